What follows belongs to an exercise in optimizing a design on an open flow for small area, a short achievable clock period and few clock cycles per item; a production flow would make more cautious choices.
The RTL was checked by simulation tests, not by an equivalence proof against the original design.
Order is by start time. A run may have started before the one above it ended, and the first run may already hold edits.
The series may have gaps, and a smaller design here may also do less where the tests do not look.
Power figures rest on the tool's default switching activity, not on a simulated workload.

File: flow/run.sh
#!/bin/bash
# synth_recipe.tcl (not shown) runs the flow's synth.tcl, then flattens the netlist and writes it again
# the make line also repeats each setting of config.mk as NAME=value (left out here)
make -C /OpenROAD-flow-scripts/flow DESIGN_CONFIG=/design/flow/config.mk WORK_HOME=/design/flow/orfs CLKGATE_MAP_FILE= SYNTH_SCRIPT=/design/flow/synth_recipe.tcl finish
File: flow/config.mk
export PLATFORM = sky130hd
export DESIGN_NAME = deauth_burst_threat_scorer_top
export DESIGN_NICKNAME = deauth_burst_threat_scorer_top
export VERILOG_FILES = /design/flow/design.v
export SDC_FILE = /design/flow/constraint.sdc
export NUM_CORES = 4
export LEC_CHECK = 0
export ABC_CLOCK_PERIOD_IN_PS = 3000
export CAP_MARGIN = 20
export CORE_MARGIN = 2
export CORE_UTILIZATION = 40
export SETUP_SLACK_MARGIN = 4.5
export SLEW_MARGIN = 20
export TNS_END_PERCENT = 0
File: flow/constraint.sdc
create_clock -name core_clock -period 8.0 [get_ports {clk}]
set_input_delay 1.6000 -clock core_clock [delete_from_list [all_inputs] [get_ports {clk}]]
set_output_delay 1.6000 -clock core_clock [all_outputs]
set_load 0.01 [all_outputs]
File: flow/design.v
package dbts_pkg;
    localparam logic [1:0] OP_FRAME = 2'd0;
    localparam logic [1:0] OP_TICK  = 2'd1;
    localparam logic [1:0] OP_CLEAR = 2'd2;
    localparam logic [1:0] OP_NONE  = 2'd3;
    localparam logic [1:0] ST_COUNTED  = 2'd0;
    localparam logic [1:0] ST_FILTERED = 2'd1;
    localparam logic [1:0] ST_FULL     = 2'd2;
    localparam logic [1:0] ST_NOFRAME  = 2'd3;
    localparam logic [2:0] REG_WINDOW    = 3'd0;
    localparam logic [2:0] REG_CAUT_CNT  = 3'd1;
    localparam logic [2:0] REG_ALERT_CNT = 3'd2;
    localparam logic [2:0] REG_BCAST_CNT = 3'd3;
    localparam logic [2:0] REG_CEILING   = 3'd4;
    localparam logic [2:0] REG_CAUT_SC   = 3'd5;
    localparam logic [2:0] REG_ALERT_SC  = 3'd6;
    localparam logic [2:0] REG_DECAY     = 3'd7;
    localparam logic signed [7:0] SIGNAL_FLOOR = -8'sd95;
    localparam logic [3:0] SUB_DISASSOC = 4'd10;
    localparam logic [3:0] SUB_DEAUTH   = 4'd12;
endpackage
module deauth_burst_threat_scorer_top #(
    parameter int SOURCE_SLOTS = 32,
    parameter int COUNT_BITS = 16
) (
    input  logic              clk,
    input  logic              rst_n,
    input  logic              start,
    output logic              busy,
    output logic              done,
    input  logic              cfg_we,
    input  logic [2:0]        cfg_index,
    input  logic [31:0]       cfg_data,
    input  logic [1:0]        opcode,
    input  logic [31:0]       time_ms,
    input  logic [47:0]       source_mac,
    input  logic [47:0]       dest_mac,
    input  logic [7:0]        frame_control_low,
    input  logic signed [7:0] signal_dbm,
    input  logic              analysis_enabled,
    output logic [4:0]        score,
    output logic [1:0]        level,
    output logic [1:0]        frame_status,
    output logic [7:0]        points_raised
);
    localparam int N  = SOURCE_SLOTS;
    localparam int CW = COUNT_BITS;
    localparam int IW = $clog2(N);
    localparam int NW = IW + 1;
    localparam logic [CW-1:0] CMAX = '1;
    function automatic logic in_window(input logic [31:0] x, input logic [31:0] t,
                                       input logic [31:0] lo, input logic wrap);
        logic le, ge;
        le = x <= t;
        ge = x >= lo;
        in_window = wrap ? (le || ge) : (le && ge);
    endfunction
    logic [31:0]   window_reg, decay_reg;
    logic [CW-1:0] caut_cnt_reg, alert_cnt_reg, bcast_cnt_reg;
    logic [4:0]    ceil_reg, caut_sc_reg, alert_sc_reg;
    logic [CW-1:0] caut_m1, alert_m1, bcast_m1;
    logic          caut_z, alert_z, bcast_z, caut_le1, alert_le1, bcast_le1;
    logic          cnt_cfg_wr;
    assign cnt_cfg_wr = cfg_we && (cfg_index == dbts_pkg::REG_CAUT_CNT
                                || cfg_index == dbts_pkg::REG_ALERT_CNT
                                || cfg_index == dbts_pkg::REG_BCAST_CNT);
    always_ff @(posedge clk or negedge rst_n)
    begin
        if (!rst_n)
        begin
            window_reg    <= 32'd5000;
            caut_cnt_reg  <= 16'd8;
            alert_cnt_reg <= 16'd20;
            bcast_cnt_reg <= 16'd5;
            ceil_reg      <= 5'd20;
            caut_sc_reg   <= 5'd3;
            alert_sc_reg  <= 5'd6;
            decay_reg     <= 32'd60000;
            caut_m1       <= 16'd7;
            alert_m1      <= 16'd19;
            bcast_m1      <= 16'd4;
            caut_z        <= 1'b0;
            alert_z       <= 1'b0;
            bcast_z       <= 1'b0;
            caut_le1      <= 1'b0;
            alert_le1     <= 1'b0;
            bcast_le1     <= 1'b0;
        end
        else if (cfg_we)
        begin
            case (cfg_index)
                dbts_pkg::REG_WINDOW:    window_reg <= cfg_data;
                dbts_pkg::REG_CAUT_CNT:
                begin
                    caut_cnt_reg <= cfg_data[15:0];
                    caut_m1      <= cfg_data[15:0] - 16'd1;
                    caut_z       <= cfg_data[15:0] == 16'd0;
                    caut_le1     <= cfg_data[15:1] == 15'd0;
                end
                dbts_pkg::REG_ALERT_CNT:
                begin
                    alert_cnt_reg <= cfg_data[15:0];
                    alert_m1      <= cfg_data[15:0] - 16'd1;
                    alert_z       <= cfg_data[15:0] == 16'd0;
                    alert_le1     <= cfg_data[15:1] == 15'd0;
                end
                dbts_pkg::REG_BCAST_CNT:
                begin
                    bcast_cnt_reg <= cfg_data[15:0];
                    bcast_m1      <= cfg_data[15:0] - 16'd1;
                    bcast_z       <= cfg_data[15:0] == 16'd0;
                    bcast_le1     <= cfg_data[15:1] == 15'd0;
                end
                dbts_pkg::REG_CEILING:   ceil_reg     <= cfg_data[4:0];
                dbts_pkg::REG_CAUT_SC:   caut_sc_reg  <= cfg_data[4:0];
                dbts_pkg::REG_ALERT_SC:  alert_sc_reg <= cfg_data[4:0];
                default:                 decay_reg    <= cfg_data;
            endcase
        end
    end
    logic          walk_reg;
    logic [IW-1:0] walk_idx;
    always_ff @(posedge clk or negedge rst_n)
    begin
        if (!rst_n)
        begin
            walk_reg <= 1'b0;
            walk_idx <= '0;
        end
        else if (cnt_cfg_wr)
        begin
            walk_reg <= 1'b1;
            walk_idx <= '0;
        end
        else if (walk_reg)
        begin
            walk_idx <= walk_idx + 1'b1;
            if (walk_idx == IW'(N - 1)) walk_reg <= 1'b0;
        end
    end
    assign busy = walk_reg;
    logic        v0;
    logic [1:0]  op0;
    logic [31:0] t0;
    logic [47:0] src0;
    logic        b0, pass0, en0;
    always_ff @(posedge clk or negedge rst_n)
    begin
        if (!rst_n) v0 <= 1'b0;
        else        v0 <= start && !walk_reg;
    end
    always_ff @(posedge clk)
    begin
        op0   <= opcode;
        t0    <= time_ms;
        src0  <= source_mac;
        b0    <= &dest_mac;
        pass0 <= (signal_dbm >= dbts_pkg::SIGNAL_FLOOR) && (frame_control_low[3:2] == 2'b00)
              && (frame_control_low[7:4] == dbts_pkg::SUB_DISASSOC
               || frame_control_low[7:4] == dbts_pkg::SUB_DEAUTH);
        en0   <= analysis_enabled;
    end
    logic [47:0]   src_tab [N];
    logic [NW-1:0] n_reg;           
    logic [47:0]   src1;
    logic          v1, frame1, tick1, clear1, nonframe1, b1, en1, same1, wrap1, dwrap1;
    logic [N-1:0]  m1;
    logic [31:0]   t1, lo1, dlo1;
    always_ff @(posedge clk or negedge rst_n)
    begin
        if (!rst_n) v1 <= 1'b0;
        else        v1 <= v0;
    end
    always_ff @(posedge clk)
    begin
        for (int k = 0; k < N; k++)
            m1[k] <= (NW'(k) < n_reg) && (src_tab[k] == src0);
        same1     <= src0 == src1;
        src1      <= src0;
        frame1    <= op0 == dbts_pkg::OP_FRAME && pass0;
        nonframe1 <= op0 != dbts_pkg::OP_FRAME;
        tick1     <= op0 == dbts_pkg::OP_TICK;
        clear1    <= op0 == dbts_pkg::OP_CLEAR;
        b1        <= b0;
        en1       <= en0;
        t1        <= t0;
        {wrap1, lo1}   <= {1'b0, t0} - {1'b0, window_reg};
        {dwrap1, dlo1} <= {1'b0, t0} - {1'b0, decay_reg};
    end
    logic          v2, upd2, tick2, clear2, walk2, new2, b2, en2, wrap2, dwrap2;
    logic [1:0]    st2;
    logic [N-1:0]  sel2;
    logic [31:0]   t2, lo2, dlo2;
    logic          fwdnew, hit1, full1, alloc1;
    logic [N-1:0]  sel1;
    assign fwdnew = same1 && new2;
    assign hit1   = (|m1) || fwdnew;
    assign full1  = n_reg[NW-1];
    assign alloc1 = v1 && frame1 && !hit1 && !full1;
    always_comb
    begin
        for (int k = 0; k < N; k++)
            sel1[k] = walk_reg ? (walk_idx == IW'(k))
                    : v1 && frame1 && (m1[k] || (fwdnew && sel2[k]) || (alloc1 && n_reg == NW'(k)));
    end
    always_ff @(posedge clk)
    begin
        for (int k = 0; k < N; k++)
            if (n_reg == NW'(k)) src_tab[k] <= src1;
    end
    always_ff @(posedge clk or negedge rst_n)
    begin
        if (!rst_n)
        begin
            v2    <= 1'b0;
            n_reg <= '0;
            new2  <= 1'b0;
            upd2  <= 1'b0;
        end
        else
        begin
            v2    <= v1;
            new2  <= alloc1;
            upd2  <= v1 && frame1 && (hit1 || !full1);
            if (alloc1) n_reg <= n_reg + 1'b1;
        end
    end
    always_ff @(posedge clk)
    begin
        sel2   <= sel1;
        tick2  <= tick1;
        clear2 <= clear1;
        walk2  <= walk_reg;
        b2     <= b1;
        en2    <= en1;
        t2     <= t1;
        lo2    <= lo1;
        wrap2  <= wrap1;
        dlo2   <= dlo1;
        dwrap2 <= dwrap1;
        if (nonframe1)               st2 <= dbts_pkg::ST_NOFRAME;
        else if (!frame1)            st2 <= dbts_pkg::ST_FILTERED;
        else if (hit1 || !full1)     st2 <= dbts_pkg::ST_COUNTED;
        else                         st2 <= dbts_pkg::ST_FULL;
    end
    logic [CW-1:0] fc [N];
    logic [CW-1:0] bc [N];
    logic [31:0]   ws [N];
    logic [N-1:0]  fla, flc, flb;   
    logic [N-1:0]  sel3, inw3;
    logic          upd3, new3, roll4;
    logic [31:0]   t3;
    logic          inw_fwd2;
    logic [N-1:0]  inw2;
    logic [CW-1:0] fcr2, bcr2;
    logic          fwd2;
    assign inw_fwd2 = in_window(t3, t2, lo2, wrap2);
    always_comb
    begin
        fcr2 = '0;
        bcr2 = '0;
        for (int k = 0; k < N; k++)
        begin
            inw2[k] = (upd3 && sel3[k] && roll4) ? inw_fwd2 : in_window(ws[k], t2, lo2, wrap2);
            fcr2 = fcr2 | (fc[k] & {CW{sel2[k]}});
            bcr2 = bcr2 | (bc[k] & {CW{sel2[k]}});
        end
    end
    assign fwd2 = upd2 && upd3 && |(sel2 & sel3);
    logic [31:0] last_decay_reg;
    logic        elapsed2, dle, dgt;
    assign dle = last_decay_reg <= t2;
    assign dgt = last_decay_reg > dlo2;
    assign elapsed2 = !(dwrap2 ? (dle || dgt) : (dle && dgt));
    always_ff @(posedge clk or negedge rst_n)
    begin
        if (!rst_n) last_decay_reg <= '0;
        else if (v2 && tick2 && elapsed2) last_decay_reg <= t2;
    end
    logic          v3, tick3, clear3, walk3, b3, en3, el3, fwd3;
    logic [1:0]    st3;
    logic [CW-1:0] fcr3, bcr3;
    always_ff @(posedge clk or negedge rst_n)
    begin
        if (!rst_n)
        begin
            v3   <= 1'b0;
            upd3 <= 1'b0;
            new3 <= 1'b0;
        end
        else
        begin
            v3   <= v2;
            upd3 <= upd2;
            new3 <= new2;
        end
    end
    always_ff @(posedge clk)
    begin
        tick3  <= tick2;
        clear3 <= clear2;
        walk3  <= walk2;
        sel3   <= sel2;
        inw3   <= inw2;
        fcr3   <= fcr2;
        bcr3   <= bcr2;
        fwd3   <= fwd2;
        b3     <= b2;
        en3    <= en2;
        el3    <= elapsed2;
        st3    <= st2;
        t3     <= t2;
    end
    logic [CW-1:0] fc_last, bc_last;
    logic [CW-1:0] xf, xb, fc_new, bc_new;
    logic          fa_new, fc_flag_new, fb_new;
    logic [NW-1:0] n4;              
    assign roll4 = new3 || !(|(sel3 & inw3));
    assign xf = fwd3 ? fc_last : fcr3;
    assign xb = fwd3 ? bc_last : bcr3;
    always_comb
    begin
        if (walk3)
        begin
            fc_new      = xf;
            bc_new      = xb;
            fa_new      = xf >= alert_cnt_reg;
            fc_flag_new = xf >= caut_cnt_reg;
            fb_new      = xb >= bcast_cnt_reg;
        end
        else if (roll4)
        begin
            fc_new      = CW'(1);
            bc_new      = CW'(b3);
            fa_new      = alert_le1;
            fc_flag_new = caut_le1;
            fb_new      = b3 ? bcast_le1 : bcast_z;
        end
        else
        begin
            fc_new      = (xf == CMAX) ? xf : xf + 1'b1;
            bc_new      = (b3 && xb != CMAX) ? xb + 1'b1 : xb;
            fa_new      = alert_z || xf >= alert_m1;
            fc_flag_new = caut_z || xf >= caut_m1;
            fb_new      = b3 ? (bcast_z || xb >= bcast_m1) : (xb >= bcast_cnt_reg);
        end
    end
    always_ff @(posedge clk)
    begin
        fc_last <= fc_new;
        bc_last <= bc_new;
        for (int k = 0; k < N; k++)
        begin
            if (sel3[k] && (upd3 || walk3))
            begin
                fla[k] <= fa_new;
                flc[k] <= fc_flag_new;
                flb[k] <= fb_new;
            end
            if (sel3[k] && upd3)
            begin
                fc[k] <= fc_new;
                bc[k] <= bc_new;
                if (roll4) ws[k] <= t3;
            end
        end
    end
    always_ff @(posedge clk or negedge rst_n)
    begin
        if (!rst_n) n4 <= '0;
        else if (new3) n4 <= n4 + 1'b1;
    end
    logic [N-1:0] live3, pa4, pc4, pb4;
    always_comb
    begin
        for (int k = 0; k < N; k++)
            live3[k] = (NW'(k) < n4) && inw3[k] && en3;
    end
    logic        v4, tick4, clear4, en4, el4;
    logic [1:0]  st4;
    always_ff @(posedge clk or negedge rst_n)
    begin
        if (!rst_n) v4 <= 1'b0;
        else        v4 <= v3;
    end
    always_ff @(posedge clk)
    begin
        tick4  <= tick3;
        clear4 <= clear3;
        en4    <= en3;
        el4    <= el3;
        st4    <= st3;
        pa4    <= live3 & fla;
        pc4    <= live3 & ~fla & flc;
        pb4    <= live3 & flb;
    end
    function automatic logic [3:0] pop8(input logic [7:0] x);
        logic [1:0] a0, a1, a2, a3;
        logic [2:0] c0, c1;
        a0 = {1'b0, x[0]} + {1'b0, x[1]};
        a1 = {1'b0, x[2]} + {1'b0, x[3]};
        a2 = {1'b0, x[4]} + {1'b0, x[5]};
        a3 = {1'b0, x[6]} + {1'b0, x[7]};
        c0 = {1'b0, a0} + {1'b0, a1};
        c1 = {1'b0, a2} + {1'b0, a3};
        pop8 = {1'b0, c0} + {1'b0, c1};
    endfunction
    logic        v5, tick5, clear5, en5, el5;
    logic [1:0]  st5;
    logic [3:0]  qa5 [4];
    logic [3:0]  qc5 [4];
    logic [3:0]  qb5 [4];
    always_ff @(posedge clk or negedge rst_n)
    begin
        if (!rst_n) v5 <= 1'b0;
        else        v5 <= v4;
    end
    always_ff @(posedge clk)
    begin
        tick5  <= tick4;
        clear5 <= clear4;
        en5    <= en4;
        el5    <= el4;
        st5    <= st4;
        for (int g = 0; g < 4; g++)
        begin
            qa5[g] <= pop8(pa4[8*g +: 8]);
            qc5[g] <= pop8(pc4[8*g +: 8]);
            qb5[g] <= pop8(pb4[8*g +: 8]);
        end
    end
    logic        v6, tick6, clear6, en6, el6;
    logic [1:0]  st6;
    logic [5:0]  sa6, sc6, sb6;
    always_ff @(posedge clk or negedge rst_n)
    begin
        if (!rst_n) v6 <= 1'b0;
        else        v6 <= v5;
    end
    always_ff @(posedge clk)
    begin
        tick6  <= tick5;
        clear6 <= clear5;
        en6    <= en5;
        el6    <= el5;
        st6    <= st5;
        sa6    <= ({2'b00, qa5[0]} + {2'b00, qa5[1]}) + ({2'b00, qa5[2]} + {2'b00, qa5[3]});
        sc6    <= ({2'b00, qc5[0]} + {2'b00, qc5[1]}) + ({2'b00, qc5[2]} + {2'b00, qc5[3]});
        sb6    <= ({2'b00, qb5[0]} + {2'b00, qb5[1]}) + ({2'b00, qb5[2]} + {2'b00, qb5[3]});
    end
    logic        v7, tick7, clear7, en7, el7;
    logic [1:0]  st7;
    logic [7:0]  s7;
    always_ff @(posedge clk or negedge rst_n)
    begin
        if (!rst_n) v7 <= 1'b0;
        else        v7 <= v6;
    end
    always_ff @(posedge clk)
    begin
        tick7  <= tick6;
        clear7 <= clear6;
        en7    <= en6;
        el7    <= el6;
        st7    <= st6;
        s7     <= {sa6, 2'b00} + {1'b0, sc6, 1'b0} + {2'b00, sb6};
    end
    logic [4:0] score_reg;
    logic [5:0] sc_add;
    logic [4:0] sc_inc, sc_dec;
    assign sc_add = {1'b0, score_reg} + {1'b0, s7[4:0]};
    assign sc_inc = (s7 == 8'd0) ? score_reg
                  : ((|s7[7:5]) || sc_add > {1'b0, ceil_reg}) ? ceil_reg : sc_add[4:0];
    assign sc_dec = (el7 && sc_inc != 5'd0) ? sc_inc - 5'd1 : sc_inc;
    logic        v8, tick8, en8;
    logic [1:0]  st8;
    logic [7:0]  s8;
    always_ff @(posedge clk or negedge rst_n)
    begin
        if (!rst_n)
        begin
            score_reg <= '0;
            v8        <= 1'b0;
        end
        else
        begin
            v8 <= v7;
            if (v7 && tick7)       score_reg <= sc_dec;
            else if (v7 && clear7) score_reg <= '0;
        end
    end
    always_ff @(posedge clk)
    begin
        tick8 <= tick7;
        en8   <= en7;
        st8   <= st7;
        s8    <= s7;
    end
    logic [4:0] score_out;
    logic [1:0] level_reg;
    logic       done_reg;
    logic [1:0] status_reg;
    logic [7:0] raised_reg;
    always_ff @(posedge clk or negedge rst_n)
    begin
        if (!rst_n)
        begin
            level_reg <= '0;
            done_reg  <= 1'b0;
        end
        else
        begin
            done_reg <= v8;
            if (v8 && tick8)
            begin
                if (!en8)                           level_reg <= 2'd0;
                else if (score_reg >= alert_sc_reg) level_reg <= 2'd3;
                else if (score_reg >= caut_sc_reg)  level_reg <= 2'd2;
                else                                level_reg <= 2'd1;
            end
        end
    end
    always_ff @(posedge clk)
    begin
        score_out  <= score_reg;
        status_reg <= st8;
        raised_reg <= tick8 ? s8 : 8'd0;
    end
    assign done          = done_reg;
    assign score         = score_out;
    assign level         = level_reg;
    assign frame_status  = status_reg;
    assign points_raised = raised_reg;
endmodule
==> reports/qor.yml, run 1 <==
status: "timing/DRC/antenna clean"
peakVddDrop_mv: 0.2713
ys_seq_area_share_pct: 60.14
grt_max_degree: 98
cts_max_path_buffers: 4
firstDrtPassIters: 7
hp-class: "reg -> reg"
grt_pass1_vias: 141800
final_hold_viol_count: 0
syn_area_per_cell_um2: 13.81
slew_headroom_pct: 13.25
worstSetupEndpointType: "flip-flop"
power.density_mw_per_mm2: 271.1
die_h_um: 747.0
largest_register_ffs: 1536
clk_pin_slew_worst_paths_ps: 60
cellLeakagePower_nw: 95.27
cp.required_ps: 8950
fin_nets: 19450
crit_path_max_fanout: 17
start_util_pct: 40.20
coreArea_mm2: 0.5493
via_per_inst: 5.990
rsz0062_at_grt: "true"
ys.flop_type: "edfxtp_1"
grt_use_total_pct: 27.31
worst_pin_slew_ps: 1290
synth-seq-cells: 4729
die_w_um: 747.0
portBuffers: 202
synth_cells: 16000
yosysUniqueCellTypes: 96
period_share_pct: 49.05
async_flop_share_pct: 5.329
dp_hpwl_um: 478900
min_period_ps: 3924
route.detailed.drc: 0
setup_viol: 0
clock_latency_ps: 1120
maxCapViolCount: 0
gp_congestion: 0.9107
crit_family: "simple AND/OR/NAND/NOR gates"
yosysWarnings: 8
drt_wl_total_um: 788000
fmax_mhz: 254.8
io_pins: 205
critPathMaxStageDelay_ps: 950
synth_area_mm2: 0.2208
layout-drive-gt1-share_pct: 11.11
fin_util_pct: 46.05
crit_type: "reg -> reg"
top_regs: "src_tab: 1536 flops, ws: 1024 flops"
worstPathArrival_ps: 4870
antenna_found_initial: 76
clkSinkCount: 4729
htree_levels: 5
fin_setup_tns_ps: 0
maxSlewViolCount: 0
cp_num_buf_inv: 2
path_cells: "inv_4 > buf_4 > ha_1 > nand4_1 > or2_2 > nor4_1 > o221ai_1 > nand2_1 > maj3_1 > mux2_2"
grt_remaining_overflow: 0
rows: 272
cts_tree: "done"
cts_buffers: 485
root_buffer: "clkbuf_16"
clock_skew_ps: 155.6
grt_pass1_wl_um: 1083000
die_area_mm2: 0.5581
top_register: "src_tab"
synth_fp_nets: 18690
drtIter0Drc: 18680
antenna_left: 0
synth_edf_count: 3680
areaGrowthSynthToFinish_pct: 14.54
wl_per_cell_um: 32.12
vias: 147000
crit_path_start_kind: "flip-flop"
slowest_stage: "nor4_1"
-- worst paths after layout --
check	start	endpoint	slack, ps	cells after the start
worst max-delay path	lo2[22]$_DFF_P_	inw3[31]$_DFF_P_	4080	10
worst min-delay path	st3[1]$_DFF_P_	st4[1]$_DFF_P_	310	0
worst max register to register	lo2[22]$_DFF_P_	inw3[31]$_DFF_P_	4080	10
worst min register to register	st3[1]$_DFF_P_	st4[1]$_DFF_P_	310	0
max in group asynchronous	rst_n	walk_reg$_DFF_PN0_	5790	3
min in group asynchronous	rst_n	v0$_DFF_PN0_	590	1
-- routing by layer --
layer	vias to the layer above	track usage [%]	wire [um]
met5	-	0	110
met4	16	15.18	51480
met3	1815	4.372	72680
met2	7742	43.68	358400
met1	74260	35.48	305300
li1	63120	-	-
-- cell type report --
class | instances | area (um2)
multi-input combinational | 10270 | 85560
clock inverter | 246 | 2376
tap | 7261 | 9085
clock buffer | 671 | 14050
fill | 48350 | 296300
timing repair buffer | 694 | 6238
sequential | 4729 | 133200
inverter | 573 | 2240
timing repair inverter | 1 | 8.758
antenna | 84 | 210.2
-- cells in the final DEF (no fill, tap or decap), types with 78 or more instances in the layout --
cell             netlist  layout
a221oi_1             131     128
xor2_1              1057    1052
nand3_1              230     226
and2_1               116      78
nor3_1               149     129
edfxtp_1            3680    3680
dfxtp_1              797     628
nor2_1               382     362
a211oi_1             115     110
diode_2                0      84
mux2_2                98      98
nor4_1               353     338
a21oi_1              679     663
nand4_1              613     613
inv_1                573     509
xnor2_1              595     592
o21ai_0              629     613
nor2b_1              177     174
fa_1                  80      79
dfrtp_1              222     216
a21o_1               370     370
buf_4                  0     427
o21a_1                83      83
clkinv_2               0      86
dfxtp_2                0     107
clkdlybuf4s50_1        0     201
clkbuf_16              0     514
clkbuf_1             363      96
nand2_1              490     487
a22oi_1              415     415
nand2b_1             101     100
ha_1                2429    2421
-- cell usage after synthesis, types with 38 or more instances --
| library cell | number | share of area (%) |
|---|---|---|
| a211oi_1 | 115 | 0.39 |
| xnor2_1 | 595 | 2.4 |
| dfrtp_1 | 222 | 2.5 |
| nor4_1 | 353 | 1.0 |
| o22ai_1 | 54 | 0.15 |
| fa_1 | 80 | 0.73 |
| o21a_1 | 83 | 0.28 |
| nor2_1 | 382 | 0.65 |
| a21o_1 | 370 | 1.3 |
| nand3_1 | 230 | 0.52 |
| edfxtp_1 | 3680 | 50 |
| clkbuf_1 | 363 | 0.62 |
| ha_1 | 2429 | 14 |
| mux2_2 | 98 | 0.50 |
| nand2b_1 | 101 | 0.29 |
| a22oi_1 | 415 | 1.4 |
| or4_1 | 50 | 0.17 |
| o211ai_1 | 69 | 0.23 |
| nand2_1 | 490 | 0.83 |
| a21oi_1 | 679 | 1.5 |
| nor2b_1 | 177 | 0.50 |
| o21bai_1 | 38 | 0.13 |
| nand4_1 | 613 | 1.7 |
| a31oi_1 | 49 | 0.14 |
| a2111oi_0 | 80 | 0.32 |
| and3_1 | 85 | 0.24 |
| o21ai_0 | 629 | 1.4 |
| and2_1 | 116 | 0.33 |
| a22o_1 | 72 | 0.29 |
| xor2_1 | 1057 | 4.2 |
| dfxtp_1 | 797 | 7.2 |
| nor3_1 | 149 | 0.34 |
| a221oi_1 | 131 | 0.52 |
| inv_1 | 573 | 0.97 |
| buf_1 | 56 | 0.095 |
-- repair_timing --
item	CTS	global route
setup buffers	44	7
resized for setup	247	10
hold buffers	0	0
pin swaps	47	11
gates cloned	13	0
endpoints found under the setup margin	1504	2122
-- stage by stage --
step                      setup slack [ps]  instance area, um2  instances  power (mW)  hold WS (ps)
final                                 4076              252900      24530       68.57         308.8
after global routing                  3981              252900      24510       71.01         318.0
after CTS                             4224              252500      24440       68.43         309.4
after detailed placement              3171              234500      23460       44.65         312.0
after global placement                3170              234400      23460       44.36         310.3
after floorplan                       3193              220800      16000       37.97         309.6
-- cell families after synthesis --
family / count (synthesis) / share of synthesized area [%]
flops: 4729 / 60.14
compound gates: 3049 / 9.162
simple gates: 2882 / 7.103
fa+ha+maj: 2537 / 14.61
xor+xnor: 1652 / 6.552
buf+inv: 1006 / 1.721
mux: 141 / 0.7116
-- power by group --
part	internal [mW]	switching, mW	total, mW
clock network	13.3	10.1	23.4
registers	28.5	0.997	29.5
logic	5.32	10.4	15.7
total	47.1	21.5	68.6
Testbench counts, summed over its fixed seeds: cycles 12,072, items 12,000.
==> run 2, diff against run 1 <==
--- a/flow/design.v
+++ b/flow/design.v
@@ -163,9 +163,9 @@
     logic [47:0]   src_tab [N];
     logic [NW-1:0] n_reg;           
     logic [47:0]   src1;
-    logic          v1, frame1, tick1, clear1, nonframe1, b1, en1, same1, wrap1, dwrap1;
+    logic          v1, frame1, tick1, clear1, nonframe1, b1, en1, same1;
     logic [N-1:0]  m1;
-    logic [31:0]   t1, lo1, dlo1;
+    logic [31:0]   t1;
     always_ff @(posedge clk or negedge rst_n)
     begin
         if (!rst_n) v1 <= 1'b0;
@@ -184,8 +184,6 @@
         b1        <= b0;
         en1       <= en0;
         t1        <= t0;
-        {wrap1, lo1}   <= {1'b0, t0} - {1'b0, window_reg};
-        {dwrap1, dlo1} <= {1'b0, t0} - {1'b0, decay_reg};
     end
     logic          v2, upd2, tick2, clear2, walk2, new2, b2, en2, wrap2, dwrap2;
     logic [1:0]    st2;
@@ -234,10 +232,8 @@
         b2     <= b1;
         en2    <= en1;
         t2     <= t1;
-        lo2    <= lo1;
-        wrap2  <= wrap1;
-        dlo2   <= dlo1;
-        dwrap2 <= dwrap1;
+        {wrap2, lo2}   <= {1'b0, t1} - {1'b0, window_reg};
+        {dwrap2, dlo2} <= {1'b0, t1} - {1'b0, decay_reg};
         if (nonframe1)               st2 <= dbts_pkg::ST_NOFRAME;
         else if (!frame1)            st2 <= dbts_pkg::ST_FILTERED;
         else if (hit1 || !full1)     st2 <= dbts_pkg::ST_COUNTED;
@@ -465,36 +461,67 @@
         st7    <= st6;
         s7     <= {sa6, 2'b00} + {1'b0, sc6, 1'b0} + {2'b00, sb6};
     end
-    logic [4:0] score_reg;
-    logic [5:0] sc_add;
-    logic [4:0] sc_inc, sc_dec;
-    assign sc_add = {1'b0, score_reg} + {1'b0, s7[4:0]};
-    assign sc_inc = (s7 == 8'd0) ? score_reg
-                  : ((|s7[7:5]) || sc_add > {1'b0, ceil_reg}) ? ceil_reg : sc_add[4:0];
-    assign sc_dec = (el7 && sc_inc != 5'd0) ? sc_inc - 5'd1 : sc_inc;
-    logic        v8, tick8, en8;
+    logic [7:0] q7;
+    logic [4:0] ce7;
+    logic       cz7;
+    assign cz7 = ceil_reg == 5'd0;
+    assign ce7 = ceil_reg - {4'd0, el7 && !cz7};
+    assign q7  = s7 - {7'd0, el7};
+    logic        v8, tick8, clear8, en8, el8, nz8, sat8;
     logic [1:0]  st8;
     logic [7:0]  s8;
+    logic [4:0]  q8, h8, ce8;
+    always_ff @(posedge clk or negedge rst_n)
+    begin
+        if (!rst_n) v8 <= 1'b0;
+        else        v8 <= v7;
+    end
+    always_ff @(posedge clk)
+    begin
+        tick8  <= tick7;
+        clear8 <= clear7;
+        en8    <= en7;
+        el8    <= el7;
+        st8    <= st7;
+        s8     <= s7;
+        nz8    <= s7 != 8'd0;
+        sat8   <= q7 > {3'd0, ce7};
+        q8     <= q7[4:0];
+        h8     <= ce7 - q7[4:0];
+        ce8    <= ce7;
+    end
+    logic [4:0] score_reg;
+    logic [4:0] sc_new;
+    always_comb
+    begin
+        if (nz8)
+            sc_new = (sat8 || score_reg > h8) ? ce8 : score_reg + q8;
+        else
+            sc_new = (el8 && score_reg != 5'd0) ? score_reg - 5'd1 : score_reg;
+    end
+    logic        v9, tick9, en9;
+    logic [1:0]  st9;
+    logic [7:0]  s9;
     always_ff @(posedge clk or negedge rst_n)
     begin
         if (!rst_n)
         begin
             score_reg <= '0;
-            v8        <= 1'b0;
+            v9        <= 1'b0;
         end
         else
         begin
-            v8 <= v7;
-            if (v7 && tick7)       score_reg <= sc_dec;
-            else if (v7 && clear7) score_reg <= '0;
+            v9 <= v8;
+            if (v8 && tick8)       score_reg <= sc_new;
+            else if (v8 && clear8) score_reg <= '0;
         end
     end
     always_ff @(posedge clk)
     begin
-        tick8 <= tick7;
-        en8   <= en7;
-        st8   <= st7;
-        s8    <= s7;
+        tick9 <= tick8;
+        en9   <= en8;
+        st9   <= st8;
+        s9    <= s8;
     end
     logic [4:0] score_out;
     logic [1:0] level_reg;
@@ -510,10 +537,10 @@
         end
         else
         begin
-            done_reg <= v8;
-            if (v8 && tick8)
+            done_reg <= v9;
+            if (v9 && tick9)
             begin
-                if (!en8)                           level_reg <= 2'd0;
+                if (!en9)                           level_reg <= 2'd0;
                 else if (score_reg >= alert_sc_reg) level_reg <= 2'd3;
                 else if (score_reg >= caut_sc_reg)  level_reg <= 2'd2;
                 else                                level_reg <= 2'd1;
@@ -523,8 +550,8 @@
     always_ff @(posedge clk)
     begin
         score_out  <= score_reg;
-        status_reg <= st8;
-        raised_reg <= tick8 ? s8 : 8'd0;
+        status_reg <= st9;
+        raised_reg <= tick9 ? s9 : 8'd0;
     end
     assign done          = done_reg;
     assign score         = score_out;
==> run 2 against run 1 <==
Total power rose by 1.6%. Flip-flop and latch count fell by 34. First-iteration DRC count increased by 4.5%. Hold slack improved by 9.5 ps. Non-clock buffer count decreased by 41. Critical path type unchanged. Highest routed layer unchanged.
==> reports/qor.yml, run 2 <==
die_area_mm2: 0.5578  # was 0.5581 mm2
crit_path_start_kind: "flip-flop"  # unchanged
power_frac_comb_pct: 23.1  # was 22.9%
cts_buffers: 530  # was 485
antenna_found_initial: 73  # was 76
status: "timing/DRC/antenna clean"  # unchanged
clock_latency_ps: 1150  # was 1120 ps
crit_type: "reg -> reg"  # unchanged
nFillCells: 48440  # was 48350
critPathMaxStageDelay_ps: 740  # was 950 ps
top_regs: "src_tab: 1536 flops, ws: 1024 flops"  # unchanged
synth_cells: 16040  # was 16000
layout_common_cells: "edfxtp_1, ha_1, xor2_1, a21oi_1, nand4_1"  # was edfxtp_1, ha_1, xor2_1, a21oi_1, dfxtp_1
worst_pin_slew_ps: 1302  # was 1290 ps
hold_buffers: 0  # unchanged
worstSetupEndpointType: "flip-flop"  # unchanged
reg2reg_from: "lo2[13]$_DFF_P_"  # was lo2[22]$_DFF_P_
ys.flop_type: "edfxtp_1"  # unchanged
finalNonFillerCells: 24560  # was 24530
reg2regPathDepth: 12  # was 10
wl_per_cell_um: 32.35  # was 32.12 um
power.total_mw: 69.68  # was 68.57 mW
period_share_pct: 46.37  # was 49.05%
htree_levels: 6  # was 5
cts_max_path_buffers: 4  # unchanged
die_h_um: 746.8  # was 747.0 um
synth_edf_count: 3680  # unchanged
regToRegEndpoint: "inw3[31]$_DFF_P_"  # unchanged
maxCapViolCount: 0  # unchanged
drtIter0Drc: 19530  # was 18680
route.detailed.drc: 0  # unchanged
crit_path_max_fanout: 18  # was 17
clkSinkCount: 4695  # was 4729
swShare_pct: 31.71  # was 31.36%
final_hold_viol_count: 0  # unchanged
cts_tree: "done"  # unchanged
largest_register_ffs: 1536  # unchanged
synth_area_mm2: 0.2207  # was 0.2208 mm2
peakVddDrop_mv: 0.3212  # was 0.2713 mV
layout-drive-gt1-share_pct: 10.86  # was 11.11%
coreArea_mm2: 0.5493  # unchanged
yosysUniqueCellTypes: 96  # unchanged
ys_top_cells_by_count: "edfxtp_1, ha_1, xor2_1"  # unchanged
synth_fp_nets: 18750  # was 18690
cellLeakagePower_nw: 95.57  # was 95.27 nW
hold_start: "el6$_DFF_P_"  # was st3[1]$_DFF_P_
hold_end: "el7$_DFF_P_"  # was st4[1]$_DFF_P_
start_util_pct: 40.18  # was 40.20%
grt_max_degree: 99  # was 98
async_flop_share_pct: 5.389  # was 5.329%
power.density_mw_per_mm2: 275.3  # was 271.1 mW/mm2
via_per_inst: 5.994  # was 5.990
synth_area_leaders: "edfxtp_1, ha_1, dfxtp_1, xor2_1, dfrtp_1"  # unchanged
slowest_stage: "a21oi_1"  # was nor4_1
setup_viol: 0  # unchanged
maxSlewViolCount: 0  # unchanged
worstPathArrival_ps: 4620  # was 4870 ps
grt_remaining_overflow: 0  # unchanged
dp_hpwl_um: 467300  # was 478900 um
reg2reg_setup_slack_ps: 4290  # was 4080 ps
grt_pass1_wl_um: 1084000  # was 1083000 um
min_period_ps: 3710  # was 3924 ps
vias: 147200  # was 147000
portBuffers: 202  # unchanged
p_int_mw: 47.59  # was 47.06 mW
clock_skew_ps: 109.6  # was 155.6 ps
hp-class: "reg -> reg"  # unchanged
final_area_mm2: 0.2532  # was 0.2529 mm2
whs_path_depth: 0  # unchanged
die_w_um: 746.8  # was 747.0 um
rows: 272  # unchanged
final_common_cell: "edfxtp_1"  # unchanged
rsz0062_at_grt: "true"  # unchanged
path_cells: "clkinv_8 > buf_16 > buf_4 > ha_1 > a21o_1 > a21o_1 > a21oi_1 > o221ai_1 > a21oi_2 > o21a_1 > maj3_1 > mux2i_1"  # was inv_4 > buf_4 > ha_1 > nand4_1 > or2_2 > nor4_1 > o221ai_1 > nand2_1 > maj3_1 > mux2_2
syn_area_per_cell_um2: 13.76  # was 13.81 um2
place_area_mm2: 0.2341  # was 0.2345 mm2
root_buffer: "clkbuf_16"  # unchanged
switching_power_mw: 22.10  # was 21.51 mW
io_pins: 205  # unchanged
ys_seq_area_share_pct: 59.86  # was 60.14%
firstDrtPassIters: 6  # was 7
dp_cells: 23480  # was 23460
top_register: "src_tab"  # unchanged
yosysWarnings: 8  # unchanged
synth-seq-cells: 4695  # was 4729
antenna_left: 0  # unchanged
synth_top_area_share_pct: 50.07  # was 50.04%
fmax_mhz: 269.5  # was 254.8 MHz
yosysTopAreaCell: "edfxtp_1"  # unchanged
drt_wl_total_um: 794500  # was 788000 um
fin_nets: 19510  # was 19450
cp.required_ps: 8910  # was 8950 ps
gp_congestion: 0.9004  # was 0.9107
p_clk_share_pct: 35.0  # was 34.1%
slew_headroom_pct: 12.43  # was 13.25%
grt_pass1_vias: 140800  # was 141800
crit_top_cell: "a21o_1"
fin_setup_tns_ps: 0  # unchanged
sequentialPowerShare_pct: 41.9  # was 43.0%
grt_use_total_pct: 27.43  # was 27.31%
clk_pin_slew_worst_paths_ps: 60  # about the same
areaGrowthSynthToFinish_pct: 14.69  # was 14.54%
synth_most_common_cell: "edfxtp_1"  # unchanged
## run 2: how the worst max path moves through the flow
stage | depth (start not counted) | start | slack, ps | end
6_report | 12 | lo2[13]$_DFF_P_ | 4290 | inw3[31]$_DFF_P_
5_1_grt | 12 | t2[23]$_DFF_P_ | 4320 | inw3[15]$_DFF_P_
4_1_cts | 13 | fwd3$_DFF_P_ | 4250 | bc[29][15]$_DFFE_PP_
3_5_place_dp | 11 | t3[5]$_DFF_P_ | 3240 | inw3[2]$_DFF_P_
3_3_place_gp | 11 | t3[5]$_DFF_P_ | 2870 | inw3[2]$_DFF_P_
2_1_floorplan | 6 | n_reg[2]$_DFFE_PN0P_ | 3070 | sel2[13]$_DFF_P_
## run 2: layer usage
| metal | track usage [%] | up-vias | share of wire (%) |
|---|---|---|---|
| met5 | 0 | - | 0.0091 |
| met4 | 14.75 | 12 | 6.5 |
| met3 | 5.179 | 1742 | 10 |
| met2 | 43.44 | 8096 | 45 |
| met1 | 35.70 | 74130 | 39 |
| li1 | - | 63220 | - |
## run 2: cell families (layout without fill, tap and decap cells)
kind of cell    count (synthesis)  in the layout  synth area share [%]
simple gates                 2925           2930                 7.247
compound gates               3036           3038                 8.992
mux                           151            151                0.8050
fa+ha+maj                    2550           2552                 14.70
other cells                     0             59                     0
flops                        4695           4695                 59.86
xor+xnor                     1676           1676                 6.650
buf+inv                      1003           2196                 1.741
## run 2: final cells by class
type | count | area (um2) | area share (%)
Antenna cell | 59 | 147.6 | 0.05832
Inverter | 570 | 2251 | 0.8891
Clock buffer | 731 | 14620 | 5.776
Clock inverter | 242 | 2605 | 1.029
Tap cell | 7261 | 9085 | 3.589
Timing Repair Buffer | 653 | 6280 | 2.481
Sequential cell | 4695 | 132500 | 52.33
Multi-Input combinational cell | 10350 | 85690 | 33.85
## run 2: critical path, delay by kind of cell (launching register included)
kind / cells / cell delay, ps
buffers and inverters: 3 / 540
DFF: 1 / 380
muxes: 1 / 80
AOI/OAI and AO/OA: 6 / 1970
adders and majority gates: 2 / 480
## run 2: repair_timing
action | 4_1_cts | 5_1_grt
setup buffers | 5 | 27
resized for setup | 145 | 156
pin swaps | 7 | 18
endpoints found under the setup margin | 1177 | 1558
cloned | 3 | 10
## run 2: power by group through the flow
stage | registers [mW] | clock network [mW] | logic (mW)
finish | 29.2 | 24.4 | 16.1
global route | 29.2 | 25.6 | 17.3
CTS | 29.2 | 24.6 | 15.3
detailed placement | 29.7 | 0 | 15.0
global placement | 29.6 | 0 | 14.7
floorplan | 29.1 | 0 | 8.76
## run 2: per-stage QoR
stage / hold slack [ps] / util (%) / setup WS (ps)
2_1_floorplan: 309.6 / - / 3070
4_1_cts: 317.8 / 45.87 / 4247
6_report: 318.3 / 46.09 / 4290
3_5_place_dp: 312.1 / 42.62 / 3239
3_3_place_gp: 309.9 / 42.61 / 2866
5_1_grt: 316.0 / 46.07 / 4322
Testbench counts for the RTL of run 2, summed over its fixed seeds: cycles 12,080, items 12,000.
==> run 3, diff against run 2 <==
--- a/flow/config.mk
+++ b/flow/config.mk
@@ -9,6 +9,8 @@
 export CAP_MARGIN = 20
 export CORE_MARGIN = 2
 export CORE_UTILIZATION = 40
+export CTS_CLUSTER_DIAMETER = 150
+export CTS_CLUSTER_SIZE = 20
 export SETUP_SLACK_MARGIN = 4.5
 export SLEW_MARGIN = 20
-export TNS_END_PERCENT = 0
+export TNS_END_PERCENT = 20
==> run 3 against run 2 <==
Clock power fell by 37%. Still clean on timing, DRC and antenna. Clock skew shrank 9.2 ps. Non-clock buffer count down 9. Sequential power barely moved. Die area stayed put. Worst setup slack worse by 91 ps. Count of clock-buffer cells in the layout decreased by 259. Sequential share of layout area increased by 1.9 points. Synthesized area unchanged. Core utilization is 1.6 points lower. Flip-flop and latch count stayed put. Final area is 3.5% lower.
==> reports/qor.yml, run 3 <==
rows: 272  # unchanged
largest_register_ffs: 1536  # unchanged
start_util_pct: 40.18  # unchanged
whs_path_depth: 0  # unchanged
peakVddDrop_mv: 0.2198  # was 0.3212 mV
cts_buffers: 274  # was 530
final_common_cell: "edfxtp_1"  # unchanged
period_share_pct: 47.51  # was 46.37%
synth_edf_count: 3680  # unchanged
final_hold_viol_count: 0  # unchanged
layout_common_cells: "edfxtp_1, ha_1, xor2_1, a21oi_1, nand4_1"  # unchanged
p_clk_share_pct: 25.2  # was 35.0%
wl_per_cell_um: 33.29  # was 32.35 um
cp.required_ps: 8790  # was 8910 ps
crit_path_max_fanout: 25  # was 18
via_per_inst: 6.117  # was 5.994
power.density_mw_per_mm2: 248.0  # was 275.3 mW/mm2
synth_most_common_cell: "edfxtp_1"  # unchanged
fin_util_pct: 44.49  # was 46.09%
cellLeakagePower_nw: 91.08  # was 95.57 nW
grt_pass1_vias: 139400  # was 140800
maxSlewViolCount: 0  # unchanged
yosysWarnings: 8  # unchanged
multiInputGateArea_mm2: 0.08591  # was 0.08569 mm2
swShare_pct: 33.42  # was 31.71%
die_h_um: 746.8  # unchanged
cts_tree: "done"  # unchanged
coreArea_mm2: 0.5493  # unchanged
reg2regPathDepth: 6  # was 12
nFillCells: 49170  # was 48440
worstSetupEndpointType: "flip-flop"  # unchanged
synth_area_leaders: "edfxtp_1, ha_1, dfxtp_1, xor2_1, dfrtp_1"  # unchanged
power_frac_comb_pct: 26.6  # was 23.1%
async_flop_share_pct: 5.389  # unchanged
fin_setup_tns_ps: 0  # unchanged
cts_max_path_buffers: 4  # unchanged
power.total_mw: 60.61  # was 69.68 mW
synth_fp_nets: 18750  # unchanged
hold_slack_ps: 306.9  # was 318.3 ps
finalNonFillerCells: 24050  # was 24560
fmax_mhz: 263.1  # was 269.5 MHz
io_pins: 205  # unchanged
ys_seq_area_share_pct: 59.86  # unchanged
crit_path_start_kind: "flip-flop"  # unchanged
slew_headroom_pct: 11.06  # was 12.43%
drtIter0Drc: 20490  # was 19530
crit_type: "reg -> reg"  # unchanged
worst_pin_slew_ps: 1323  # was 1302 ps
cp-endpoint: "m1[27]$_DFF_P_"  # was inw3[31]$_DFF_P_
vias: 147100  # was 147200
reg2reg_setup_slack_ps: 4200  # was 4290 ps
syn_area_per_cell_um2: 13.76  # unchanged
regToRegEndpoint: "m1[27]$_DFF_P_"  # was inw3[31]$_DFF_P_
ys_top_cells_by_count: "edfxtp_1, ha_1, xor2_1"  # unchanged
grt_use_total_pct: 27.69  # was 27.43%
antenna_found_initial: 68  # was 73
regArea_mm2: 0.1325  # about the same
top_register: "src_tab"  # unchanged
setup_viol: 0  # unchanged
synth_top_area_share_pct: 50.07  # unchanged
gp_congestion: 0.9367  # was 0.9004
status: "timing/DRC/antenna clean"  # unchanged
synth-seq-cells: 4695  # unchanged
top_regs: "src_tab: 1536 flops, ws: 1024 flops"  # unchanged
min_period_ps: 3801  # was 3710 ps
layout-drive-gt1-share_pct: 8.375  # was 10.86%
route.detailed.drc: 0  # unchanged
clkSinkCount: 4695  # unchanged
firstDrtPassIters: 7  # was 6
yosysTopAreaCell: "edfxtp_1"  # unchanged
setup_ws_ps: 4199  # was 4290 ps
maxCapViolCount: 0  # unchanged
yosysUniqueCellTypes: 96  # unchanged
clk_pin_slew_worst_paths_ps: 90  # was 60 ps
grt_pass1_wl_um: 1091000  # was 1084000 um
post-place-ws_ps: 3067  # was 3239 ps
final_area_mm2: 0.2444  # was 0.2532 mm2
antenna_left: 0  # unchanged
portBuffers: 202  # unchanged
synth_cells: 16040  # unchanged
startpoint: "src0[43]$_DFF_P_"  # was lo2[13]$_DFF_P_
p_int_mw: 40.35  # was 47.59 mW
dp_hpwl_um: 480200  # was 467300 um
clock_latency_ps: 1040  # was 1150 ps
root_buffer: "clkbuf_16"  # unchanged
ys.flop_type: "edfxtp_1"  # unchanged
htree_levels: 5  # was 6
areaGrowthSynthToFinish_pct: 10.71  # was 14.69%
reg2reg_from: "src0[43]$_DFF_P_"  # was lo2[13]$_DFF_P_
sequentialPowerShare_pct: 48.2  # was 41.9%
hp-class: "reg -> reg"  # unchanged
fin_nets: 19240  # was 19510
synth_area_mm2: 0.2207  # unchanged
place_area_mm2: 0.2340  # was 0.2341 mm2
rsz0062_at_grt: "true"  # unchanged
grt_max_degree: 100  # was 99
worstPathArrival_ps: 4590  # was 4620 ps
drt_wl_total_um: 800700  # was 794500 um
grt_remaining_overflow: 0  # unchanged
dp_cells: 23460  # was 23480
die_area_mm2: 0.5578  # unchanged
clock_skew_ps: 100.4  # was 109.6 ps
die_w_um: 746.8  # unchanged
hold_buffers: 0  # unchanged
switching_power_mw: 20.26  # was 22.10 mW
-- run 3: cell counts after synthesis --
Identical to the previous run, type by type.
-- run 3: area by class of cell --
class,instances,area share (%)
Clock buffer,472,3.162
Timing Repair Buffer,644,2.591
Multi-Input combinational cell,10350,35.15
Clock inverter,25,0.1864
Antenna cell,36,0.03686
Sequential cell,4695,54.22
Inverter,570,0.9360
Tap cell,7261,3.718
-- run 3: worst max-delay path: stages (launching register included) --
cell and delay, ps:
dfxtp_4 700, buf_4 760, xnor2_1 210, nand4_1 120, nor4_1 400, nand4_1 200, nor4_2 1140
-- run 3: cell families after synthesis --
family                     share of synthesized area [%]
muxes                                             0.8050
AOI/OAI and AO/OA                                  8.992
buffers and inverters                              1.741
adders and majority gates                          14.70
DFF                                                59.86
and+or+nand+nor                                    7.247
xor gates and xnor gates                           6.650
-- run 3: worst min-delay path by stage --
stage,startpoint,to
6_report,t0[30]$_DFF_P_,t1[30]$_DFF_P_
2_1_floorplan,b0$_DFF_P_,b1$_DFF_P_
4_1_cts,t0[30]$_DFF_P_,t1[30]$_DFF_P_
3_5_place_dp,clear6$_DFF_P_,clear7$_DFF_P_
3_3_place_gp,st3[0]$_DFF_P_,st4[0]$_DFF_P_
5_1_grt,t0[30]$_DFF_P_,t1[30]$_DFF_P_
-- run 3: power by group through the flow --
stage	Sequential, mW	Combinational (mW)	Clock (mW)
CTS	29.2	15.5	15.4
detailed placement	29.7	14.9	0
global route	29.3	17.4	16.2
global placement	29.7	14.7	0
finish	29.2	16.1	15.3
floorplan	29.1	8.77	0
-- run 3: metal layers --
layer  track usage [%]  vias to the layer above  wire, um
met2             43.09                     8458    355800
li1                  -                    62370         -
met5                 0                        -        77
met4             13.42                       12     45410
met3             4.469                     1701     80980
met1             37.77                    74570    318400
-- run 3: timing repair --
| item | in CTS | in global routing |
|---|---|---|
| cloned | 8 | 7 |
| pin swaps | 15 | 12 |
| setup endpoints to repair | 1901 | 1413 |
| resized for setup | 279 | 83 |
| setup buffers | 24 | 14 |
==> run 4, diff against run 3 <==
--- a/flow/config.mk
+++ b/flow/config.mk
@@ -8,9 +8,10 @@
 export ABC_CLOCK_PERIOD_IN_PS = 3000
 export CAP_MARGIN = 20
 export CORE_MARGIN = 2
-export CORE_UTILIZATION = 40
+export CORE_UTILIZATION = 52
 export CTS_CLUSTER_DIAMETER = 150
 export CTS_CLUSTER_SIZE = 20
+export PLACE_DENSITY = 0.62
 export SETUP_SLACK_MARGIN = 4.5
 export SLEW_MARGIN = 20
 export TNS_END_PERCENT = 20
==> run 4 against run 3 <==
Sequential power about the same. Final area decreased by 0.88%. Critical path depth increased by 1. Via count increased by 0.44%. Largest power group unchanged. Flip-flop and latch count unchanged. Wire length decreased by 1.9%. Worst setup slack got worse by 110 ps. Global-route usage increased by 7.9 points. Final cell count decreased by 6.6%. Maximum frequency decreased by 2.7%. Clock power about the same. Still clean on timing, DRC and antenna.
==> reports/qor.yml, run 4 <==
period_share_pct: 48.83  # was 47.51%
layout-drive-gt1-share_pct: 8.282  # was 8.375%
ys_top_cells_by_count: "edfxtp_1, ha_1, xor2_1"  # unchanged
final_area_mm2: 0.2422  # was 0.2444 mm2
dp_hpwl_um: 458800  # was 480200 um
reg2reg_setup_slack_ps: 4090  # was 4200 ps
final_common_cell: "edfxtp_1"  # unchanged
top_register: "src_tab"  # unchanged
synth_area_leaders: "edfxtp_1, ha_1, dfxtp_1, xor2_1, dfrtp_1"  # unchanged
grt_use_total_pct: 35.60  # was 27.69%
vias: 147700  # was 147100
worstSetupEndpointType: "flip-flop"  # unchanged
yosysWarnings: 8  # unchanged
synth_top_area_share_pct: 50.07  # unchanged
wl_per_cell_um: 34.97  # was 33.29 um
cts_buffers: 272  # was 274
areaGrowthSynthToFinish_pct: 9.745  # was 10.71%
coreArea_mm2: 0.4231  # was 0.5493 mm2
route.detailed.drc: 0  # unchanged
path_cells: "buf_4 > xor2_1 > nor4_1 > nand4_1 > nor4_1 > o21ai_0 > nor4_1"  # was buf_4 > xnor2_1 > nand4_1 > nor4_1 > nand4_1 > nor4_2
hold_buffers: 0  # unchanged
clkSinkCount: 4695  # unchanged
crit_path_start_kind: "flip-flop"  # unchanged
io_pins: 205  # unchanged
reg2regPathDepth: 7  # was 6
synth_most_common_cell: "edfxtp_1"  # unchanged
grt_remaining_overflow: 0  # unchanged
power.total_mw: 60.45  # was 60.61 mW
layout_common_cells: "edfxtp_1, ha_1, xor2_1, a21oi_1, nand4_1"  # unchanged
synth_fp_nets: 18750  # unchanged
crit_type: "reg -> reg"  # unchanged
hold_slack_ps: 319.5  # was 306.9 ps
rows: 239  # was 272
crit_path_max_fanout: 14  # was 25
fmax_mhz: 256.0  # was 263.1 MHz
root_buffer: "clkbuf_16"  # unchanged
post-place-ws_ps: 3375  # was 3067 ps
place_area_mm2: 0.2319  # was 0.2340 mm2
cts_tree: "done"  # unchanged
htree_levels: 5  # unchanged
yosysTopAreaCell: "edfxtp_1"  # unchanged
startpoint: "src0[8]$_DFF_P_"  # was src0[43]$_DFF_P_
power.density_mw_per_mm2: 249.6  # was 248.0 mW/mm2
largest_register_ffs: 1536  # unchanged
critPathMaxStageDelay_ps: 820  # was 1140 ps
gp_congestion: 0.8989  # was 0.9367
regToRegEndpoint: "m1[22]$_DFF_P_"  # was m1[27]$_DFF_P_
synth_edf_count: 3680  # unchanged
crit_top_cell: "nor4_1"  # was nand4_1
regArea_mm2: 0.1325  # about the same
grt_pass1_wl_um: 1073000  # was 1091000 um
hp-class: "reg -> reg"  # unchanged
setup_viol: 0  # unchanged
worst_pin_slew_ps: 1293  # was 1323 ps
clock_skew_ps: 66.74  # was 100.4 ps
maxCapViolCount: 0  # unchanged
peakVddDrop_mv: 0.2741  # was 0.2198 mV
die_h_um: 655.5  # was 746.8 um
portBuffers: 202  # unchanged
slew_headroom_pct: 13.45  # was 11.06%
async_flop_share_pct: 5.389  # unchanged
yosysUniqueCellTypes: 96  # unchanged
maxSlewViolCount: 0  # unchanged
reg2reg_from: "src0[8]$_DFF_P_"  # was src0[43]$_DFF_P_
clk_pin_slew_worst_paths_ps: 90  # about the same
die_area_mm2: 0.4297  # was 0.5578 mm2
antenna_found_initial: 85  # was 68
grt_pass1_vias: 137500  # was 139400
rsz0062_at_grt: "true"  # unchanged
slowest_stage: "nor4_1"  # was nor4_2
start_util_pct: 52.16  # was 40.18%
final_hold_viol_count: 0  # unchanged
die_w_um: 655.5  # was 746.8 um
ys_seq_area_share_pct: 59.86  # unchanged
cp-endpoint: "m1[22]$_DFF_P_"  # was m1[27]$_DFF_P_
synth_cells: 16040  # unchanged
setup_ws_ps: 4094  # was 4199 ps
nFillCells: 33810  # was 49170
top_regs: "src_tab: 1536 flops, ws: 1024 flops"  # unchanged
antenna_left: 0  # unchanged
fin_nets: 19250  # was 19240
firstDrtPassIters: 6  # was 7
drtIter0Drc: 22030  # was 20490
grt_max_degree: 77  # was 100
dp_cells: 21880  # was 23460
ys.flop_type: "edfxtp_1"  # unchanged
clock_latency_ps: 1010  # was 1040 ps
fin_setup_tns_ps: 0  # unchanged
via_per_inst: 6.579  # was 6.117
cts_max_path_buffers: 4  # unchanged
drt_wl_total_um: 785500  # was 800700 um
cp.required_ps: 8770  # was 8790 ps
fin_util_pct: 57.25  # was 44.49%
min_period_ps: 3906  # was 3801 ps
status: "timing/DRC/antenna clean"  # unchanged
multiInputGateArea_mm2: 0.08559  # was 0.08591 mm2
finalNonFillerCells: 22460  # was 24050
worstPathArrival_ps: 4670  # was 4590 ps
synth_area_mm2: 0.2207  # unchanged
cellLeakagePower_nw: 91.04  # was 91.08 nW
syn_area_per_cell_um2: 13.76  # unchanged
synth-seq-cells: 4695  # unchanged
run 4: critical path: cells and delay by family, from the launching register on:
family / cells / cell delay (ps)
XOR/XNOR: 1 / 130
AO/OA/AOI/OAI: 1 / 170
flip-flops: 1 / 460
AND/OR/NAND/NOR: 4 / 2450
buffers and inverters: 1 / 480
run 4: repair_timing:
action	4_1_cts	5_1_grt
resized for setup	319	80
setup buffers	35	4
endpoints found under the setup margin	1241	1463
cloned	7	0
endpoints found under the hold margin	0	0
pin swaps	23	7
run 4: per-layer routing:
metal / GRT usage (%) / part of all wire (%) / up-vias
met5: 0 / 0.014 / -
met3: 7.544 / 12 / 1806
li1: - / - / 62420
met2: 53.63 / 43 / 9240
met4: 15.20 / 5.3 / 18
met1: 50.02 / 39 / 74270
run 4: area by class of cell:
type,instances,area share (%)
clock inverters,19,0.1111
repair buffers,656,2.691
clock buffers,477,3.220
multi-input cells,10340,35.33
diodes,36,0.03719
well taps,5663,2.925
inverters,570,0.9819
flip-flops and latches,4695,54.70
run 4: cells by family (layout without fill, tap and decap cells):
family / count (synthesis) / after routing / share of synthesized area [%]
DFF: 4695 / 4695 / 59.86
AOI/OAI and AO/OA: 3036 / 3036 / 8.992
and+or+nand+nor: 2925 / 2927 / 7.247
adders and majority gates: 2550 / 2552 / 14.70
xor gates and xnor gates: 1676 / 1676 / 6.650
buffers and inverters: 1003 / 1722 / 1.741
muxes: 151 / 151 / 0.8050
other: 0 / 36 / 0
run 4: report_power, final:
part	switching, mW	internal, mW
Combinational	10.9	5.48
Sequential	0.920	28.2
Clock	8.30	6.73
Total	20.1	40.4
run 4: worst min path at each step:
stage	from	end	cells after the start	slack, ps
after floorplan	b0$_DFF_P_	b1$_DFF_P_	0	310
after global routing	t0[0]$_DFF_P_	t1[0]$_DFF_P_	0	320
after detailed placement	clear3$_DFF_P_	clear4$_DFF_P_	0	310
after CTS	t0[1]$_DFF_P_	t1[1]$_DFF_P_	0	300
final	t0[1]$_DFF_P_	t1[1]$_DFF_P_	0	320
after global placement	en6$_DFF_P_	en7$_DFF_P_	0	310
==> run 5, diff against run 4 <==
--- a/flow/design.v
+++ b/flow/design.v
@@ -163,8 +163,8 @@
     logic [47:0]   src_tab [N];
     logic [NW-1:0] n_reg;           
     logic [47:0]   src1;
-    logic          v1, frame1, tick1, clear1, nonframe1, b1, en1, same1;
-    logic [N-1:0]  m1;
+    logic          v1, frame1, tick1, clear1, nonframe1, b1, en1, same1_lo, same1_hi, same1;
+    logic [N-1:0]  m1_lo, m1_hi, m1;
     logic [31:0]   t1;
     always_ff @(posedge clk or negedge rst_n)
     begin
@@ -174,8 +174,12 @@
     always_ff @(posedge clk)
     begin
         for (int k = 0; k < N; k++)
-            m1[k] <= (NW'(k) < n_reg) && (src_tab[k] == src0);
-        same1     <= src0 == src1;
+        begin
+            m1_lo[k] <= (NW'(k) < n_reg) && (src_tab[k][23:0] == src0[23:0]);
+            m1_hi[k] <= src_tab[k][47:24] == src0[47:24];
+        end
+        same1_lo  <= src0[23:0] == src1[23:0];
+        same1_hi  <= src0[47:24] == src1[47:24];
         src1      <= src0;
         frame1    <= op0 == dbts_pkg::OP_FRAME && pass0;
         nonframe1 <= op0 != dbts_pkg::OP_FRAME;
@@ -191,6 +195,8 @@
     logic [31:0]   t2, lo2, dlo2;
     logic          fwdnew, hit1, full1, alloc1;
     logic [N-1:0]  sel1;
+    assign m1     = m1_lo & m1_hi;
+    assign same1  = same1_lo && same1_hi;
     assign fwdnew = same1 && new2;
     assign hit1   = (|m1) || fwdnew;
     assign full1  = n_reg[NW-1];
@@ -247,7 +253,7 @@
     logic          upd3, new3, roll4;
     logic [31:0]   t3;
     logic          inw_fwd2;
-    logic [N-1:0]  inw2;
+    logic [N-1:0]  cmp2, fsel2;
     logic [CW-1:0] fcr2, bcr2;
     logic          fwd2;
     assign inw_fwd2 = in_window(t3, t2, lo2, wrap2);
@@ -257,7 +263,8 @@
         bcr2 = '0;
         for (int k = 0; k < N; k++)
         begin
-            inw2[k] = (upd3 && sel3[k] && roll4) ? inw_fwd2 : in_window(ws[k], t2, lo2, wrap2);
+            fsel2[k] = upd3 && sel3[k] && roll4;
+            cmp2[k]  = in_window(ws[k], t2, lo2, wrap2);
             fcr2 = fcr2 | (fc[k] & {CW{sel2[k]}});
             bcr2 = bcr2 | (bc[k] & {CW{sel2[k]}});
         end
@@ -273,7 +280,9 @@
         if (!rst_n) last_decay_reg <= '0;
         else if (v2 && tick2 && elapsed2) last_decay_reg <= t2;
     end
-    logic          v3, tick3, clear3, walk3, b3, en3, el3, fwd3;
+    logic          v3, tick3, clear3, walk3, b3, en3, el3, fwd3, fval3;
+    logic [N-1:0]  cmp3, fsel3;
+    assign inw3 = (fsel3 & {N{fval3}}) | (~fsel3 & cmp3);
     logic [1:0]    st3;
     logic [CW-1:0] fcr3, bcr3;
     always_ff @(posedge clk or negedge rst_n)
@@ -297,7 +306,9 @@
         clear3 <= clear2;
         walk3  <= walk2;
         sel3   <= sel2;
-        inw3   <= inw2;
+        cmp3   <= cmp2;
+        fsel3  <= fsel2;
+        fval3  <= inw_fwd2;
         fcr3   <= fcr2;
         bcr3   <= bcr2;
         fwd3   <= fwd2;
--- a/flow/config.mk
+++ b/flow/config.mk
@@ -8,10 +8,9 @@
 export ABC_CLOCK_PERIOD_IN_PS = 3000
 export CAP_MARGIN = 20
 export CORE_MARGIN = 2
-export CORE_UTILIZATION = 52
+export CORE_UTILIZATION = 40
 export CTS_CLUSTER_DIAMETER = 150
 export CTS_CLUSTER_SIZE = 20
-export PLACE_DENSITY = 0.62
 export SETUP_SLACK_MARGIN = 4.5
 export SLEW_MARGIN = 20
 export TNS_END_PERCENT = 20
==> run 5 against run 4 <==
Maximum frequency increased by 7.6%. Total power hardly changed. Still clean. Synthesized cell count down 0.14%. Hold slack worse by 7.8 ps. Sequential share of layout area down 0.36 points. Largest cell class unchanged. Critical endpoint is now last_decay_reg[29]$_DFFE_PN0P_.
==> reports/qor.yml, run 5 <==
crit_family: "compound AO/OA/AOI/OAI gates"  # was simple AND/OR/NAND/NOR gates
fmax_mhz: 275.6  # was 256.0 MHz
dp_hpwl_um: 450100  # was 458800 um
top_regs: "src_tab: 1536 flops, ws: 1024 flops"  # unchanged
cts_buffers: 278  # was 272
worst-path-stages: 11  # was 7
worstSetupEndpointType: "flip-flop"  # unchanged
ys_top_cells_by_count: "edfxtp_1, ha_1, xor2_1"  # unchanged
io_pins: 205  # unchanged
clk_pin_slew_worst_paths_ps: 80  # was 90 ps
nFillCells: 49520  # was 33810
grt_use_total_pct: 25.51  # was 35.60%
die_area_mm2: 0.5618  # was 0.4297 mm2
root_buffer: "clkbuf_16"  # unchanged
ys.flop_type: "edfxtp_1"  # unchanged
fin_util_pct: 44.45  # was 57.25%
status: "timing/DRC/antenna clean"  # unchanged
via_per_inst: 5.915  # was 6.579
grt_pass1_wl_um: 1026000  # was 1073000 um
synthXorXnorAreaFrac_pct: 6.756  # was 6.650%
syn_area_per_cell_um2: 13.88  # was 13.76 um2
swShare_pct: 32.63  # was 33.22%
crit_type: "reg -> reg"  # unchanged
sequentialPowerShare_pct: 48.4  # was 48.1%
layout_common_cells: "edfxtp_1, ha_1, xor2_1, xnor2_1, nand4_1"  # was edfxtp_1, ha_1, xor2_1, a21oi_1, nand4_1
antenna_left: 0  # unchanged
crit_top_cell: "a21oi_1"  # was nor4_1
start_util_pct: 40.18  # was 52.16%
clock_skew_ps: 103.0  # was 66.74 ps
power.density_mw_per_mm2: 245.8  # was 249.6 mW/mm2
cts_tree: "done"  # unchanged
whs_path_depth: 0  # unchanged
crit_path_start_kind: "flip-flop"  # unchanged
htree_levels: 5  # unchanged
clock_latency_ps: 1040  # was 1010 ps
rsz0062_at_grt: "true"  # unchanged
synthSimpleGateAreaFrac_pct: 7.086  # was 7.247%
vias: 142700  # was 147700
p_clk_share_pct: 25.5  # was 24.9%
dp_cells: 23490  # was 21880
switching_power_mw: 19.73  # was 20.08 mW
slowest_stage: "o211ai_1"  # was nor4_1
portBuffers: 202  # unchanged
grt_remaining_overflow: 0  # unchanged
drtIter0Drc: 17620  # was 22030
die_h_um: 749.6  # was 655.5 um
route.detailed.drc: 0  # unchanged
synth_most_common_cell: "edfxtp_1"  # unchanged
yosysWarnings: 8  # unchanged
period_share_pct: 45.36  # was 48.83%
cts_max_path_buffers: 4  # unchanged
peakVddDrop_mv: 0.2260  # was 0.2741 mV
power.total_mw: 60.46  # was 60.45 mW
synth_top_area_share_pct: 49.70  # was 50.07%
areaGrowthSynthToFinish_pct: 10.62  # was 9.745%
final_common_cell: "edfxtp_1"  # unchanged
final_area_mm2: 0.2460  # was 0.2422 mm2
final_hold_viol_count: 0  # unchanged
hold_buffers: 0  # unchanged
ys_seq_area_share_pct: 60.02  # was 59.86%
clkSinkCount: 4761  # was 4695
cp.required_ps: 8840  # was 8770 ps
async_flop_share_pct: 5.314  # was 5.389%
synth_area_leaders: "edfxtp_1, ha_1, dfxtp_1, xor2_1, xnor2_1"  # was edfxtp_1, ha_1, dfxtp_1, xor2_1, dfrtp_1
cp_num_buf_inv: 1  # unchanged
synth_fp_nets: 18720  # was 18750
synth-seq-cells: 4761  # was 4695
crit_path_max_fanout: 8  # was 14
antenna_found_initial: 72  # was 85
synth_cells: 16010  # was 16040
critPathMaxStageDelay_ps: 900  # was 820 ps
hp-class: "reg -> reg"  # unchanged
grt_pass1_vias: 136900  # was 137500
path_cells: "ha_1 > a21oi_1 > o21ai_2 > a21oi_1 > o211ai_1 > o31ai_1 > o31a_1 > maj3_2 > nand3_4 > buf_12 > mux2_4"  # was buf_4 > xor2_1 > nor4_1 > nand4_1 > nor4_1 > o21ai_0 > nor4_1
worstPathArrival_ps: 4470  # was 4670 ps
yosysTopAreaCell: "edfxtp_1"  # unchanged
largest_register_ffs: 1536  # unchanged
synth_comb_area_leader: "adder cells"  # unchanged
cellLeakagePower_nw: 92.52  # was 91.04 nW
slew_headroom_pct: 23.05  # was 13.45%
fin_setup_tns_ps: 0  # unchanged
fin_nets: 19250  # about the same
maxSlewViolCount: 0  # unchanged
synth-compound-area-share_pct: 9.028  # was 8.992%
drt_wl_total_um: 739600  # was 785500 um
p_int_mw: 40.73  # was 40.37 mW
synth_mux_area_share_pct: 0.8227  # was 0.8050%
wl_per_cell_um: 30.66  # was 34.97 um
grt_max_degree: 98  # was 77
rows: 273  # was 239
maxCapViolCount: 0  # unchanged
top_register: "src_tab"  # unchanged
gp_congestion: 0.9209  # was 0.8989
firstDrtPassIters: 10  # was 6
place_area_mm2: 0.2356  # was 0.2319 mm2
setup_viol: 0  # unchanged
power_frac_comb_pct: 26.1  # was 27.0%
synth_adder_area_share_pct: 14.62  # was 14.70%
yosysUniqueCellTypes: 101  # was 96
worst_pin_slew_ps: 1154  # was 1293 ps
min_period_ps: 3629  # was 3906 ps
synth_area_mm2: 0.2223  # was 0.2207 mm2
reg2regPathDepth: 11  # was 7
synth_edf_count: 3680  # unchanged
die_w_um: 749.6  # was 655.5 um
finalNonFillerCells: 24120  # was 22460
coreArea_mm2: 0.5534  # was 0.4231 mm2
layout-drive-gt1-share_pct: 8.559  # was 8.282%
[run 5: worst paths after layout]
check	startpoint	end	slack [ps]
setup / recovery	last_decay_reg[21]$_DFFE_PN0P_	last_decay_reg[29]$_DFFE_PN0P_	4370
hold / removal	t0[15]$_DFF_P_	t1[15]$_DFF_P_	310
setup reg to reg	last_decay_reg[21]$_DFFE_PN0P_	last_decay_reg[29]$_DFFE_PN0P_	4370
hold reg to reg	t0[15]$_DFF_P_	t1[15]$_DFF_P_	310
max in group asynchronous	rst_n	done_reg$_DFF_PN0_	5770
min in group asynchronous	rst_n	alert_cnt_reg[3]$_DFFE_PN0P_	600
[run 5: logic make-up after synthesis]
logic type / count (synthesis)
muxes: 154
AOI/OAI and AO/OA: 3028
buffers and inverters: 957
adders and majority gates: 2557
xor gates and xnor gates: 1715
and+or+nand+nor: 2842
DFF: 4761
[run 5: power groups by stage]
| stage | clock (mW) | sequential (mW) | combinational (mW) |
|---|---|---|---|
| floorplan | 0 | 29.4 | 8.84 |
| global placement | 0 | 29.8 | 14.7 |
| detailed placement | 0 | 29.8 | 15.0 |
| CTS | 15.6 | 29.3 | 15.4 |
| global route | 16.4 | 29.4 | 17.2 |
| finish | 15.4 | 29.3 | 15.8 |
[run 5: worst register-to-register path, cell delays in order, from the launching register on]
cell,delay (ps)
dfrtp_1,400
ha_1,310
a21oi_1,80
o21ai_2,150
a21oi_1,90
o211ai_1,900
o31ai_1,190
o31a_1,160
maj3_2,400
nand3_4,250
buf_12,210
mux2_4,360
[run 5: repair_timing]
| action | in CTS | in global routing |
|---|---|---|
| pin swaps | 20 | 11 |
| setup buffers | 29 | 19 |
| resized for setup | 212 | 138 |
| gates cloned | 7 | 3 |
| endpoints found under the setup margin | 2302 | 1414 |
[run 5: per-layer routing]
metal / up-vias / track usage, % / routed length, um
li1: 62320 / - / -
met1: 72420 / 34.81 / 303700
met2: 6660 / 40.56 / 336400
met3: 1261 / 3.927 / 64030
met4: 18 / 10.79 / 35350
met5: - / 0 / 117
[run 5: layout make-up]
type | count | area, um2 | share of cell area, %
Timing Repair Buffer | 671 | 6290 | 2.557
Clock buffer | 479 | 7860 | 3.196
Antenna cell | 70 | 175.2 | 0.07122
Clock inverter | 28 | 447.9 | 0.1821
Inverter | 524 | 2110 | 0.8577
Multi-Input combinational cell | 10300 | 86300 | 35.09
Tap cell | 7287 | 9117 | 3.707
Sequential cell | 4761 | 133700 | 54.34
[run 5: metrics by stage]
| stage | hold WS [ps] | setup WS (ps) |
|---|---|---|
| floorplan | 309.6 | 4100 |
| global placement | 309.8 | 3160 |
| detailed placement | 312.1 | 3009 |
| CTS | 317.9 | 4234 |
| global route | 329.4 | 4301 |
| finish | 311.6 | 4371 |
Testbench counts for the RTL of run 5, summed over its fixed seeds: cycles 12,080, items 12,000.
==> run 6, diff against run 5 <==
--- a/flow/config.mk
+++ b/flow/config.mk
@@ -11,6 +11,6 @@
 export CORE_UTILIZATION = 40
 export CTS_CLUSTER_DIAMETER = 150
 export CTS_CLUSTER_SIZE = 20
-export SETUP_SLACK_MARGIN = 4.5
+export SETUP_SLACK_MARGIN = 5.0
 export SLEW_MARGIN = 20
-export TNS_END_PERCENT = 20
+export TNS_END_PERCENT = 30
==> run 6 against run 5 <==
Sequential power about the same. Clock skew increased by 8.2 ps. Clock power about the same. Sequential share of layout area decreased by 1.5 points. First-iteration DRC count increased by 6.7%. Combinational power increased by 22%. Critical path depth decreased by 1. Final area increased by 3.0%. Wire length increased by 4.9%. Maximum frequency increased by 5.6%. Non-clock buffer count increased by 311. Hold slack got worse by 4.4 ps. Largest cell class unchanged.
==> reports/qor.yml, run 6 <==
worst_pin_slew_ps: 1186  # was 1154 ps
vias: 146400  # was 142700
post-place-ws_ps: 3355  # was 3009 ps
yosysUniqueCellTypes: 101  # unchanged
cp.required_ps: 8830  # was 8840 ps
crit_path_start_kind: "flip-flop"  # unchanged
whs_path_depth: 0  # unchanged
cts_tree: "done"  # unchanged
reg2regPathDepth: 10  # was 11
antenna_left: 0  # unchanged
final_hold_viol_count: 0  # unchanged
hold_slack_ps: 307.2  # was 311.6 ps
fmax_mhz: 291.1  # was 275.6 MHz
place_area_mm2: 0.2355  # was 0.2356 mm2
synth_edf_count: 3680  # unchanged
hold_buffers: 0  # unchanged
dp_hpwl_um: 454900  # was 450100 um
firstDrtPassIters: 8  # was 10
cts_buffers: 278  # unchanged
grt_use_total_pct: 26.12  # was 25.51%
status: "timing/DRC/antenna clean"  # unchanged
setup_viol: 0  # unchanged
maxCapViolCount: 0  # unchanged
areaGrowthSynthToFinish_pct: 13.89  # was 10.62%
final_area_mm2: 0.2532  # was 0.2460 mm2
gp_congestion: 0.9122  # was 0.9209
layout-drive-gt1-share_pct: 11.99  # was 8.559%
grt_max_degree: 110  # was 98
fin_util_pct: 45.76  # was 44.45%
synth_area_mm2: 0.2223  # unchanged
io_pins: 205  # unchanged
slew_headroom_pct: 20.29  # was 23.05%
ys_seq_area_share_pct: 60.02  # unchanged
die_area_mm2: 0.5618  # unchanged
clock_latency_ps: 1040  # about the same
hold_end: "t1[24]$_DFF_P_"  # was t1[15]$_DFF_P_
async_flop_share_pct: 5.314  # unchanged
route.detailed.drc: 0  # unchanged
htree_levels: 5  # unchanged
die_w_um: 749.6  # unchanged
start_util_pct: 40.18  # unchanged
grt_pass1_wl_um: 1049000  # was 1026000 um
synth_cells: 16010  # unchanged
maxSlewViolCount: 0  # unchanged
top_regs: "src_tab: 1536 flops, ws: 1024 flops"  # unchanged
fin_setup_tns_ps: 0  # unchanged
power.total_mw: 64.04  # was 60.46 mW
clk_pin_slew_worst_paths_ps: 90  # was 80 ps
crit_type: "reg -> reg"  # unchanged
die_h_um: 749.6  # unchanged
layout_common_cells: "edfxtp_1, ha_1, xor2_1, xnor2_1, nand4_1"  # unchanged
ys_top_cells_by_count: "edfxtp_1, ha_1, xor2_1"  # unchanged
drt_wl_total_um: 775500  # was 739600 um
yosysWarnings: 8  # unchanged
dp_cells: 23470  # was 23490
rows: 273  # unchanged
hold_start: "t0[24]$_DFF_P_"  # was t0[15]$_DFF_P_
yosysTopAreaCell: "edfxtp_1"  # unchanged
final_common_cell: "edfxtp_1"  # unchanged
cellLeakagePower_nw: 95.54  # was 92.52 nW
synth-seq-cells: 4761  # unchanged
period_share_pct: 42.95  # was 45.36%
reg2reg_setup_slack_ps: 4560  # was 4370 ps
synth_fp_nets: 18720  # unchanged
synth_most_common_cell: "edfxtp_1"  # unchanged
clock_skew_ps: 111.2  # was 103.0 ps
cts_max_path_buffers: 4  # unchanged
regToRegEndpoint: "cmp3[4]$_DFF_P_"  # was last_decay_reg[29]$_DFFE_PN0P_
antenna_found_initial: 72  # unchanged
hp-class: "reg -> reg"  # unchanged
ys.flop_type: "edfxtp_1"  # unchanged
worstPathArrival_ps: 4270  # was 4470 ps
reg2reg_from: "t2[14]$_DFF_P_"  # was last_decay_reg[21]$_DFFE_PN0P_
coreArea_mm2: 0.5534  # unchanged
portBuffers: 202  # unchanged
min_period_ps: 3436  # was 3629 ps
finalNonFillerCells: 24480  # was 24120
power.density_mw_per_mm2: 252.9  # was 245.8 mW/mm2
synth_area_leaders: "edfxtp_1, ha_1, dfxtp_1, xor2_1, xnor2_1"  # unchanged
via_per_inst: 5.980  # was 5.915
rsz0062_at_grt: "true"  # unchanged
drtIter0Drc: 18790  # was 17620
fin_nets: 19600  # was 19250
syn_area_per_cell_um2: 13.88  # unchanged
peakVddDrop_mv: 0.2369  # was 0.2260 mV
clkSinkCount: 4761  # unchanged
worstSetupEndpointType: "flip-flop"  # unchanged
root_buffer: "clkbuf_16"  # unchanged
top_register: "src_tab"  # unchanged
nFillCells: 48760  # was 49520
crit_path_max_fanout: 16  # was 8
wl_per_cell_um: 31.68  # was 30.66 um
synth_top_area_share_pct: 49.70  # unchanged
grt_remaining_overflow: 0  # unchanged
grt_pass1_vias: 139100  # was 136900
largest_register_ffs: 1536  # unchanged
setup_ws_ps: 4564  # was 4371 ps
==> run 6: layout make-up <==
class                      count  area [um2]  share of cell area, %
sequential                  4761      133800                  52.83
multi-input combinational  10340       88560                  34.97
timing repair buffer         982       11000                  4.345
tap                         7287        9117                  3.600
clock buffer                 480        7843                  3.097
inverter                     524        2332                 0.9210
clock inverter                25       411.6                 0.1626
antenna                       77       192.7                0.07609
==> run 6: worst max path at each step <==
stage,depth (start not counted),start,to,slack [ps]
after CTS,12,lo2[0]$_DFF_P_,fval3$_DFF_P_,4530
after detailed placement,10,t2[31]$_DFF_P_,cmp3[23]$_DFF_P_,3360
after global routing,12,fwd3$_DFF_P_,fc[13][0]$_DFFE_PP_,4590
after global placement,8,cfg_data[6],bcast_m1[15]$_DFFE_PN0P_,3460
final,10,t2[14]$_DFF_P_,cmp3[4]$_DFF_P_,4560
after floorplan,4,n_reg[3]$_DFFE_PN0P_,src_tab[1][0]$_DFFE_PP_,4250
==> run 6: repair_timing <==
item | 4_1_cts | 5_1_grt
cloned | 41 | 41
pin swaps | 170 | 54
setup endpoints to repair | 2739 | 2882
setup buffers | 222 | 123
resized for setup | 856 | 237
==> run 6: per-layer routing <==
layer / GRT usage [%] / vias to the layer above / part of all wire, %
li1: - / 63120 / -
met1: 35.98 / 74360 / 40
met2: 41.34 / 7422 / 45
met3: 3.895 / 1452 / 9.4
met4: 10.87 / 20 / 5.5
met5: 0 / - / 0.018
==> run 6: worst max-delay path, stage by stage (launching register included) <==
cell,delay (ps)
dfxtp_4,410
inv_12,100
buf_16,180
ha_1,330
nand4_1,120
nor2_2,190
nand3_2,110
o211ai_1,920
a221oi_1,190
a21o_1,220
maj3_4,430
==> run 6: cells by family after synthesis <==
logic type | share of synthesized area (%)
adders and majority gates | 14.62
DFF | 60.02
and+or+nand+nor | 7.086
AOI/OAI and AO/OA | 9.028
buffers and inverters | 1.663
muxes | 0.8227
xor gates and xnor gates | 6.756
==> run 6: power breakdown <==
part	switching, mW	internal, mW	leakage [nW]
logic	12.0	7.24	48.4
registers	0.917	28.5	43.2
clock network	8.55	6.82	3.91
total	21.5	42.6	95.5
==> run 7, diff against run 6 <==
--- a/flow/config.mk
+++ b/flow/config.mk
@@ -13,4 +13,4 @@
 export CTS_CLUSTER_SIZE = 20
 export SETUP_SLACK_MARGIN = 5.0
 export SLEW_MARGIN = 20
-export TNS_END_PERCENT = 30
+export TNS_END_PERCENT = 60
==> run 7 against run 6 <==
Still clean. Die area unchanged. Clock power hardly changed. Synthesized cell count unchanged. Synthesized area unchanged. Wire length is 4.1% higher. First-iteration DRC count up 14%. Critical path type unchanged. Critical endpoint is now last_decay_reg[19]$_DFFE_PN0P_.
==> reports/qor.yml, run 7 <==
status: "timing/DRC/antenna clean"  # unchanged
synth_top_area_share_pct: 49.70  # unchanged
largest_register_ffs: 1536  # unchanged
use_met1_pct: 37.57  # was 35.98%
synth_area_leaders: "edfxtp_1, ha_1, dfxtp_1, xor2_1, xnor2_1"  # unchanged
wl_per_cell_um: 32.59  # was 31.68 um
peakVddDrop_mv: 0.2769  # was 0.2369 mV
drtIter0Drc: 21340  # was 18790
busiest_layer: "met2"  # unchanged
antenna_left: 0  # unchanged
vias: 150400  # was 146400
yosysUniqueCellTypes: 101  # unchanged
die_h_um: 749.6  # unchanged
grt_remaining_overflow: 0  # unchanged
cts_max_path_buffers: 4  # unchanged
grt_max_degree: 107  # was 110
regArea_mm2: 0.1338  # about the same
firstDrtPassIters: 9  # was 8
synth-seq-cells: 4761  # unchanged
nFillCells: 48230  # was 48760
path_cells: "ha_4 > nand2_2 > nor2_2 > a21oi_2 > o211ai_1 > o31ai_1 > o31a_1 > maj3_2 > nand3_4 > buf_12 > mux2_4"  # was inv_12 > buf_16 > ha_1 > nand4_1 > nor2_2 > nand3_2 > o211ai_1 > a221oi_1 > a21o_1 > maj3_4
grt_pass1_vias: 141800  # was 139100
root_buffer: "clkbuf_16"  # unchanged
die_area_mm2: 0.5618  # unchanged
synth_cells: 16010  # unchanged
critPathMaxStageDelay_ps: 750  # was 920 ps
coreArea_mm2: 0.5534  # unchanged
ys_seq_area_share_pct: 60.02  # unchanged
final_hold_viol_count: 0  # unchanged
fin_setup_tns_ps: 0  # unchanged
use_met2_pct: 42.27  # was 41.34%
cellLeakagePower_nw: 97.63  # was 95.54 nW
whs_path_depth: 0  # unchanged
top_regs: "src_tab: 1536 flops, ws: 1024 flops"  # unchanged
drt_wl_total_um: 807600  # was 775500 um
final_common_cell: "edfxtp_1"  # unchanged
worst_pin_slew_ps: 1275  # was 1186 ps
io_pins: 205  # unchanged
maxSlewViolCount: 0  # unchanged
async_flop_share_pct: 5.314  # unchanged
start_util_pct: 40.18  # unchanged
clock_latency_ps: 1040  # about the same
worstSetupEndpointType: "flip-flop"  # unchanged
crit_type: "reg -> reg"  # unchanged
syn_area_per_cell_um2: 13.88  # unchanged
slowest_stage: "o211ai_1"  # unchanged
antenna_found_initial: 85  # was 72
ys.flop_type: "edfxtp_1"  # unchanged
clkSinkCount: 4761  # unchanged
setup_viol: 0  # unchanged
slew_headroom_pct: 14.57  # was 20.29%
fin_util_pct: 46.82  # was 45.76%
multiInputGateArea_mm2: 0.09056  # was 0.08856 mm2
hp-class: "reg -> reg"  # unchanged
clk_pin_slew_worst_paths_ps: 90  # about the same
synth_edf_count: 3680  # unchanged
clock_skew_ps: 96.35  # was 111.2 ps
reg2regPathDepth: 11  # was 10
grt_pass1_wl_um: 1088000  # was 1049000 um
synth_most_common_cell: "edfxtp_1"  # unchanged
layout_common_cells: "edfxtp_1, ha_1, xor2_1, xnor2_1, nand4_1"  # unchanged
via_per_inst: 6.068  # was 5.980
htree_levels: 5  # unchanged
crit_path_start_kind: "flip-flop"  # unchanged
grt_use_met3_pct: 3.846  # was 3.895%
yosysTopAreaCell: "edfxtp_1"  # unchanged
layout-drive-gt1-share_pct: 14.82  # was 11.99%
top_register: "src_tab"  # unchanged
dp_hpwl_um: 458600  # was 454900 um
cts_tree: "done"  # unchanged
gp_congestion: 0.9209  # was 0.9122
portBuffers: 202  # unchanged
areaGrowthSynthToFinish_pct: 16.51  # was 13.89%
grt_use_total_pct: 27.24  # was 26.12%
min_period_ps: 3434  # was 3436 ps
rsz0062_at_grt: "true"  # unchanged
period_share_pct: 42.93  # was 42.95%
worstPathArrival_ps: 4320  # was 4270 ps
maxCapViolCount: 0  # unchanged
cts_buffers: 276  # was 278
synth_area_mm2: 0.2223  # unchanged
power.density_mw_per_mm2: 254.4  # was 252.9 mW/mm2
fin_nets: 19910  # was 19600
synth_fp_nets: 18720  # unchanged
route.detailed.drc: 0  # unchanged
fmax_mhz: 291.2  # was 291.1 MHz
ys_top_cells_by_count: "edfxtp_1, ha_1, xor2_1"  # unchanged
cp.required_ps: 8880  # was 8830 ps
crit_path_max_fanout: 8  # was 16
die_w_um: 749.6  # unchanged
rows: 273  # unchanged
yosysWarnings: 8  # unchanged
-- run 7: metrics by stage --
stage / instances / total power [mW] / hold slack, ps / area [um2] / worst slack (ps)
2_1_floorplan: 16010 / 38.34 / 309.6 / 222800 / 4246
3_3_place_gp: 23480 / 44.38 / 309.9 / 235700 / 3341
3_5_place_dp: 23480 / 44.69 / 312.1 / 235700 / 3246
4_1_cts: 24470 / 64.00 / 308.7 / 254400 / 4620
5_1_grt: 24760 / 68.09 / 316.9 / 259000 / 4580
6_report: 24780 / 65.90 / 307.6 / 259100 / 4566
-- run 7: cell families (layout without fill, tap and decap cells) --
| logic type | count (synthesis) | after routing | synth area share [%] |
|---|---|---|---|
| xor+xnor | 1715 | 1715 | 6.756 |
| buf+inv | 957 | 2270 | 1.663 |
| other cells | 0 | 75 | 0 |
| simple gates | 2842 | 2926 | 7.086 |
| fa+ha+maj | 2557 | 2557 | 14.62 |
| flops | 4761 | 4761 | 60.02 |
| mux | 154 | 154 | 0.8227 |
| compound gates | 3028 | 3034 | 9.028 |
-- run 7: timing repair --
action	CTS	global route
gates cloned	97	57
hold endpoints to repair	0	0
setup buffers	397	173
hold buffers	0	0
resized for setup	1173	446
setup endpoints to repair	2903	2790
pin swaps	259	186
-- run 7: layer usage --
layer / up-vias / wire length [um] / share of wire [%]
met5: - / 102 / 0.013
met4: 16 / 52400 / 6.5
met3: 1793 / 81940 / 10
met2: 8727 / 355600 / 44
met1: 75980 / 317600 / 39
li1: 63850 / - / -
-- run 7: report_power, final --
group	switching, mW	internal (mW)
registers	0.886	28.5
logic	12.8	8.43
clock network	8.55	6.75
total	22.2	43.7
-- run 7: worst paths after layout --
| path | startpoint | end | slack, ps |
|---|---|---|---|
| setup / recovery | last_decay_reg[27]$_DFFE_PN0P_ | last_decay_reg[19]$_DFFE_PN0P_ | 4570 |
| hold / removal | en7$_DFF_P_ | en8$_DFF_P_ | 310 |
| setup reg to reg | last_decay_reg[27]$_DFFE_PN0P_ | last_decay_reg[19]$_DFFE_PN0P_ | 4570 |
| hold reg to reg | en7$_DFF_P_ | en8$_DFF_P_ | 310 |
| max in group asynchronous | rst_n | last_decay_reg[30]$_DFFE_PN0P_ | 5950 |
| min in group asynchronous | rst_n | done_reg$_DFF_PN0_ | 630 |
-- run 7: area by class of cell --
cell class | instances | share of cell area [%]
multi-input cells | 10390 | 34.96
well taps | 7287 | 3.520
flip-flops and latches | 4761 | 51.66
repair inverters | 3 | 0.01014
clock inverters | 21 | 0.1285
clock buffers | 475 | 3.008
repair buffers | 1247 | 5.715
diodes | 75 | 0.07245
inverters | 524 | 0.9326
-- run 7: critical path, delay by kind of cell (launching register included) --
family	cells	cell delay [ps]
simple gates	3	420
flops	1	450
buf+inv	1	210
mux	1	320
fa+ha+maj	2	720
compound gates	4	1140

## port drivers added, routing unchanged
The results above use ideal ports. As a check the final layouts listed here were re-extracted and re-timed, cells and wires unchanged. Step 1 assumes that a clkbuf_16 drives the clock port and a buf_2 every other input. Step 2 moves the port delays by t, midway between the first and last clock arrival at a register: inputs arrive t later, outputs are due t later. That takes back most of the time a late clock gives input paths. Slacks: ideal / step 1 / step 2; pairs: ideal / step 1.
run	shift t [ns]	setup WS [ns]	worst setup path after step 2
run 1	1.182	4.076 / 4.076 / 3.286	input to register
run 2	1.223	4.290 / 4.286 / 3.598	input to register
run 3	1.107	4.199 / 4.199 / 3.616	input to register
run 4	1.110	4.094 / 4.094 / 3.810	input to register
run 5	1.118	4.371 / 4.303 / 3.295	input to register
run 6	1.109	4.564 / 4.564 / 3.671	input to register
run 7	1.122	4.566 / 4.545 / 3.785	input to register
After both steps every run listed still meets setup and hold. The setup slack of run 5, which loses most, moves by -0.068 ns with the drivers and by -1.076 ns with both steps.
